This design comes from an exercise in tuning for a short achievable clock period and few clock cycles on the open sky130 flow, not from production work.
The RTL was checked by simulation tests, not by an equivalence proof against the original design.
The runs stand in the order in which they began. Some may have run side by side, so a run need not build on the results above it, and the first need not be the original design.
Some runs may be left out. An edit can pass the tests and still lose a function that they never use.
No driver is modelled on the clock port, so clocking that relies on it looks cheaper here than on a real chip.

===== flow/run.sh =====
#!/bin/bash
# synth_recipe.tcl (not shown) runs the flow's synth.tcl, then flattens the netlist and writes it again
# the make line also repeats each setting of config.mk as NAME=value (left out here)
make -C /OpenROAD-flow-scripts/flow DESIGN_CONFIG=/design/flow/config.mk WORK_HOME=/design/flow/orfs CLKGATE_MAP_FILE= SYNTH_SCRIPT=/design/flow/synth_recipe.tcl finish

===== flow/config.mk =====
export PLATFORM = sky130hd
export DESIGN_NAME = soc_fabric
export DESIGN_NICKNAME = soc_fabric
export VERILOG_FILES = /design/flow/design.v
export SDC_FILE = /design/flow/constraint.sdc
export NUM_CORES = 8
export LEC_CHECK = 0
export CAP_MARGIN = 20
export CORE_MARGIN = 2
export CORE_UTILIZATION = 40
export SLEW_MARGIN = 20
export SYNTH_MEMORY_MAX_BITS = 16384

===== flow/constraint.sdc =====
create_clock -name core_clock -period 6.0 [get_ports {wb_clk_i}]
set_input_delay 1.2000 -clock core_clock [delete_from_list [all_inputs] [get_ports {wb_clk_i}]]
set_output_delay 1.2000 -clock core_clock [all_outputs]
set_load 0.01 [all_outputs]

===== flow/design.v =====
`default_nettype none
package soc_pkg;
   typedef struct packed {
      logic                   cyc;
      logic                   stb;
      logic                   we;
      logic [32-1:0] adr;
      logic [4-1:0]  sel;
      logic [32-1:0] dat;
   } wb_req_t;
   typedef struct packed {
      logic                   ack;
      logic                   err;
      logic [32-1:0] dat;
   } wb_rsp_t;
   typedef enum logic [1:0] {
      ARB_IDLE = 2'd0,
      ARB_CPU  = 2'd1,
      ARB_DBG  = 2'd2
   } arb_state_e;
   typedef enum logic [1:0] {
      SEL_SRAM = 2'd0,
      SEL_GPIO = 2'd1,
      SEL_NONE = 2'd2
   } slave_sel_e;
endpackage
`default_nettype wire
`timescale 1ns/10ps
`default_nettype none
module wb_rr_arbiter (
   input  logic    wb_clk_i,
   input  logic    rst_n_i,
   input  soc_pkg::wb_req_t cpu_req_i,
   output soc_pkg::wb_rsp_t cpu_rsp_o,
   input  soc_pkg::wb_req_t dbg_req_i,
   output soc_pkg::wb_rsp_t dbg_rsp_o,
   output soc_pkg::wb_req_t mst_req_o,
   input  soc_pkg::wb_rsp_t mst_rsp_i
);
   soc_pkg::arb_state_e state_q;
   soc_pkg::arb_state_e state_d;
   logic       last_dbg_q;
   always_comb begin
      state_d = state_q;
      case (state_q)
         soc_pkg::ARB_IDLE: begin
            if (cpu_req_i.cyc && dbg_req_i.cyc) begin
               state_d = last_dbg_q ? soc_pkg::ARB_CPU : soc_pkg::ARB_DBG;
            end else if (cpu_req_i.cyc) begin
               state_d = soc_pkg::ARB_CPU;
            end else if (dbg_req_i.cyc) begin
               state_d = soc_pkg::ARB_DBG;
            end
         end
         soc_pkg::ARB_CPU: begin
            if (!cpu_req_i.cyc) begin
               state_d = soc_pkg::ARB_IDLE;
            end
         end
         soc_pkg::ARB_DBG: begin
            if (!dbg_req_i.cyc) begin
               state_d = soc_pkg::ARB_IDLE;
            end
         end
         default: state_d = soc_pkg::ARB_IDLE;
      endcase
   end
   always_ff @(posedge wb_clk_i or negedge rst_n_i) begin
      if (!rst_n_i) begin
         state_q    <= soc_pkg::ARB_IDLE;
         last_dbg_q <= 1'b1;
      end else begin
         state_q <= state_d;
         if (state_q == soc_pkg::ARB_IDLE && state_d == soc_pkg::ARB_CPU) begin
            last_dbg_q <= 1'b0;
         end else if (state_q == soc_pkg::ARB_IDLE && state_d == soc_pkg::ARB_DBG) begin
            last_dbg_q <= 1'b1;
         end
      end
   end
   always_comb begin
      mst_req_o = '0;
      cpu_rsp_o = '0;
      dbg_rsp_o = '0;
      case (state_q)
         soc_pkg::ARB_CPU: begin
            mst_req_o = cpu_req_i;
            cpu_rsp_o = mst_rsp_i;
         end
         soc_pkg::ARB_DBG: begin
            mst_req_o = dbg_req_i;
            dbg_rsp_o = mst_rsp_i;
         end
         default: ;
      endcase
   end
endmodule
`default_nettype wire
`timescale 1ns/10ps
`default_nettype none
module wb_slave_decoder (
   input  logic    wb_clk_i,
   input  logic    rst_n_i,
   input  soc_pkg::wb_req_t mst_req_i,
   output soc_pkg::wb_rsp_t mst_rsp_o,
   output soc_pkg::wb_req_t sram_req_o,
   input  soc_pkg::wb_rsp_t sram_rsp_i,
   output soc_pkg::wb_req_t gpio_req_o,
   input  soc_pkg::wb_rsp_t gpio_rsp_i
);
   soc_pkg::slave_sel_e sel;
   logic       err_q;
   always_comb begin
      case (mst_req_i.adr[32-1 -: 4])
         4'hE: sel = soc_pkg::SEL_SRAM;
         4'h4: sel = soc_pkg::SEL_GPIO;
         default:        sel = soc_pkg::SEL_NONE;
      endcase
   end
   always_comb begin
      sram_req_o = mst_req_i;
      gpio_req_o = mst_req_i;
      sram_req_o.stb = mst_req_i.stb && (sel == soc_pkg::SEL_SRAM);
      gpio_req_o.stb = mst_req_i.stb && (sel == soc_pkg::SEL_GPIO);
   end
   always_ff @(posedge wb_clk_i or negedge rst_n_i) begin
      if (!rst_n_i) begin
         err_q <= 1'b0;
      end else begin
         err_q <= mst_req_i.cyc && mst_req_i.stb && (sel == soc_pkg::SEL_NONE) && !err_q;
      end
   end
   always_comb begin
      case (sel)
         soc_pkg::SEL_SRAM: mst_rsp_o = sram_rsp_i;
         soc_pkg::SEL_GPIO: mst_rsp_o = gpio_rsp_i;
         default: begin
            mst_rsp_o     = '0;
            mst_rsp_o.err = err_q;
         end
      endcase
   end
endmodule
`default_nettype wire
`timescale 1ns/10ps
`default_nettype none
module sram_slave (
   input  logic    wb_clk_i,
   input  logic    rst_n_i,
   input  soc_pkg::wb_req_t req_i,
   output soc_pkg::wb_rsp_t rsp_o
);
   localparam int unsigned DEPTH = 1 << 8;
   logic [32-1:0]    mem_q [DEPTH];
   logic [32-1:0]    rdata_q;
   logic [8-1:0] word_idx;
   logic                      access;
   logic                      ack_q;
   assign word_idx = req_i.adr[8+1:2];
   assign access = req_i.cyc && req_i.stb && !ack_q;
   always_ff @(posedge wb_clk_i) begin
      if (access) begin
         if (req_i.we) begin
            for (int b = 0; b < 4; b++) begin
               if (req_i.sel[b]) begin
                  mem_q[word_idx][8*b +: 8] <= req_i.dat[8*b +: 8];
               end
            end
         end
         rdata_q <= mem_q[word_idx];
      end
   end
   always_ff @(posedge wb_clk_i or negedge rst_n_i) begin
      if (!rst_n_i) begin
         ack_q <= 1'b0;
      end else begin
         ack_q <= access;
      end
   end
   assign rsp_o = {ack_q, 1'b0, rdata_q};
endmodule
`default_nettype wire
`timescale 1ns/10ps
`default_nettype none
module gpio_slave (
   input  logic              wb_clk_i,
   input  logic              rst_n_i,
   input  soc_pkg::wb_req_t           req_i,
   output soc_pkg::wb_rsp_t           rsp_o,
   input  logic [32-1:0] gpio_in_i,
   output logic [32-1:0] gpio_out_o,
   output logic [32-1:0] gpio_oe_o
);
   logic [32-1:0]     in_meta_q;
   logic [32-1:0]     in_sync_q;
   logic [32-1:0]     out_q;
   logic [32-1:0]     oe_q;
   logic [32-1:0] rdata_q;
   logic [7:0]             ofs;
   logic                   access;
   logic                   ack_q;
   logic                   err_q;
   function automatic logic [32-1:0] merge_lanes(
      input logic [32-1:0]     old_val,
      input logic [32-1:0] wdata,
      input logic [4-1:0]  sel
   );
      logic [32-1:0] res;
      res = old_val;
      for (int b = 0; b < 4; b++) begin
         if (sel[b]) begin
            res[8*b +: 8] = wdata[8*b +: 8];
         end
      end
      merge_lanes = res;
   endfunction
   assign ofs    = req_i.adr[7:0];
   assign access = req_i.cyc && req_i.stb && !(ack_q || err_q);
   always_ff @(posedge wb_clk_i or negedge rst_n_i) begin
      if (!rst_n_i) begin
         in_meta_q <= '0;
         in_sync_q <= '0;
         out_q     <= '0;
         oe_q      <= '0;
         ack_q     <= 1'b0;
         err_q     <= 1'b0;
      end else begin
         in_meta_q <= gpio_in_i;
         in_sync_q <= in_meta_q;
         ack_q     <= 1'b0;
         err_q     <= 1'b0;
         if (access) begin
            case (ofs)
               8'h00: begin
                  err_q <= req_i.we;
                  ack_q <= !req_i.we;
               end
               8'h04: begin
                  ack_q <= 1'b1;
                  if (req_i.we) out_q <= merge_lanes(out_q, req_i.dat, req_i.sel);
               end
               8'h08: begin
                  ack_q <= 1'b1;
                  if (req_i.we) oe_q <= merge_lanes(oe_q, req_i.dat, req_i.sel);
               end
               default: err_q <= 1'b1;
            endcase
         end
      end
   end
   always_ff @(posedge wb_clk_i) begin
      if (access) begin
         case (ofs)
            8'h00:  rdata_q <= in_sync_q;
            8'h04: rdata_q <= out_q;
            8'h08:  rdata_q <= oe_q;
            default:       rdata_q <= '0;
         endcase
      end
   end
   assign rsp_o      = {ack_q, err_q, rdata_q};
   assign gpio_out_o = out_q;
   assign gpio_oe_o  = oe_q;
endmodule
`default_nettype wire
`timescale 1ns/10ps
`default_nettype none
module soc_fabric_top (
   input  logic               wb_clk_i,
   input  logic               rst_n_i,
   input  soc_pkg::wb_req_t            cpu_req_i,
   output soc_pkg::wb_rsp_t            cpu_rsp_o,
   input  soc_pkg::wb_req_t            dbg_req_i,
   output soc_pkg::wb_rsp_t            dbg_rsp_o,
   input  logic [32-1:0] gpio_in_i,
   output logic [32-1:0] gpio_out_o,
   output logic [32-1:0] gpio_oe_o
);
   soc_pkg::wb_req_t mst_req;
   soc_pkg::wb_rsp_t mst_rsp;
   soc_pkg::wb_req_t sram_req;
   soc_pkg::wb_rsp_t sram_rsp;
   soc_pkg::wb_req_t gpio_req;
   soc_pkg::wb_rsp_t gpio_rsp;
   wb_rr_arbiter u_arb (
      .wb_clk_i  (wb_clk_i),
      .rst_n_i   (rst_n_i),
      .cpu_req_i (cpu_req_i),
      .cpu_rsp_o (cpu_rsp_o),
      .dbg_req_i (dbg_req_i),
      .dbg_rsp_o (dbg_rsp_o),
      .mst_req_o (mst_req),
      .mst_rsp_i (mst_rsp)
   );
   wb_slave_decoder u_dec (
      .wb_clk_i   (wb_clk_i),
      .rst_n_i    (rst_n_i),
      .mst_req_i  (mst_req),
      .mst_rsp_o  (mst_rsp),
      .sram_req_o (sram_req),
      .sram_rsp_i (sram_rsp),
      .gpio_req_o (gpio_req),
      .gpio_rsp_i (gpio_rsp)
   );
   sram_slave u_sram (
      .wb_clk_i (wb_clk_i),
      .rst_n_i  (rst_n_i),
      .req_i    (sram_req),
      .rsp_o    (sram_rsp)
   );
   gpio_slave u_gpio (
      .wb_clk_i   (wb_clk_i),
      .rst_n_i    (rst_n_i),
      .req_i      (gpio_req),
      .rsp_o      (gpio_rsp),
      .gpio_in_i  (gpio_in_i),
      .gpio_out_o (gpio_out_o),
      .gpio_oe_o  (gpio_oe_o)
   );
endmodule
`default_nettype wire
`timescale 1ns/10ps
`default_nettype none
module soc_fabric (
   input  logic                   wb_clk_i,
   input  logic                   rst_n_i,
   input  logic                   cpu_cyc_i,
   input  logic                   cpu_stb_i,
   input  logic                   cpu_we_i,
   input  logic [32-1:0] cpu_adr_i,
   input  logic [4-1:0]  cpu_sel_i,
   input  logic [32-1:0] cpu_dat_i,
   output logic                   cpu_ack_o,
   output logic                   cpu_err_o,
   output logic [32-1:0] cpu_dat_o,
   input  logic                   dbg_cyc_i,
   input  logic                   dbg_stb_i,
   input  logic                   dbg_we_i,
   input  logic [32-1:0] dbg_adr_i,
   input  logic [4-1:0]  dbg_sel_i,
   input  logic [32-1:0] dbg_dat_i,
   output logic                   dbg_ack_o,
   output logic                   dbg_err_o,
   output logic [32-1:0] dbg_dat_o,
   input  logic [32-1:0]     gpio_in_i,
   output logic [32-1:0]     gpio_out_o,
   output logic [32-1:0]     gpio_oe_o
);
   soc_pkg::wb_req_t cpu_req;
   soc_pkg::wb_rsp_t cpu_rsp;
   soc_pkg::wb_req_t dbg_req;
   soc_pkg::wb_rsp_t dbg_rsp;
   assign cpu_req = {cpu_cyc_i, cpu_stb_i, cpu_we_i, cpu_adr_i, cpu_sel_i, cpu_dat_i};
   assign dbg_req = {dbg_cyc_i, dbg_stb_i, dbg_we_i, dbg_adr_i, dbg_sel_i, dbg_dat_i};
   assign {cpu_ack_o, cpu_err_o, cpu_dat_o} = cpu_rsp;
   assign {dbg_ack_o, dbg_err_o, dbg_dat_o} = dbg_rsp;
   soc_fabric_top u_top (
      .wb_clk_i   (wb_clk_i),
      .rst_n_i    (rst_n_i),
      .cpu_req_i  (cpu_req),
      .cpu_rsp_o  (cpu_rsp),
      .dbg_req_i  (dbg_req),
      .dbg_rsp_o  (dbg_rsp),
      .gpio_in_i  (gpio_in_i),
      .gpio_out_o (gpio_out_o),
      .gpio_oe_o  (gpio_oe_o)
   );
endmodule
`default_nettype wire

==> results.yml, run 1 <==
worst_setup_path:
  path_class: "reg -> out"
  cp.required_ns: 4.80
  cp_data_arrival_time_ns: 4.51
  start_kind: "flop"
  path_max_fanout: 35
  setup.worst_path.end_class: "output pin"
detailed_routing:
  antenna_left: 0
  drt-total-wl_microns: 993000
  route.vias.total: 193000
  drt_iter0_drc: 28600
  avgViaCountPerCell: 6.16
  first_pass_iters: 9
  wl_per_cell_microns: 31.7
  drc: 0
timing:
  drv_slew: 0
  fin_crit_sh_pct: 95.2
  skew_ns: 0.0776
  grt_setup_unrepaired: "false"
  period_minus_slack_ns: 5.71
  setup_tns_ns: 0
  fmax_mhz: 175
  relSlewSlack_pct: 7.62
  worstMarginPinSlew_ns: 1.39
  setup_viol: 0
  finalHoldViolations: 0
final_layout:
  nFillCells: 65900
  multiInputGateArea_sq_mm: 0.0576
  fin_nets: 20400
  area_delta_synth_final_pct: 18.0
  seq_area_sq_mm: 0.251
  drive_gt1_share_pct: 17.4
floorplanning:
  rows: 325
  dieArea_sq_mm: 0.792
  coreArea_sq_mm: 0.782
  start_util_pct: 40.1
  ios: 308
  die_h_microns: 890
  die_x_microns: 890
global_route:
  grt_max_degree: 201
  antenna_found_initial: 65
  grt_pass1_vias: 185000
  globalRouteTotalUtil_pct: 24.1
  grt_overflow: 0
  grt_pass1_wl_microns: 1390000
clocking:
  clockBufferDepth: 4
  clk_latency_ns: 1.19
  cts_buffers: 781
  cts-root-buf: "clkbuf_16"
  hold_buffers: 0
  htreeDepth: 6
  cts_sinks: 8391
  clk_pin_slew_ns: 0.07
  cts_tree: "done"
synth:
  netlist_top_cells_area: "edfxtp_1 79%, a22oi_1 8.1%, a21oi_1 2.8%"
  yosys.area.top_type: "edfxtp_1"
  syn_area_sq_mm: 0.314
  synth_edf_count: 8256
  avgSynthCellArea_sq_um: 16.9
  synth_common_cells: "8256 x edfxtp_1, 3366 x a22oi_1, 1738 x a21oi_1, 930 x nor3_1, 609 x clkbuf_1"
  async_flop_share_pct: 1.61
  yosysMostFrequentCell: "edfxtp_1"
  ys_ff_latch: 8391
  synthFlopType: "edfxtp_1"
  syn-instance-count: 18500
  ys_warn_count: 4
  synth_seq_area_share_pct: 80.1
  synth_cell_types: 72
  netlist.area_leader.share_pct: 79.0
  synth_nets: 18700
hold_path:
  hp-class: "in -> async"
placement:
  place_hpwl_microns: 611000
  io_buffer_count: 271
  gp_congestion: 0.869
flow_run:
  cap_violations: 0
status:
  status: "timing/DRC/antenna clean"
==> through the flow <==
step	area, sq um	hold slack, ns	utilization, %	setup WS (ns)	instances
after floorplan	314000	0.331	-	-0.600	18500
after global routing	370000	0.137	47.3	0.112	31300
after global placement	344000	0.335	44.0	-0.0756	29800
after detailed placement	345000	0.335	44.0	-0.0998	29900
final	370000	0.109	47.3	0.288	31300
after CTS	370000	0.0653	47.2	0.0160	31300
==> area by class of cell <==
cell class	count	share of cell area (%)
antenna	30	0.0203
clock buffer	973	5.58
clock inverter	466	1.18
inverter	47	0.0497
multi-input combinational	8533	15.6
sequential	8391	67.9
tap	10500	3.54
timing repair buffer	2437	6.21
==> routing by layer <==
metal | GRT usage (%) | share of wire (%) | up-vias
met5 | 0 | 0.024 | -
met4 | 9.08 | 4.3 | 34
met3 | 4.57 | 11 | 1731
met2 | 37.8 | 46 | 11500
met1 | 33.4 | 39 | 99300
li1 | - | - | 80600
==> registers in the layout, summed over array words and instances, names as in the netlist <==
signal,flops
u_top.u_arb.last_dbg_q,1
u_top.u_sram.mem_q,8192
u_top.u_gpio.rdata_q,32
u_top.u_gpio.ack_q,1
u_top.u_gpio.oe_q,32
u_top.u_gpio.in_meta_q,32
u_top.u_gpio.out_q,32
u_top.u_sram.ack_q,1
u_top.u_arb.state_q,2
u_top.u_gpio.err_q,1
u_top.u_gpio.in_sync_q,32
u_top.u_dec.err_q,1
u_top.u_sram.rdata_q,32
==> kinds of logic after synthesis <==
| group | after synthesis | share of synthesized area [%] |
|---|---|---|
| multiplexers | 96 | 0.338 |
| buffers and inverters | 1604 | 2.13 |
| adder cells (fa/ha/maj) | 4 | 0.0159 |
| AND/OR/NAND/NOR | 1937 | 3.16 |
| AO/OA/AOI/OAI | 6496 | 14.3 |
| flip-flops | 8391 | 80.1 |
==> worst max-delay path, stage by stage (launching register included) <==
cell and delay [ns]:
dfrtp_1 0.45, inv_1 0.19, ha_4 0.29, a22oi_1 0.21
a221oi_1 0.31, nand2_1 0.20, nor3_4 0.34, buf_12 0.26
a22o_1 0.34, and2_1 0.18, clkdlybuf4s50_1 0.54
==> layout by cell type (no fill, tap or decap), drive strengths merged, types with 33 or more instances in the layout <==
master         netlist  routed
a22oi             3369    3369
clkdlybuf4s50        0     270
buf                948    2165
inv                 47      74
bufinv               0      70
nor3               934     934
nand4               54      54
nor2               218     218
nor4               391     391
nand3               42      42
o22ai              336     336
clkinv               0     342
o21ai              154     154
and2                73      73
edfxtp            8256    8256
clkbuf             609     975
a22o               349     349
nand2              197     197
a222oi              43      43
a221oi             296     296
a311oi              33      33
mux2                79      79
a21oi             1739    1739
dfrtp              134     134
==> what timing repair did <==
item / 4_1_cts / 5_1_grt
gates resized for setup: 0 / 1
endpoints found under the setup margin: 52 / 8
pin swaps: 1 / 1
setup buffers: 2 / 7
==> path summary, 6_finish.rpt <==
| kind | depth (start not counted) | slack [ns] | startpoint | endpoint |
|---|---|---|---|---|
| max | 10 | 0.29 | u_top.u_arb.state_q[1]$_DFF_PN0_ | cpu_dat_o[2] |
| min | 1 | 0.11 | rst_n_i | u_top.u_gpio.in_meta_q[9]$_DFF_PN0_ |
| max reg2reg | 16 | 0.53 | u_top.u_arb.state_q[0]$_DFF_PN0_ | u_top.u_sram.rdata_q[13]$_DFFE_PP_ |
| min reg2reg | 0 | 0.35 | u_top.u_gpio.in_meta_q[30]$_DFF_PN0_ | u_top.u_gpio.in_sync_q[30]$_DFF_PN0_ |
| max in group asynchronous | 2 | 4.77 | rst_n_i | u_top.u_gpio.oe_q[27]$_DFFE_PN0P_ |
| min in group core_clock | 0 | 0.35 | u_top.u_gpio.in_meta_q[30]$_DFF_PN0_ | u_top.u_gpio.in_sync_q[30]$_DFF_PN0_ |
Testbench counts, summed over its fixed seeds: cycles 25,592.
Power of run 1 is not shown: the default activity estimate is doubtful for this run.
==> inputs of run 2 (changes only) <==
==> flow/design.v (replaced) <==
`default_nettype none
package soc_pkg;
   typedef struct packed {
      logic                   cyc;
      logic                   stb;
      logic                   we;
      logic [32-1:0] adr;
      logic [4-1:0]  sel;
      logic [32-1:0] dat;
   } wb_req_t;
   typedef struct packed {
      logic                   ack;
      logic                   err;
      logic [32-1:0] dat;
   } wb_rsp_t;
   typedef enum logic [1:0] {
      ARB_IDLE = 2'd0,
      ARB_CPU  = 2'd1,
      ARB_DBG  = 2'd2
   } arb_state_e;
   typedef enum logic [1:0] {
      SEL_SRAM = 2'd0,
      SEL_GPIO = 2'd1,
      SEL_NONE = 2'd2
   } slave_sel_e;
endpackage
`default_nettype wire
`timescale 1ns/10ps
`default_nettype none
module soc_fabric_top (
   input  logic               wb_clk_i,
   input  logic               rst_n_i,
   input  soc_pkg::wb_req_t            cpu_req_i,
   output soc_pkg::wb_rsp_t            cpu_rsp_o,
   input  soc_pkg::wb_req_t            dbg_req_i,
   output soc_pkg::wb_rsp_t            dbg_rsp_o,
   input  logic [32-1:0] gpio_in_i,
   output logic [32-1:0] gpio_out_o,
   output logic [32-1:0] gpio_oe_o
);
   localparam int unsigned DEPTH = 1 << 8;
   logic [1:0]                         req_cyc;
   logic [1:0]                         req_we;
   logic [1:0][32-1:0]        req_adr;
   logic [1:0][4-1:0]         req_sel;
   logic [1:0][32-1:0]        req_dat;
   assign req_cyc = {dbg_req_i.cyc && dbg_req_i.stb, cpu_req_i.cyc && cpu_req_i.stb};
   assign req_we  = {dbg_req_i.we,  cpu_req_i.we};
   assign req_adr = {dbg_req_i.adr, cpu_req_i.adr};
   assign req_sel = {dbg_req_i.sel, cpu_req_i.sel};
   assign req_dat = {dbg_req_i.dat, cpu_req_i.dat};
   logic [DEPTH-1:0][32-1:0] mem_q;
   logic [1:0]                        ack_q;
   logic [1:0]                        err_q;
   logic [1:0][32-1:0]       rdata_q;
   logic [32-1:0]                in_meta_q;
   logic [32-1:0]                in_sync_q;
   logic [32-1:0]                out_q;
   logic [32-1:0]                oe_q;
   logic [1:0]                        first;
   logic [1:0]                        is_sram;
   logic [1:0]                        is_gpio;
   logic [1:0]                        ofs_in;
   logic [1:0]                        ofs_out;
   logic [1:0]                        ofs_oe;
   logic [1:0]                        ok;
   logic [1:0]                        wr_sram;
   logic [1:0]                        hold;
   logic [1:0]                        wr_out;
   logic [1:0]                        wr_oe;
   logic [1:0][8-1:0]    word_idx;
   logic [1:0][32-1:0]       rdata_d;
   assign hold[0] = 1'b0;
   assign hold[1] = first[0] && req_we[0] && is_sram[0] && req_we[1] && is_sram[1];
   for (genvar p = 0; p < 2; p++) begin : g_port
      assign first[p]    = req_cyc[p] && !(ack_q[p] || err_q[p]);
      assign is_sram[p]  = req_adr[p][32-1 -: 4] == 4'hE;
      assign is_gpio[p]  = req_adr[p][32-1 -: 4] == 4'h4;
      assign ofs_in[p]   = req_adr[p][7:0] == 8'h00;
      assign ofs_out[p]  = req_adr[p][7:0] == 8'h04;
      assign ofs_oe[p]   = req_adr[p][7:0] == 8'h08;
      assign ok[p]       = is_sram[p] ||
                           (is_gpio[p] && (ofs_out[p] || ofs_oe[p] || (ofs_in[p] && !req_we[p])));
      assign wr_sram[p]  = first[p] && req_we[p] && is_sram[p] && !hold[p];
      assign wr_out[p]   = first[p] && req_we[p] && is_gpio[p] && ofs_out[p];
      assign wr_oe[p]    = first[p] && req_we[p] && is_gpio[p] && ofs_oe[p];
      assign word_idx[p] = req_adr[p][8+1:2];
      always_comb begin
         if (is_sram[p]) begin
            rdata_d[p] = mem_q[word_idx[p]];
         end else if (ofs_in[p]) begin
            rdata_d[p] = in_sync_q;
         end else if (ofs_out[p]) begin
            rdata_d[p] = out_q;
         end else if (ofs_oe[p]) begin
            rdata_d[p] = oe_q;
         end else begin
            rdata_d[p] = '0;
         end
      end
      always_ff @(posedge wb_clk_i) begin
         rdata_q[p] <= rdata_d[p];
      end
      always_ff @(posedge wb_clk_i or negedge rst_n_i) begin
         if (!rst_n_i) begin
            ack_q[p] <= 1'b0;
            err_q[p] <= 1'b0;
         end else begin
            ack_q[p] <= first[p] && ok[p] && !hold[p];
            err_q[p] <= first[p] && !ok[p];
         end
      end
   end
   logic                      wr_any;
   logic [8-1:0] wr_idx;
   logic [4-1:0]     wr_sel;
   logic [32-1:0]    wr_dat;
   assign wr_any = wr_sram[0] || wr_sram[1];
   assign wr_idx = wr_sram[0] ? word_idx[0] : word_idx[1];
   assign wr_sel = wr_sram[0] ? req_sel[0]  : req_sel[1];
   assign wr_dat = wr_sram[0] ? req_dat[0]  : req_dat[1];
   for (genvar w = 0; w < DEPTH; w++) begin : g_word
      logic hit;
      assign hit = wr_any && wr_idx == w;
      for (genvar b = 0; b < 4; b++) begin : g_lane
         always_ff @(posedge wb_clk_i) begin
            if (hit && wr_sel[b]) begin
               mem_q[w][8*b +: 8] <= wr_dat[8*b +: 8];
            end
         end
      end
   end
   always_ff @(posedge wb_clk_i or negedge rst_n_i) begin
      if (!rst_n_i) begin
         in_meta_q <= '0;
         in_sync_q <= '0;
      end else begin
         in_meta_q <= gpio_in_i;
         in_sync_q <= in_meta_q;
      end
   end
   for (genvar b = 0; b < 4; b++) begin : g_gpio_lane
      always_ff @(posedge wb_clk_i or negedge rst_n_i) begin
         if (!rst_n_i) begin
            out_q[8*b +: 8] <= '0;
            oe_q[8*b +: 8]  <= '0;
         end else begin
            if (wr_out[0] && req_sel[0][b]) begin
               out_q[8*b +: 8] <= req_dat[0][8*b +: 8];
            end else if (wr_out[1] && req_sel[1][b]) begin
               out_q[8*b +: 8] <= req_dat[1][8*b +: 8];
            end
            if (wr_oe[0] && req_sel[0][b]) begin
               oe_q[8*b +: 8] <= req_dat[0][8*b +: 8];
            end else if (wr_oe[1] && req_sel[1][b]) begin
               oe_q[8*b +: 8] <= req_dat[1][8*b +: 8];
            end
         end
      end
   end
   assign cpu_rsp_o  = {ack_q[0], err_q[0], rdata_q[0]};
   assign dbg_rsp_o  = {ack_q[1], err_q[1], rdata_q[1]};
   assign gpio_out_o = out_q;
   assign gpio_oe_o  = oe_q;
endmodule
`default_nettype wire
`timescale 1ns/10ps
`default_nettype none
module soc_fabric (
   input  logic                   wb_clk_i,
   input  logic                   rst_n_i,
   input  logic                   cpu_cyc_i,
   input  logic                   cpu_stb_i,
   input  logic                   cpu_we_i,
   input  logic [32-1:0] cpu_adr_i,
   input  logic [4-1:0]  cpu_sel_i,
   input  logic [32-1:0] cpu_dat_i,
   output logic                   cpu_ack_o,
   output logic                   cpu_err_o,
   output logic [32-1:0] cpu_dat_o,
   input  logic                   dbg_cyc_i,
   input  logic                   dbg_stb_i,
   input  logic                   dbg_we_i,
   input  logic [32-1:0] dbg_adr_i,
   input  logic [4-1:0]  dbg_sel_i,
   input  logic [32-1:0] dbg_dat_i,
   output logic                   dbg_ack_o,
   output logic                   dbg_err_o,
   output logic [32-1:0] dbg_dat_o,
   input  logic [32-1:0]     gpio_in_i,
   output logic [32-1:0]     gpio_out_o,
   output logic [32-1:0]     gpio_oe_o
);
   soc_pkg::wb_req_t cpu_req;
   soc_pkg::wb_rsp_t cpu_rsp;
   soc_pkg::wb_req_t dbg_req;
   soc_pkg::wb_rsp_t dbg_rsp;
   assign cpu_req = {cpu_cyc_i, cpu_stb_i, cpu_we_i, cpu_adr_i, cpu_sel_i, cpu_dat_i};
   assign dbg_req = {dbg_cyc_i, dbg_stb_i, dbg_we_i, dbg_adr_i, dbg_sel_i, dbg_dat_i};
   assign {cpu_ack_o, cpu_err_o, cpu_dat_o} = cpu_rsp;
   assign {dbg_ack_o, dbg_err_o, dbg_dat_o} = dbg_rsp;
   soc_fabric_top u_top (
      .wb_clk_i   (wb_clk_i),
      .rst_n_i    (rst_n_i),
      .cpu_req_i  (cpu_req),
      .cpu_rsp_o  (cpu_rsp),
      .dbg_req_i  (dbg_req),
      .dbg_rsp_o  (dbg_rsp),
      .gpio_in_i  (gpio_in_i),
      .gpio_out_o (gpio_out_o),
      .gpio_oe_o  (gpio_oe_o)
   );
endmodule
`default_nettype wire
--- a/flow/config.mk
+++ b/flow/config.mk
@@ -7,6 +7,9 @@
 export LEC_CHECK = 0
 export CAP_MARGIN = 20
 export CORE_MARGIN = 2
-export CORE_UTILIZATION = 40
+export CORE_UTILIZATION = 50
+export PLACE_DENSITY = 0.65
+export SETUP_SLACK_MARGIN = 2.5
 export SLEW_MARGIN = 20
 export SYNTH_MEMORY_MAX_BITS = 16384
+export TNS_END_PERCENT = 10
==> run 2 against run 1 <==
Against the previous run: area after synthesis increased by 25%; sequential share of layout area is 12 points lower; first-iteration DRC count up 49%; critical path depth is 2 lower; hold slack got worse by 0.066 ns; synthesized cell count rose by 4.9%; final area is 22% higher; largest cell class unchanged.
==> results.yml, run 2 <==
status:
  status: "timing/DRC/antenna clean"
timing:
  finalHoldViolations: 0
  drv_slew: 0
  fin_crit_sh_pct: 71.1
  fmax_mhz: 234
  grt_setup_unrepaired: "true"
  worstMarginPinSlew_ns: 1.41
  relSlewSlack_pct: 5.67
  skew_ns: 0.0615
  whs_ns: 0.0430
  fin_ws_ns: 1.73
  setup_tns_ns: 0
  period_minus_slack_ns: 4.27
  setup_viol: 0
worst_setup_path:
  r2r_start: "u_top.ack_q[0]$_DFF_PN0_"
  cp-endpoint: "u_top.rdata_q[55]$_DFF_P_"
  cp_data_arrival_time_ns: 5.40
  path_max_fanout: 15
  start_kind: "input pin"
  cp.required_ns: 7.13
  setup.worst_path.end_class: "flop"
  timing.reg2reg.setup_slack_ns: 2.29
  crit_start: "dbg_adr_i[8]"
  worstReg2RegEnd: "u_top.mem_q[5662]$_DFFE_PP_"
  path_class: "in -> reg"
  ff2ff_path_depth: 11
synth:
  synth_common_cells: "8192 x edfxtp_1, 4486 x mux4_2, 1204 x nor2_1, 1158 x mux2i_1, 777 x clkbuf_1"
  syn_area_sq_mm: 0.391
  ys_ff_latch: 8388
  netlist_top_cells_area: "edfxtp_1 63%, mux4_2 26%, mux2i_1 3.0%"
  synth_nets: 19600
  synth_seq_area_share_pct: 64.0
  synthFlopType: "edfxtp_1"
  syn-instance-count: 19400
  yosysMostFrequentCell: "edfxtp_1"
  synth_cell_types: 76
  ys_warn_count: 1
  async_flop_share_pct: 1.57
  synth_edf_count: 8192
  yosys.area.top_type: "edfxtp_1"
  avgSynthCellArea_sq_um: 20.1
  netlist.area_leader.share_pct: 62.9
floorplanning:
  start_util_pct: 50.2
  rows: 324
  ios: 308
  coreArea_sq_mm: 0.779
  die_h_microns: 889
  die_x_microns: 889
  dieArea_sq_mm: 0.790
final_layout:
  drive_gt1_share_pct: 39.4
  area_delta_synth_final_pct: 15.6
  top_register: "u_top.mem_q"
  seq_area_sq_mm: 0.251
  nFillCells: 56900
  multiInputGateArea_sq_mm: 0.137
  largest_reg_flops: 8192
  layout_commonest_cell: "edfxtp_1"
  final_cell_mix: "8192 x edfxtp_1, 4486 x mux4_2, 1501 x buf_4, 1151 x mux2i_1, 888 x clkbuf_16"
  finish.utilization_pct: 58.1
  reg_top3: "u_top.mem_q: 8192 flops, u_top.rdata_q: 64 flops"
  fin_nets: 21000
clocking:
  cts-root-buf: "clkbuf_16"
  clk_latency_ns: 1.25
  cts_tree: "done"
  cts_sinks: 8388
  htreeDepth: 6
  clk_pin_slew_ns: 0.06
  cts_buffers: 849
  clockBufferDepth: 4
hold_path:
  hp-class: "in -> async"
global_route:
  grt_max_degree: 177
  grt_pass1_wl_microns: 1880000
  globalRouteTotalUtil_pct: 34.8
  grt_pass1_vias: 226000
  grt_overflow: 0
  antenna_found_initial: 164
placement:
  io_buffer_count: 271
  place_hpwl_microns: 918000
  gp_congestion: 0.935
  pre_cts_ws_ns: 0.171
detailed_routing:
  wl_per_cell_microns: 43.8
  drc: 0
  antenna_left: 0
  drt-total-wl_microns: 1410000
  first_pass_iters: 14
  avgViaCountPerCell: 7.30
  drt_iter0_drc: 42600
  route.vias.total: 236000
flow_run:
  cap_violations: 0
run 2: cell type report:
cell class | instances | area share [%]
flip-flops and latches | 8388 | 55.4
clock inverters | 536 | 1.23
clock buffers | 1036 | 4.97
inverters | 19 | 0.0268
repair buffers | 2187 | 4.97
diodes | 316 | 0.175
well taps | 10400 | 2.89
multi-input cells | 9384 | 30.3
run 2: timing repair:
item	4_1_cts	5_1_grt
setup buffers	22	117
cloned	8	20
gates resized for setup	547	331
endpoints found under the setup margin	6983	8090
pin swaps	10	39
hold buffers	0	0
endpoints found under the hold margin	0	0
run 2: how the worst min path moves through the flow:
stage,slack [ns],endpoint,depth (start not counted)
after floorplan,0.33,u_top.in_sync_q[0]$_DFF_PN0_,0
after global placement,0.34,u_top.in_sync_q[1]$_DFF_PN0_,0
after detailed placement,0.34,u_top.in_sync_q[30]$_DFF_PN0_,0
after CTS,0.05,u_top.oe_q[1]$_DFFE_PN0P_,1
after global routing,0.11,u_top.out_q[5]$_DFFE_PN0P_,1
final,0.04,u_top.out_q[5]$_DFFE_PN0P_,1
run 2: logic make-up after synthesis:
| logic type | after synthesis | share of synthesized area [%] |
|---|---|---|
| buffers and inverters | 1664 | 2.04 |
| flip-flops | 8388 | 64.0 |
| multiplexers | 5688 | 28.9 |
| AO/OA/AOI/OAI | 1539 | 2.73 |
| AND/OR/NAND/NOR | 2156 | 2.28 |
run 2: metrics by stage:
| stage | std cells | area (sq um) |
|---|---|---|
| floorplan | 19400 | 392000 |
| global placement | 30200 | 417000 |
| detailed placement | 30200 | 418000 |
| CTS | 31800 | 448000 |
| global route | 32200 | 452000 |
| finish | 32300 | 452000 |
run 2: metal layers:
| metal | global-route usage [%] | vias to the layer above | share of wire (%) |
|---|---|---|---|
| met4 | 19.8 | 86 | 6.8 |
| met1 | 45.9 | 125000 | 34 |
| li1 | - | 87500 | - |
| met5 | 0.162 | - | 0.057 |
| met3 | 11.3 | 3422 | 14 |
| met2 | 51.3 | 19300 | 45 |
run 2: worst max-delay path: stages:
cell and delay (ns):
buf_6 0.18, inv_6 0.47, buf_4 0.71, nand2_1 0.90, buf_4 0.48, nor3_1 0.82, nor3_1 0.18, nand3_1 0.23
Testbench counts for the RTL of run 2, summed over its fixed seeds: cycles 9,600.
Power of run 2 is not shown: the default activity estimate is doubtful for this run.
==> inputs of run 3 (changes only) <==
--- a/flow/design.v
+++ b/flow/design.v
@@ -27,6 +27,53 @@
 `default_nettype wire
 `timescale 1ns/10ps
 `default_nettype none
+module sram_aoi22 #(
+   parameter int unsigned W = 1
+) (
+   input  logic [W-1:0] a1,
+   input  logic [W-1:0] a2,
+   input  logic [W-1:0] b1,
+   input  logic [W-1:0] b2,
+   output logic [W-1:0] y
+);
+   assign y = ~((a1 & a2) | (b1 & b2));
+endmodule
+module sram_ao22 #(
+   parameter int unsigned W = 1
+) (
+   input  logic [W-1:0] a1,
+   input  logic [W-1:0] a2,
+   input  logic [W-1:0] b1,
+   input  logic [W-1:0] b2,
+   output logic [W-1:0] y
+);
+   assign y = (a1 & a2) | (b1 & b2);
+endmodule
+module sram_nand4 #(
+   parameter int unsigned W = 1
+) (
+   input  logic [W-1:0] a,
+   input  logic [W-1:0] b,
+   input  logic [W-1:0] c,
+   input  logic [W-1:0] d,
+   output logic [W-1:0] y
+);
+   assign y = ~(a & b & c & d);
+endmodule
+module sram_nor4 #(
+   parameter int unsigned W = 1
+) (
+   input  logic [W-1:0] a,
+   input  logic [W-1:0] b,
+   input  logic [W-1:0] c,
+   input  logic [W-1:0] d,
+   output logic [W-1:0] y
+);
+   assign y = ~(a | b | c | d);
+endmodule
+`default_nettype wire
+`timescale 1ns/10ps
+`default_nettype none
 module soc_fabric_top (
    input  logic               wb_clk_i,
    input  logic               rst_n_i,
@@ -39,20 +86,21 @@
    output logic [32-1:0] gpio_oe_o
 );
    localparam int unsigned DEPTH = 1 << 8;
+   localparam int unsigned DW    = 32;
    logic [1:0]                         req_cyc;
    logic [1:0]                         req_we;
    logic [1:0][32-1:0]        req_adr;
    logic [1:0][4-1:0]         req_sel;
-   logic [1:0][32-1:0]        req_dat;
+   logic [1:0][DW-1:0]                 req_dat;
    assign req_cyc = {dbg_req_i.cyc && dbg_req_i.stb, cpu_req_i.cyc && cpu_req_i.stb};
    assign req_we  = {dbg_req_i.we,  cpu_req_i.we};
    assign req_adr = {dbg_req_i.adr, cpu_req_i.adr};
    assign req_sel = {dbg_req_i.sel, cpu_req_i.sel};
    assign req_dat = {dbg_req_i.dat, cpu_req_i.dat};
-   logic [DEPTH-1:0][32-1:0] mem_q;
+   logic [DEPTH-1:0][DW-1:0]          mem_q;
    logic [1:0]                        ack_q;
    logic [1:0]                        err_q;
-   logic [1:0][32-1:0]       rdata_q;
+   logic [1:0][DW-1:0]                rdata_q;
    logic [32-1:0]                in_meta_q;
    logic [32-1:0]                in_sync_q;
    logic [32-1:0]                out_q;
@@ -69,7 +117,11 @@
    logic [1:0]                        wr_out;
    logic [1:0]                        wr_oe;
    logic [1:0][8-1:0]    word_idx;
-   logic [1:0][32-1:0]       rdata_d;
+   logic [1:0][DW-1:0]                rdata_d;
+   logic [1:0][DEPTH/2-1:0][DW-1:0]   l1_n;
+   logic [1:0][DEPTH/8-1:0][DW-1:0]   l2;
+   logic [1:0][DEPTH/32-1:0][DW-1:0]  l3_n;
+   logic [1:0][1:0][DW-1:0]           l4;
    assign hold[0] = 1'b0;
    assign hold[1] = first[0] && req_we[0] && is_sram[0] && req_we[1] && is_sram[1];
    for (genvar p = 0; p < 2; p++) begin : g_port
@@ -85,19 +137,38 @@
       assign wr_out[p]   = first[p] && req_we[p] && is_gpio[p] && ofs_out[p];
       assign wr_oe[p]    = first[p] && req_we[p] && is_gpio[p] && ofs_oe[p];
       assign word_idx[p] = req_adr[p][8+1:2];
-      always_comb begin
-         if (is_sram[p]) begin
-            rdata_d[p] = mem_q[word_idx[p]];
-         end else if (ofs_in[p]) begin
-            rdata_d[p] = in_sync_q;
-         end else if (ofs_out[p]) begin
-            rdata_d[p] = out_q;
-         end else if (ofs_oe[p]) begin
-            rdata_d[p] = oe_q;
-         end else begin
-            rdata_d[p] = '0;
-         end
-      end
+      logic [15:0]      pre_lo;
+      logic [15:0]      pre_hi;
+      logic [DEPTH-1:0] rsel;
+      logic [DW-1:0]    gpio_rd;
+      for (genvar i = 0; i < 16; i++) begin : g_pre
+         assign pre_lo[i] = word_idx[p][3:0] == i;
+         assign pre_hi[i] = is_sram[p] && word_idx[p][7:4] == i;
+      end
+      for (genvar w = 0; w < DEPTH; w++) begin : g_rsel
+         assign rsel[w] = pre_hi[w / 16] && pre_lo[w % 16];
+      end
+      assign gpio_rd = ({DW{is_gpio[p] && ofs_in[p]}}  & in_sync_q)
+                     | ({DW{is_gpio[p] && ofs_out[p]}} & out_q)
+                     | ({DW{is_gpio[p] && ofs_oe[p]}}  & oe_q);
+      for (genvar i = 0; i < DEPTH / 2; i++) begin : g_l1
+         sram_aoi22 #(.W(DW)) u_g (.a1({DW{rsel[2*i]}}),   .a2(mem_q[2*i]),
+                                   .b1({DW{rsel[2*i+1]}}), .b2(mem_q[2*i+1]),
+                                   .y (l1_n[p][i]));
+      end
+      for (genvar i = 0; i < DEPTH / 8; i++) begin : g_l2
+         sram_nand4 #(.W(DW)) u_g (.a(l1_n[p][4*i]), .b(l1_n[p][4*i+1]), .c(l1_n[p][4*i+2]), .d(l1_n[p][4*i+3]),
+                                   .y(l2[p][i]));
+      end
+      for (genvar i = 0; i < DEPTH / 32; i++) begin : g_l3
+         sram_nor4 #(.W(DW)) u_g (.a(l2[p][4*i]), .b(l2[p][4*i+1]), .c(l2[p][4*i+2]), .d(l2[p][4*i+3]),
+                                  .y(l3_n[p][i]));
+      end
+      for (genvar i = 0; i < 2; i++) begin : g_l4
+         sram_nand4 #(.W(DW)) u_g (.a(l3_n[p][4*i]), .b(l3_n[p][4*i+1]), .c(l3_n[p][4*i+2]), .d(l3_n[p][4*i+3]),
+                                   .y(l4[p][i]));
+      end
+      assign rdata_d[p] = l4[p][0] | l4[p][1] | gpio_rd;
       always_ff @(posedge wb_clk_i) begin
          rdata_q[p] <= rdata_d[p];
       end
@@ -111,20 +182,29 @@
          end
       end
    end
-   logic                      wr_any;
-   logic [8-1:0] wr_idx;
-   logic [4-1:0]     wr_sel;
-   logic [32-1:0]    wr_dat;
-   assign wr_any = wr_sram[0] || wr_sram[1];
-   assign wr_idx = wr_sram[0] ? word_idx[0] : word_idx[1];
-   assign wr_sel = wr_sram[0] ? req_sel[0]  : req_sel[1];
-   assign wr_dat = wr_sram[0] ? req_dat[0]  : req_dat[1];
+   logic [1:0][4-1:0][15:0]  wlo;
+   logic [1:0][15:0]                  whi;
+   logic [DW-1:0]                     wr_dat;
+   for (genvar p = 0; p < 2; p++) begin : g_wdec
+      for (genvar i = 0; i < 16; i++) begin : g_i
+         assign whi[p][i] = word_idx[p][7:4] == i;
+         for (genvar b = 0; b < 4; b++) begin : g_b
+            assign wlo[p][b][i] = wr_sram[p] && req_sel[p][b] && word_idx[p][3:0] == i;
+         end
+      end
+   end
+   assign wr_dat = wr_sram[0] ? req_dat[0] : req_dat[1];
    for (genvar w = 0; w < DEPTH; w++) begin : g_word
-      logic hit;
-      assign hit = wr_any && wr_idx == w;
+      logic [4-1:0] wen;
+      sram_ao22 #(.W(4)) u_wen (
+         .a1({4{whi[0][w / 16]}}),
+         .a2({wlo[0][3][w % 16], wlo[0][2][w % 16], wlo[0][1][w % 16], wlo[0][0][w % 16]}),
+         .b1({4{whi[1][w / 16]}}),
+         .b2({wlo[1][3][w % 16], wlo[1][2][w % 16], wlo[1][1][w % 16], wlo[1][0][w % 16]}),
+         .y (wen));
       for (genvar b = 0; b < 4; b++) begin : g_lane
          always_ff @(posedge wb_clk_i) begin
-            if (hit && wr_sel[b]) begin
+            if (wen[b]) begin
                mem_q[w][8*b +: 8] <= wr_dat[8*b +: 8];
             end
          end
--- a/flow/config.mk
+++ b/flow/config.mk
@@ -11,5 +11,7 @@
 export PLACE_DENSITY = 0.65
 export SETUP_SLACK_MARGIN = 2.5
 export SLEW_MARGIN = 20
+export SYNTH_HIERARCHICAL = 1
 export SYNTH_MEMORY_MAX_BITS = 16384
+export SYNTH_MINIMUM_KEEP_SIZE = 0
 export TNS_END_PERCENT = 10
==> run 3 against run 2 <==
Against the previous run: the layout now fails its checks (antenna rules); critical path depth is the same; utilization grew 4.8 points; sequential share of layout area shrank 4.1 points; non-clock buffer count grew 2341; clock skew shrank 0.0069 ns; routed wire length grew 40%; first-iteration DRC count grew 27%; count of clock-buffer cells in the layout grew 88; maximum frequency grew 2.8%; final cell count grew 20%; sequential cell count is the same; critical endpoint is now u_top.mem_q[5374]$_DFFE_PP_; largest cell class unchanged; highest routed layer unchanged.
==> results.yml, run 3 <==
detailed_routing:
  drt-total-wl_microns: 1990000
  antenna_left: 9
  drc: 0
  route.vias.total: 307000
  wl_per_cell_microns: 51.1
  first_pass_iters: 12
  drt_iter0_drc: 54000
  avgViaCountPerCell: 7.91
final_layout:
  instances_no_fill: 38800
  fin_nets: 27400
  area_delta_synth_final_pct: 25.4
  finish.utilization_pct: 62.8
  reg_top3: "u_top.mem_q: 8192 flops, u_top.rdata_q: 64 flops"
  final_cell_mix: "8192 x a22oi_2, 8192 x edfxtp_1, 2991 x buf_4, 2243 x nand4_1, 946 x a22o_1"
  largest_reg_flops: 8192
  top_register: "u_top.mem_q"
  drive_gt1_share_pct: 54.5
worst_setup_path:
  cp_num_cells: 8
  start_kind: "flop"
  crit_slowest_cell: "a22o_1"
  timing.reg2reg.setup_slack_ns: 1.85
  cp.buffers_inverters: 3
  cp-endpoint: "u_top.mem_q[5374]$_DFFE_PP_"
  cp_slowest_stage_delay_ns: 0.77
  worstReg2RegEnd: "u_top.mem_q[5374]$_DFFE_PP_"
  crit_start: "u_top.ack_q[0]$_DFF_PN0_"
  cp_top_family: "buffers and inverters"
  crit_chain: "and4bb_1 > and3_4 > buf_12 > nand2_1 > buf_4 > nor2_4 > buf_4 > a22o_1"
  r2r_start: "u_top.ack_q[0]$_DFF_PN0_"
  path_class: "reg -> reg"
  path_common_cell: "buf_4"
  cp.required_ns: 6.89
  ff2ff_path_depth: 8
  setup.worst_path.end_class: "flop"
  path_max_fanout: 16
  cp_data_arrival_time_ns: 5.03
global_route:
  antenna_found_initial: 267
  globalRouteTotalUtil_pct: 48.3
  top_usage_layer: "met2"
  grt_use_met2_pct: 65.1
  grt_pass1_vias: 275000
  grt_max_degree: 131
  use_met1_pct: 55.6
  grt_pass1_wl_microns: 2540000
  met3_usage_pct: 25.2
  grt_overflow: 0
hold_path:
  hp-class: "reg -> reg"
  hp-start: "u_top.in_meta_q[24]$_DFF_PN0_"
synth:
  syn_area_sq_mm: 0.390
  synth_nets: 22100
  synthFlopType: "edfxtp_1"
  netlist.area_leader.share_pct: 63.2
  synth_cell_types: 42
  syn-instance-count: 21900
  netlist_top_cells_area: "edfxtp_1 63%, a22oi_2 26%, nand4_1 3.6%"
  yosys.area.top_type: "edfxtp_1"
  synth_common_cells: "8192 x a22oi_2, 8192 x edfxtp_1, 2243 x nand4_1, 1024 x a22o_1, 745 x nor2_1"
  avgSynthCellArea_sq_um: 17.8
  ys_warn_count: 7
  synth_seq_area_share_pct: 64.3
  synth_edf_count: 8192
  async_flop_share_pct: 1.57
  ys_ff_latch: 8388
floorplanning:
  dieArea_sq_mm: 0.786
  rows: 324
  die_h_microns: 887
  coreArea_sq_mm: 0.778
  ios: 308
  start_util_pct: 50.1
  die_x_microns: 887
clocking:
  cts_tree: "done"
  clockBufferDepth: 4
  cts-root-buf: "clkbuf_16"
  cts_sinks: 8388
  clk_pin_slew_ns: 0.06
  cts_buffers: 885
  htreeDepth: 6
  clk_latency_ns: 1.29
placement:
  gp_congestion: 1.10
  dp.cells: 34500
  pre_cts_ws_ns: -0.672
  place_hpwl_microns: 1330000
  io_buffer_count: 271
timing:
  whs_ns: 0.342
  setup_viol: 0
  fmax_mhz: 241
  finalHoldViolations: 0
  relSlewSlack_pct: 5.94
  skew_ns: 0.0546
  worstMarginPinSlew_ns: 1.40
  fin_crit_sh_pct: 69.1
  period_minus_slack_ns: 4.15
  drv_slew: 0
  grt_setup_unrepaired: "true"
  fin_ws_ns: 1.85
flow_run:
  cap_violations: 0
status:
  so.violations: "antenna rules"
  status: "finished with violations"
[run 3: cell types whose count changed after synthesis, moves of 516 or more]
cell | before | now
a22o_1 | 2 | 1024
a22oi_2 | 0 | 8192
clkbuf_1 | 777 | 155
mux2i_1 | 1158 | 0
mux4_2 | 4486 | 0
nand4_1 | 16 | 2243
nor4_2 | 0 | 516
[run 3: final cells by class]
cell class	count	area (sq um)
diodes	628	1570
clock buffers	1124	23500
clock inverters	510	4470
fillers	55500	289000
inverters	5	18.8
multi-input cells	13400	147000
flip-flops and latches	8388	251000
well taps	10300	12800
repair buffers	4528	48200
[run 3: cell families after synthesis]
family,after synthesis,share of synthesized area [%]
DFF,8388,64.3
and+or+nand+nor,3814,6.40
AOI/OAI and AO/OA,9479,29.1
buffers and inverters,196,0.204
[run 3: routing by layer]
metal  routed length [microns]  part of all wire (%)
met2                    794000                    40
met1                    647000                    33
met4                    219000                    11
met3                    324000                    16
met5                      1960                 0.099
[run 3: worst min-delay path by stage]
stage	slack [ns]	cells after the start	endpoint
global route	0.35	0	u_top.in_sync_q[24]$_DFF_PN0_
global placement	0.33	0	u_top.in_sync_q[25]$_DFF_PN0_
finish	0.34	0	u_top.in_sync_q[24]$_DFF_PN0_
floorplan	0.33	0	u_top.in_sync_q[0]$_DFF_PN0_
CTS	0.33	1	u_top.in_meta_q[22]$_DFF_PN0_
detailed placement	0.34	0	u_top.in_sync_q[1]$_DFF_PN0_
[run 3: stage by stage]
step	instance area (sq um)	TNS [ns]
6_report	489000	0
5_1_grt	487000	0
4_1_cts	481000	0
3_5_place_dp	434000	-2.44
3_3_place_gp	433000	-2.42
2_1_floorplan	392000	0
[run 3: what timing repair did]
action                     in CTS  in global routing
hold buffers                    1                  0
pin swaps                     630                218
resized for setup             861                330
gates cloned                  111                 18
setup buffers                1389                569
hold endpoints to repair        5                  0
setup endpoints to repair    6085               7025
Testbench counts for the RTL of run 3, summed over its fixed seeds: cycles 9,600.
Power of run 3 is not shown: the default activity estimate is doubtful for this run.
==> inputs of run 4 (changes only) <==
--- a/flow/design.v
+++ b/flow/design.v
@@ -100,6 +100,7 @@
    logic [DEPTH-1:0][DW-1:0]          mem_q;
    logic [1:0]                        ack_q;
    logic [1:0]                        err_q;
+   logic [1:0]                        rsp_q;
    logic [1:0][DW-1:0]                rdata_q;
    logic [32-1:0]                in_meta_q;
    logic [32-1:0]                in_sync_q;
@@ -123,9 +124,9 @@
    logic [1:0][DEPTH/32-1:0][DW-1:0]  l3_n;
    logic [1:0][1:0][DW-1:0]           l4;
    assign hold[0] = 1'b0;
-   assign hold[1] = first[0] && req_we[0] && is_sram[0] && req_we[1] && is_sram[1];
+   assign hold[1] = req_cyc[0] && req_we[0] && is_sram[0] && req_we[1] && is_sram[1];
    for (genvar p = 0; p < 2; p++) begin : g_port
-      assign first[p]    = req_cyc[p] && !(ack_q[p] || err_q[p]);
+      assign first[p]    = req_cyc[p] && !rsp_q[p];
       assign is_sram[p]  = req_adr[p][32-1 -: 4] == 4'hE;
       assign is_gpio[p]  = req_adr[p][32-1 -: 4] == 4'h4;
       assign ofs_in[p]   = req_adr[p][7:0] == 8'h00;
@@ -133,7 +134,7 @@
       assign ofs_oe[p]   = req_adr[p][7:0] == 8'h08;
       assign ok[p]       = is_sram[p] ||
                            (is_gpio[p] && (ofs_out[p] || ofs_oe[p] || (ofs_in[p] && !req_we[p])));
-      assign wr_sram[p]  = first[p] && req_we[p] && is_sram[p] && !hold[p];
+      assign wr_sram[p]  = req_cyc[p] && req_we[p] && is_sram[p] && !hold[p];
       assign wr_out[p]   = first[p] && req_we[p] && is_gpio[p] && ofs_out[p];
       assign wr_oe[p]    = first[p] && req_we[p] && is_gpio[p] && ofs_oe[p];
       assign word_idx[p] = req_adr[p][8+1:2];
@@ -143,14 +144,14 @@
       logic [DW-1:0]    gpio_rd;
       for (genvar i = 0; i < 16; i++) begin : g_pre
          assign pre_lo[i] = word_idx[p][3:0] == i;
-         assign pre_hi[i] = is_sram[p] && word_idx[p][7:4] == i;
+         assign pre_hi[i] = word_idx[p][7:4] == i;
       end
       for (genvar w = 0; w < DEPTH; w++) begin : g_rsel
          assign rsel[w] = pre_hi[w / 16] && pre_lo[w % 16];
       end
-      assign gpio_rd = ({DW{is_gpio[p] && ofs_in[p]}}  & in_sync_q)
-                     | ({DW{is_gpio[p] && ofs_out[p]}} & out_q)
-                     | ({DW{is_gpio[p] && ofs_oe[p]}}  & oe_q);
+      assign gpio_rd = ({DW{ofs_in[p]}}  & in_sync_q)
+                     | ({DW{ofs_out[p]}} & out_q)
+                     | ({DW{ofs_oe[p]}}  & oe_q);
       for (genvar i = 0; i < DEPTH / 2; i++) begin : g_l1
          sram_aoi22 #(.W(DW)) u_g (.a1({DW{rsel[2*i]}}),   .a2(mem_q[2*i]),
                                    .b1({DW{rsel[2*i+1]}}), .b2(mem_q[2*i+1]),
@@ -168,7 +169,7 @@
          sram_nand4 #(.W(DW)) u_g (.a(l3_n[p][4*i]), .b(l3_n[p][4*i+1]), .c(l3_n[p][4*i+2]), .d(l3_n[p][4*i+3]),
                                    .y(l4[p][i]));
       end
-      assign rdata_d[p] = l4[p][0] | l4[p][1] | gpio_rd;
+      assign rdata_d[p] = is_gpio[p] ? gpio_rd : (l4[p][0] | l4[p][1]);
       always_ff @(posedge wb_clk_i) begin
          rdata_q[p] <= rdata_d[p];
       end
@@ -176,9 +177,11 @@
          if (!rst_n_i) begin
             ack_q[p] <= 1'b0;
             err_q[p] <= 1'b0;
+            rsp_q[p] <= 1'b0;
          end else begin
             ack_q[p] <= first[p] && ok[p] && !hold[p];
             err_q[p] <= first[p] && !ok[p];
+            rsp_q[p] <= first[p] && !hold[p];
          end
       end
    end
==> flow/flow/run.sh (new file) <==
#!/bin/bash
set -euo pipefail
here=$(pwd)

# Standard synthesis, unchanged
bash standard.sh synth > synth.log 2>&1

# The rest of the standard flow with the extra settings
extra="MATCH_CELL_FOOTPRINT=0 \"BUFFER_PORTS_ARGS=-buffer_cell sky130_fd_sc_hd__buf_8\""
extra="$extra POST_FLOORPLAN_TCL=$here/flow/upsize.tcl MAX_REPAIR_ANTENNAS_ITER_DRT=20"
sed "s|\"\\\${@:-finish}\"|$extra \"\${@:-finish}\"|" standard.sh > layout.sh
grep -q POST_FLOORPLAN_TCL layout.sh
for step in floorplan place cts route finish; do
   bash layout.sh "$step" > "layout_$step.log" 2>&1
done
test -s out/final.def
==> flow/flow/upsize.tcl (new file) <==
# Upsize the 4-input gates of the wide AND-OR read trees (levels 2 to 4,
# which drive the longer wires) before placement.
set n 0
foreach inst [get_cells *] {
  set r [get_property $inst ref_name]
  switch -- $r {
    sky130_fd_sc_hd__nand4_1 - sky130_fd_sc_hd__nand4_2 { replace_cell $inst sky130_fd_sc_hd__nand4_4; incr n }
    sky130_fd_sc_hd__nor4_1 - sky130_fd_sc_hd__nor4_2 { replace_cell $inst sky130_fd_sc_hd__nor4_4; incr n }
  }
}
puts "upsize.tcl: replaced $n cells"
==> flow/standard.sh (new file) <==
#!/bin/bash
# synth_recipe.tcl (not shown) runs the flow's synth.tcl, then flattens the netlist and writes it again
# the make line also repeats each setting of config.mk as NAME=value (left out here)
make -C /OpenROAD-flow-scripts/flow DESIGN_CONFIG=/design/flow/config.mk WORK_HOME=/design/flow/orfs CLKGATE_MAP_FILE= SYNTH_SCRIPT=/design/flow/synth_recipe.tcl "${@:-finish}"
--- a/flow/config.mk
+++ b/flow/config.mk
@@ -5,12 +5,12 @@
 export SDC_FILE = /design/flow/constraint.sdc
 export NUM_CORES = 8
 export LEC_CHECK = 0
-export CAP_MARGIN = 20
+export CAP_MARGIN = 50
 export CORE_MARGIN = 2
 export CORE_UTILIZATION = 50
 export PLACE_DENSITY = 0.65
 export SETUP_SLACK_MARGIN = 2.5
-export SLEW_MARGIN = 20
+export SLEW_MARGIN = 80
 export SYNTH_HIERARCHICAL = 1
 export SYNTH_MEMORY_MAX_BITS = 16384
 export SYNTH_MINIMUM_KEEP_SIZE = 0
removed: flow/run.sh
==> run 4 against run 3 <==
Against the previous run: the run now finishes clean; maximum frequency rose by 2.1%; clock skew increased by 0.012 ns; sequential share of layout area decreased by 5.5 points; first-iteration DRC count is 14% lower; global-route usage is 1.1 points lower; count of clock-buffer cells in the layout down 10; hold slack worse by 0.31 ns.
==> results.yml, run 4 <==
status:
  status: "timing/DRC/antenna clean"
final_layout:
  top_register: "u_top.mem_q"
  fin_nets: 28600
  seq_area_sq_mm: 0.251
  design_area_sq_mm: 0.548
  multiInputGateArea_sq_mm: 0.188
  largest_reg_flops: 8192
  drive_gt1_share_pct: 67.9
  final_cell_mix: "8192 x a22oi_2, 8192 x edfxtp_1, 2179 x nand4_4, 1440 x buf_4, 920 x clkbuf_16"
  area_delta_synth_final_pct: 40.5
  reg_top3: "u_top.mem_q: 8192 flops, u_top.rdata_q: 64 flops"
  nFillCells: 48500
floorplanning:
  rows: 324
  ios: 308
  die_x_microns: 887
  die_h_microns: 887
  start_util_pct: 50.1
  coreArea_sq_mm: 0.778
  dieArea_sq_mm: 0.787
global_route:
  globalRouteTotalUtil_pct: 47.1
  grt_pass1_wl_microns: 2510000
  grt_pass1_vias: 281000
  antenna_found_initial: 148
  grt_overflow: 0
  grt_max_degree: 66
synth:
  synth_nets: 22000
  synth_edf_count: 8192
  synth_seq_area_share_pct: 64.3
  synth_cell_types: 43
  async_flop_share_pct: 1.60
  netlist_top_cells_area: "edfxtp_1 63%, a22oi_2 26%, nand4_1 3.5%"
  syn-instance-count: 21800
  syn_area_sq_mm: 0.390
  yosys.area.top_type: "edfxtp_1"
  synth_common_cells: "8192 x a22oi_2, 8192 x edfxtp_1, 2179 x nand4_1, 1024 x a22o_1, 652 x nor2_1"
  avgSynthCellArea_sq_um: 17.9
  synthFlopType: "edfxtp_1"
  netlist.area_leader.share_pct: 63.1
  ys_warn_count: 7
  ys_ff_latch: 8390
timing:
  fin_crit_sh_pct: 67.7
  worstMarginPinSlew_ns: 0.395
  grt_setup_unrepaired: "true"
  skew_ns: 0.0667
  setup_viol: 0
  relSlewSlack_pct: 73.7
  finalHoldViolations: 0
  period_minus_slack_ns: 4.06
  drv_slew: 0
  fmax_mhz: 246
worst_setup_path:
  path_max_fanout: 11
  cp.required_ns: 7.15
  setup.worst_path.end_class: "flop"
  path_class: "in -> reg"
  cp_data_arrival_time_ns: 5.21
  start_kind: "input pin"
hold_path:
  hp-class: "in -> reg"
detailed_routing:
  drt-total-wl_microns: 1910000
  antenna_left: 0
  drc: 0
  wl_per_cell_microns: 48.3
  drt_iter0_drc: 46300
  route.vias.total: 300000
  first_pass_iters: 8
  avgViaCountPerCell: 7.58
clocking:
  cts_tree: "done"
  cts_sinks: 8390
  cts_buffers: 886
  clk_latency_ns: 1.29
  clk_pin_slew_ns: 0.07
  cts-root-buf: "clkbuf_16"
  clockBufferDepth: 4
  htreeDepth: 6
placement:
  gp_congestion: 1.08
  io_buffer_count: 271
  placed_area_sq_mm: 0.507
  place_hpwl_microns: 1460000
flow_run:
  cap_violations: 0
run 4: worst max-delay path: stages:
cell	delay [ns]
buf_8	0.13
nor2_1	0.08
buf_6	0.16
buf_4	0.17
nand2_8	0.09
buf_16	0.20
buf_16	0.18
buf_8	0.15
buf_8	0.12
nor2_4	0.05
buf_6	0.14
buf_6	0.13
buf_6	0.14
buf_12	0.15
a22oi_2	0.21
nand4_4	0.14
nor4_4	0.25
buf_2	0.22
buf_6	0.11
nand4_4	0.25
nor3_4	0.28
buf_2	0.20
buf_6	0.12
buf_6	0.11
buf_6	0.09
a21oi_2	0.03
run 4: routing by layer:
layer | up-vias | track usage [%] | wire length (microns)
met5 | - | 3.02 | 3480
met4 | 134 | 27.0 | 139000
met3 | 4743 | 26.8 | 323000
met2 | 24800 | 62.3 | 759000
met1 | 157000 | 59.8 | 690000
li1 | 113000 | - | -
run 4: kinds of logic after synthesis:
| kind of cell | share of synthesized area, % |
|---|---|
| buffers and inverters | 0.254 |
| DFF | 64.3 |
| muxes | 0.0924 |
| and+or+nand+nor | 6.04 |
| AOI/OAI and AO/OA | 29.3 |
run 4: path summary, 6_finish.rpt:
check | end | cells after the start | from | slack, ns
worst min register to register | u_top.in_sync_q[0]$_DFF_PN0_ | 0 | u_top.in_meta_q[0]$_DFF_PN0_ | 0.34
worst max-delay path | u_top.rdata_q[36]$_DFF_P_ | 26 | dbg_adr_i[3] | 1.94
max in group asynchronous | u_top.out_q[5]$_DFFE_PN0P_ | 7 | rst_n_i | 4.46
worst max register to register | u_top.rdata_q[11]$_DFF_P_ | 13 | u_top.mem_q[7947]$_DFFE_PP_ | 2.99
worst min-delay path | u_top.in_meta_q[7]$_DFF_PN0_ | 1 | gpio_in_i[7] | 0.04
min in group asynchronous | u_top.in_sync_q[23]$_DFF_PN0_ | 2 | rst_n_i | 0.38
run 4: layout make-up:
cell class,instances,area share [%]
sequential,8390,45.8
multi-input combinational,13200,34.3
timing repair buffer,5904,12.4
clock buffer,1114,4.25
tap,10300,2.34
clock inverter,522,0.825
antenna,237,0.108
inverter,36,0.0669
run 4: through the flow:
step,hold slack [ns],worst slack [ns],util (%),TNS [ns],std cells
5_1_grt,0.0407,2.09,70.4,0,39500
4_1_cts,0.00380,2.32,69.8,0,39100
3_5_place_dp,0.335,-0.197,65.2,-0.671,37100
2_1_floorplan,0.331,1.63,-,0,21800
3_3_place_gp,0.331,-0.0852,59.6,-0.173,33700
6_report,0.0353,1.94,70.5,0,39600
run 4: repair_timing:
item                                    4_1_cts  5_1_grt
gates cloned                                 16        3
resized for setup                          1703      347
hold endpoints to repair                     28        0
setup buffers                               427      143
hold buffers                                  9        0
pin swaps                                   478      201
endpoints found under the setup margin       64       64
Testbench counts for the RTL of run 4, summed over its fixed seeds: cycles 9,608.
Power of run 4 is not shown: the default activity estimate is doubtful for this run.
==> inputs of run 5 (changes only) <==
--- a/flow/design.v
+++ b/flow/design.v
@@ -27,6 +27,15 @@
 `default_nettype wire
 `timescale 1ns/10ps
 `default_nettype none
+module sram_and2 #(
+   parameter int unsigned W = 1
+) (
+   input  logic [W-1:0] a,
+   input  logic [W-1:0] b,
+   output logic [W-1:0] y
+);
+   assign y = a & b;
+endmodule
 module sram_aoi22 #(
    parameter int unsigned W = 1
 ) (
@@ -113,18 +122,21 @@
    logic [1:0]                        ofs_out;
    logic [1:0]                        ofs_oe;
    logic [1:0]                        ok;
+   logic [1:0]                        sram_wr;
    logic [1:0]                        wr_sram;
    logic [1:0]                        hold;
+   logic [1:0]                        wack;
    logic [1:0]                        wr_out;
    logic [1:0]                        wr_oe;
    logic [1:0][8-1:0]    word_idx;
    logic [1:0][DW-1:0]                rdata_d;
+   logic [1:0][4-1:0][DEPTH-1:0] rsel;
    logic [1:0][DEPTH/2-1:0][DW-1:0]   l1_n;
    logic [1:0][DEPTH/8-1:0][DW-1:0]   l2;
    logic [1:0][DEPTH/32-1:0][DW-1:0]  l3_n;
    logic [1:0][1:0][DW-1:0]           l4;
    assign hold[0] = 1'b0;
-   assign hold[1] = req_cyc[0] && req_we[0] && is_sram[0] && req_we[1] && is_sram[1];
+   assign hold[1] = sram_wr[0] && sram_wr[1];
    for (genvar p = 0; p < 2; p++) begin : g_port
       assign first[p]    = req_cyc[p] && !rsp_q[p];
       assign is_sram[p]  = req_adr[p][32-1 -: 4] == 4'hE;
@@ -134,27 +146,38 @@
       assign ofs_oe[p]   = req_adr[p][7:0] == 8'h08;
       assign ok[p]       = is_sram[p] ||
                            (is_gpio[p] && (ofs_out[p] || ofs_oe[p] || (ofs_in[p] && !req_we[p])));
-      assign wr_sram[p]  = req_cyc[p] && req_we[p] && is_sram[p] && !hold[p];
+      assign sram_wr[p]  = req_cyc[p] && req_we[p] && is_sram[p];
+      assign wr_sram[p]  = sram_wr[p] && !hold[p];
+      assign wack[p]     = wr_sram[p];
       assign wr_out[p]   = first[p] && req_we[p] && is_gpio[p] && ofs_out[p];
       assign wr_oe[p]    = first[p] && req_we[p] && is_gpio[p] && ofs_oe[p];
       assign word_idx[p] = req_adr[p][8+1:2];
       logic [15:0]      pre_lo;
       logic [15:0]      pre_hi;
-      logic [DEPTH-1:0] rsel;
+      logic [DEPTH-1:0] pre_lo_w;
+      logic [DEPTH-1:0] pre_hi_w;
       logic [DW-1:0]    gpio_rd;
       for (genvar i = 0; i < 16; i++) begin : g_pre
          assign pre_lo[i] = word_idx[p][3:0] == i;
          assign pre_hi[i] = word_idx[p][7:4] == i;
       end
-      for (genvar w = 0; w < DEPTH; w++) begin : g_rsel
-         assign rsel[w] = pre_hi[w / 16] && pre_lo[w % 16];
+      for (genvar w = 0; w < DEPTH; w++) begin : g_prew
+         assign pre_lo_w[w] = pre_lo[w % 16];
+         assign pre_hi_w[w] = pre_hi[w / 16];
+      end
+      for (genvar k = 0; k < 4; k++) begin : g_rsel
+         sram_and2 #(.W(DEPTH)) u_g (.a(pre_hi_w), .b(pre_lo_w), .y(rsel[p][k]));
       end
       assign gpio_rd = ({DW{ofs_in[p]}}  & in_sync_q)
                      | ({DW{ofs_out[p]}} & out_q)
                      | ({DW{ofs_oe[p]}}  & oe_q);
       for (genvar i = 0; i < DEPTH / 2; i++) begin : g_l1
-         sram_aoi22 #(.W(DW)) u_g (.a1({DW{rsel[2*i]}}),   .a2(mem_q[2*i]),
-                                   .b1({DW{rsel[2*i+1]}}), .b2(mem_q[2*i+1]),
+         sram_aoi22 #(.W(DW)) u_g (.a1({{8{rsel[p][3][2*i]}},   {8{rsel[p][2][2*i]}},
+                                         {8{rsel[p][1][2*i]}},   {8{rsel[p][0][2*i]}}}),
+                                   .a2(mem_q[2*i]),
+                                   .b1({{8{rsel[p][3][2*i+1]}}, {8{rsel[p][2][2*i+1]}},
+                                         {8{rsel[p][1][2*i+1]}}, {8{rsel[p][0][2*i+1]}}}),
+                                   .b2(mem_q[2*i+1]),
                                    .y (l1_n[p][i]));
       end
       for (genvar i = 0; i < DEPTH / 8; i++) begin : g_l2
@@ -169,7 +192,14 @@
          sram_nand4 #(.W(DW)) u_g (.a(l3_n[p][4*i]), .b(l3_n[p][4*i+1]), .c(l3_n[p][4*i+2]), .d(l3_n[p][4*i+3]),
                                    .y(l4[p][i]));
       end
-      assign rdata_d[p] = is_gpio[p] ? gpio_rd : (l4[p][0] | l4[p][1]);
+      logic                  byp_word;
+      logic [4-1:0] byp;
+      logic [DW-1:0]         byp_mask;
+      assign byp_word = wr_sram[1-p] && word_idx[p] == word_idx[1-p];
+      assign byp      = {4{byp_word}} & req_sel[1-p];
+      assign byp_mask = {{8{byp[3]}}, {8{byp[2]}}, {8{byp[1]}}, {8{byp[0]}}};
+      assign rdata_d[p] = is_gpio[p] ? gpio_rd
+                        : ((byp_mask & req_dat[1-p]) | (~byp_mask & (l4[p][0] | l4[p][1])));
       always_ff @(posedge wb_clk_i) begin
          rdata_q[p] <= rdata_d[p];
       end
@@ -179,9 +209,9 @@
             err_q[p] <= 1'b0;
             rsp_q[p] <= 1'b0;
          end else begin
-            ack_q[p] <= first[p] && ok[p] && !hold[p];
+            ack_q[p] <= first[p] && ok[p] && !sram_wr[p];
             err_q[p] <= first[p] && !ok[p];
-            rsp_q[p] <= first[p] && !hold[p];
+            rsp_q[p] <= first[p] && !sram_wr[p];
          end
       end
    end
@@ -241,8 +271,8 @@
          end
       end
    end
-   assign cpu_rsp_o  = {ack_q[0], err_q[0], rdata_q[0]};
-   assign dbg_rsp_o  = {ack_q[1], err_q[1], rdata_q[1]};
+   assign cpu_rsp_o  = {ack_q[0] || wack[0], err_q[0], rdata_q[0]};
+   assign dbg_rsp_o  = {ack_q[1] || wack[1], err_q[1], rdata_q[1]};
    assign gpio_out_o = out_q;
    assign gpio_oe_o  = oe_q;
 endmodule
==> run 5 against run 4 <==
Against the previous run: count of clock-buffer cells in the layout shrank 60; clock skew is 0.014 ns lower; final area down 3.3%; first-iteration DRC count decreased by 13%; critical path depth is 9 lower; global-route usage shrank 7.8 points; synthesized cell count up 6.7%; highest routed layer unchanged.
==> results.yml, run 5 <==
clocking:
  clockBufferDepth: 4
  cts_tree: "done"
  cts_buffers: 885
  clk_latency_ns: 1.25
  cts_sinks: 8390
  clk_pin_slew_ns: 0.06
  htreeDepth: 6
  cts-root-buf: "clkbuf_16"
worst_setup_path:
  path_max_fanout: 32
  path_class: "in -> reg"
  crit_start: "dbg_adr_i[7]"
  start_kind: "input pin"
  cp.required_ns: 7.08
  setup.worst_path.end_class: "flop"
  cp_data_arrival_time_ns: 4.92
  r2r_start: "u_top.mem_q[8131]$_DFFE_PP_"
timing:
  drv_slew: 0
  relSlewSlack_pct: 73.6
  setup_tns_ns: 0
  grt_setup_unrepaired: "true"
  fin_crit_sh_pct: 64.0
  finalHoldViolations: 0
  whs_ns: 0.0526
  setup_viol: 0
  skew_ns: 0.0527
  fin_ws_ns: 2.16
  period_minus_slack_ns: 3.84
  worstMarginPinSlew_ns: 0.396
  fmax_mhz: 260
detailed_routing:
  wl_per_cell_microns: 42.4
  first_pass_iters: 9
  drt-total-wl_microns: 1650000
  route.vias.total: 286000
  avgViaCountPerCell: 7.32
  drc: 0
  drt_iter0_drc: 40400
  antenna_left: 0
global_route:
  grt_pass1_vias: 275000
  use_met1_pct: 53.5
  grt_use_met2_pct: 57.5
  grt_pass1_wl_microns: 2240000
  top_usage_layer: "met2"
  globalRouteTotalUtil_pct: 39.3
  grt_overflow: 0
  grt_max_degree: 57
  met3_usage_pct: 11.0
  antenna_found_initial: 194
final_layout:
  fin_nets: 27600
  multiInputGateArea_sq_mm: 0.194
  area_delta_synth_final_pct: 32.2
  nFillCells: 52500
  final_cell_mix: "8192 x a22oi_2, 8192 x edfxtp_1, 2183 x nand4_4, 1490 x and2_2, 995 x a22o_2"
  drive_gt1_share_pct: 66.7
  seq_area_sq_mm: 0.251
  reg_top3: "u_top.mem_q: 8192 flops, u_top.rdata_q: 64 flops"
  largest_reg_flops: 8192
  top_register: "u_top.mem_q"
  finish.utilization_pct: 66.4
synth:
  ys_ff_latch: 8390
  syn_area_sq_mm: 0.401
  yosys.area.top_type: "edfxtp_1"
  synth_edf_count: 8192
  synth_nets: 23400
  synth_seq_area_share_pct: 62.5
  netlist_top_cells_area: "edfxtp_1 61%, a22oi_2 26%, nand4_1 3.4%"
  ys_warn_count: 7
  async_flop_share_pct: 1.60
  avgSynthCellArea_sq_um: 17.2
  synth_cell_types: 54
  netlist.area_leader.share_pct: 61.4
  synth_common_cells: "8192 x a22oi_2, 8192 x edfxtp_1, 2181 x nand4_1, 2053 x and2_1, 1024 x a22o_1"
  syn-instance-count: 23300
  synthFlopType: "edfxtp_1"
hold_path:
  hp-class: "in -> reg"
  hp-start: "gpio_in_i[31]"
floorplanning:
  ios: 308
  rows: 328
  die_x_microns: 899
  start_util_pct: 50.2
  dieArea_sq_mm: 0.809
  die_h_microns: 899
  coreArea_sq_mm: 0.798
status:
  status: "timing/DRC/antenna clean"
placement:
  io_buffer_count: 271
  pre_cts_ws_ns: 0.393
  place_hpwl_microns: 1220000
  gp_congestion: 0.982
flow_run:
  cap_violations: 0
## run 5: changes by cell type after synthesis, moves of 64 or more
cell	delta
a222oi_1	+64
and2_1	+2050
mux2i_1	+96
nor2_1	-436
a32oi_1	-64
a22oi_1	-65
a2bb2oi_1	-128
clkbuf_1	-158
## run 5: layout make-up
| cell class | count | area share [%] |
|---|---|---|
| Timing Repair inverter | 1 | 0.00378 |
| Multi-Input combinational cell | 14800 | 36.7 |
| Clock inverter | 598 | 1.15 |
| Inverter | 32 | 0.163 |
| Tap cell | 10600 | 2.49 |
| Sequential cell | 8390 | 47.3 |
| Antenna cell | 232 | 0.110 |
| Clock buffer | 1054 | 4.43 |
| Timing Repair Buffer | 3360 | 7.64 |
## run 5: routing by layer
layer	wire length, microns	vias to the layer above	part of all wire (%)
li1	-	113000	-
met1	636000	150000	38
met2	718000	19300	43
met3	193000	3711	12
met4	105000	58	6.3
met5	423	-	0.026
## run 5: worst paths after layout
kind / slack [ns] / endpoint / cells after the start
min in group asynchronous: 0.36 / u_top.in_sync_q[18]$_DFF_PN0_ / 2
hold / removal: 0.05 / u_top.in_meta_q[31]$_DFF_PN0_ / 1
max in group asynchronous: 4.24 / u_top.oe_q[7]$_DFFE_PN0P_ / 7
setup / recovery: 2.16 / u_top.rdata_q[32]$_DFF_P_ / 17
setup reg to reg: 2.98 / u_top.rdata_q[3]$_DFF_P_ / 13
hold reg to reg: 0.35 / u_top.in_sync_q[7]$_DFF_PN0_ / 0
## run 5: worst max-delay path, cell delays in order
cell and delay [ns]:
buf_8 0.21, nand2b_4 0.22, buf_4 0.18, nor2_4 0.08
buf_12 0.16, buf_12 0.16, and2_2 0.34, a22oi_2 0.31
nand4_4 0.18, nor4_4 0.35, clkbuf_2 0.20, dlymetal6s2s_1 0.17
nand4_4 0.22, or2_4 0.37, buf_16 0.18, mux2i_4 0.16
o21ai_1 0.07
## run 5: repair_timing
action                                  4_1_cts  5_1_grt
pin swaps                                   342      201
endpoints found under the hold margin        37        0
endpoints found under the setup margin       66       66
hold buffers                                  2        0
setup buffers                               217       79
cloned                                       12        6
resized for setup                           637      235
## run 5: logic make-up (layout without fill, tap and decap cells)
kind of cell    after synthesis  after routing  synth area share, %
compound gates             9447           9447                 28.2
buf+inv                     115           5045                0.142
flops                      8390           8390                 62.5
mux                         128            128                0.330
xor+xnor                      8              8               0.0175
simple gates               5172           5172                 8.75
other cells                   0            232                    0
## run 5: through the flow
stage	cell area (sq um)	instances
6_report	530000	39000
5_1_grt	529000	38800
4_1_cts	526000	38400
3_5_place_dp	493000	36600
3_3_place_gp	465000	34700
2_1_floorplan	401000	23300
Testbench counts for the RTL of run 5, summed over its fixed seeds: cycles 8,326.
Power of run 5 is not shown: the default activity estimate is doubtful for this run.
==> inputs of run 6 (changes only) <==
--- a/flow/design.v
+++ b/flow/design.v
@@ -36,6 +36,35 @@
 );
    assign y = a & b;
 endmodule
+module sram_o21ai #(
+   parameter int unsigned W = 1
+) (
+   input  logic [W-1:0] a1,
+   input  logic [W-1:0] a2,
+   input  logic [W-1:0] b1,
+   output logic [W-1:0] y
+);
+   assign y = ~((a1 | a2) & b1);
+endmodule
+module sram_o21bai #(
+   parameter int unsigned W = 1
+) (
+   input  logic [W-1:0] a1,
+   input  logic [W-1:0] a2,
+   input  logic [W-1:0] b1_n,
+   output logic [W-1:0] y
+);
+   assign y = ~((a1 | a2) & ~b1_n);
+endmodule
+module sram_nand2 #(
+   parameter int unsigned W = 1
+) (
+   input  logic [W-1:0] a,
+   input  logic [W-1:0] b,
+   output logic [W-1:0] y
+);
+   assign y = ~(a & b);
+endmodule
 module sram_aoi22 #(
    parameter int unsigned W = 1
 ) (
@@ -136,7 +165,7 @@
    logic [1:0][DEPTH/32-1:0][DW-1:0]  l3_n;
    logic [1:0][1:0][DW-1:0]           l4;
    assign hold[0] = 1'b0;
-   assign hold[1] = sram_wr[0] && sram_wr[1];
+   assign hold[1] = req_cyc[0] && req_we[0];
    for (genvar p = 0; p < 2; p++) begin : g_port
       assign first[p]    = req_cyc[p] && !rsp_q[p];
       assign is_sram[p]  = req_adr[p][32-1 -: 4] == 4'hE;
@@ -198,8 +227,13 @@
       assign byp_word = wr_sram[1-p] && word_idx[p] == word_idx[1-p];
       assign byp      = {4{byp_word}} & req_sel[1-p];
       assign byp_mask = {{8{byp[3]}}, {8{byp[2]}}, {8{byp[1]}}, {8{byp[0]}}};
-      assign rdata_d[p] = is_gpio[p] ? gpio_rd
-                        : ((byp_mask & req_dat[1-p]) | (~byp_mask & (l4[p][0] | l4[p][1])));
+      logic [DW-1:0] keep;
+      logic [DW-1:0] other_n;
+      logic [DW-1:0] tree_n;
+      assign keep    = ~byp_mask & {DW{!is_gpio[p]}};
+      assign other_n = ~(is_gpio[p] ? gpio_rd : (byp_mask & req_dat[1-p]));
+      sram_o21ai #(.W(DW)) u_tree (.a1(l4[p][0]), .a2(l4[p][1]), .b1(keep), .y(tree_n));
+      sram_nand2 #(.W(DW)) u_rd (.a(tree_n), .b(other_n), .y(rdata_d[p]));
       always_ff @(posedge wb_clk_i) begin
          rdata_q[p] <= rdata_d[p];
       end
@@ -226,7 +260,7 @@
          end
       end
    end
-   assign wr_dat = wr_sram[0] ? req_dat[0] : req_dat[1];
+   assign wr_dat = hold[1] ? req_dat[0] : req_dat[1];
    for (genvar w = 0; w < DEPTH; w++) begin : g_word
       logic [4-1:0] wen;
       sram_ao22 #(.W(4)) u_wen (
@@ -271,8 +305,18 @@
          end
       end
    end
-   assign cpu_rsp_o  = {ack_q[0] || wack[0], err_q[0], rdata_q[0]};
-   assign dbg_rsp_o  = {ack_q[1] || wack[1], err_q[1], rdata_q[1]};
+   logic [1:0] ack;
+   logic [1:0] page_n;
+   logic [1:0] wreq_n;
+   logic       hold_n;
+   assign page_n[0] = !is_sram[0];
+   assign page_n[1] = !is_sram[1];
+   sram_nand2 #(.W(1)) u_hold_n (.a(req_cyc[0]), .b(req_we[0]), .y(hold_n));
+   assign wreq_n[0] = !(req_cyc[0] && req_we[0]);
+   assign wreq_n[1] = !(req_cyc[1] && req_we[1] && hold_n);
+   sram_o21bai #(.W(2)) u_ack (.a1(page_n), .a2(wreq_n), .b1_n(ack_q), .y(ack));
+   assign cpu_rsp_o  = {ack[0], err_q[0], rdata_q[0]};
+   assign dbg_rsp_o  = {ack[1], err_q[1], rdata_q[1]};
    assign gpio_out_o = out_q;
    assign gpio_oe_o  = oe_q;
 endmodule
==> flow/flow/run.sh (replaced) <==
#!/bin/bash
set -euo pipefail
here=$(pwd)
f=$here/flow

# Standard synthesis, unchanged
bash standard.sh synth > synth.log 2>&1

# The rest of the standard flow with the extra settings
extra="MATCH_CELL_FOOTPRINT=0 \"BUFFER_PORTS_ARGS=-buffer_cell sky130_fd_sc_hd__buf_8\""
extra="$extra POST_FLOORPLAN_TCL=$f/floorplan.tcl PRE_IO_PLACEMENT_TCL=$f/pins.tcl POST_CTS_TCL=$f/cts.tcl"
for s in GLOBAL_PLACE RESIZE DETAIL_PLACE CTS GLOBAL_ROUTE REPAIR_TIMING_POST_PLACE; do
   extra="$extra PRE_${s}_TCL=$f/dontuse.tcl"
done
extra="$extra MAX_REPAIR_ANTENNAS_ITER_DRT=20"
sed "s|\"\\\${@:-finish}\"|$extra \"\${@:-finish}\"|" standard.sh > layout.sh
grep -q POST_CTS_TCL layout.sh
for step in floorplan place cts route finish; do
   bash layout.sh "$step" > "layout_$step.log" 2>&1
done
test -s out/final.def
==> flow/flow/cts.tcl (new file) <==
# After CTS and its timing repair: replace the small repeaters that the
# design repair left on long wires by stronger buffers, then legalize.
set n 0
foreach i [get_cells wire*] {
  set r [get_property $i ref_name]
  if {[lsearch {sky130_fd_sc_hd__dlymetal6s2s_1 sky130_fd_sc_hd__clkbuf_2 sky130_fd_sc_hd__buf_2 sky130_fd_sc_hd__clkbuf_1 sky130_fd_sc_hd__buf_1 sky130_fd_sc_hd__buf_4 sky130_fd_sc_hd__clkbuf_4} $r] >= 0} {
    replace_cell $i sky130_fd_sc_hd__buf_6; incr n
  }
}
puts "cts.tcl: resized $n wire buffers"
detailed_placement
check_placement -verbose
==> flow/flow/dontuse.tcl (new file) <==
# Keep the optimizer from using delay cells and the weakest buffers as
# buffers (hold fixing keeps its dlygate cells)
set_dont_use [get_lib_cells {sky130_fd_sc_hd__dlymetal6s* sky130_fd_sc_hd__clkdlybuf4s* sky130_fd_sc_hd__clkbuf_1 sky130_fd_sc_hd__clkbuf_2 sky130_fd_sc_hd__buf_1 sky130_fd_sc_hd__buf_2}]
==> flow/flow/floorplan.tcl (new file) <==
# After floorplan: upsize the 4-input gates of the wide AND-OR read trees
# (levels 2 to 4, which drive the longer wires) before placement.
source [file join [file dirname [info script]] dontuse.tcl]
set n 0
foreach inst [get_cells *] {
  set r [get_property $inst ref_name]
  switch -- $r {
    sky130_fd_sc_hd__nand4_1 - sky130_fd_sc_hd__nand4_2 { replace_cell $inst sky130_fd_sc_hd__nand4_4; incr n }
    sky130_fd_sc_hd__nor4_1 - sky130_fd_sc_hd__nor4_2 { replace_cell $inst sky130_fd_sc_hd__nor4_4; incr n }
  }
}
puts "floorplan.tcl: upsized $n tree gates"
==> flow/flow/pins.tcl (new file) <==
# Before pin placement: keep each port's request control pins and its ack and
# err pins together, since ack follows from them within the cycle.
set grp {}
foreach p {cpu dbg} {
  foreach n {cyc_i stb_i we_i adr_i[31] adr_i[30] adr_i[29] adr_i[28] ack_o err_o} {
    lappend grp ${p}_$n
  }
}
set_io_pin_constraint -group -order -pin_names $grp
removed: flow/flow/upsize.tcl
==> run 6 against run 5 <==
Against the previous run: routed wire length rose by 0.99%; still clean; non-clock buffer count fell by 135; maximum frequency rose by 1.4%; global-route usage rose by 0.48 points; critical path depth rose by 2; largest cell class unchanged.
==> results.yml, run 6 <==
worst_setup_path:
  crit_start: "dbg_adr_i[5]"
  ff2ff_path_depth: 11
  crit_chain: "buf_8 > nor2b_4 > nand2_4 > clkinv_16 > buf_16 > buf_16 > buf_6 > buf_16 > and2_2 > a22oi_2 > nand4_4 > nor4_4 > dlygate4sd1_1 > buf_6 > buf_6 > buf_6 > nand4_4 > o21ai_4 > nand2_1"
  setup.worst_path.end_class: "flop"
  path_max_fanout: 18
  start_kind: "input pin"
  path_class: "in -> reg"
  cp_data_arrival_time_ns: 4.91
  timing.reg2reg.setup_slack_ns: 3.20
  cp_slowest_stage_delay_ns: 0.31
  path_common_cell: "buf_6"
  r2r_start: "u_top.rsp_q[1]$_DFF_PN0_"
  worstReg2RegEnd: "u_top.oe_q[29]$_DFFE_PN0P_"
  cp.buffers_inverters: 10
  cp.required_ns: 7.12
  crit_slowest_cell: "o21ai_4"
  cp_top_family: "buffers and inverters"
timing:
  grt_setup_unrepaired: "true"
  worstMarginPinSlew_ns: 0.460
  finalHoldViolations: 0
  fmax_mhz: 264
  fin_crit_sh_pct: 63.1
  period_minus_slack_ns: 3.79
  skew_ns: 0.0573
  setup_viol: 0
  drv_slew: 0
  relSlewSlack_pct: 69.3
  setup_tns_ns: 0
synth:
  synthFlopType: "edfxtp_1"
  avgSynthCellArea_sq_um: 17.1
  netlist_top_cells_area: "edfxtp_1 61%, a22oi_2 25%, nand4_1 3.4%"
  ys_warn_count: 7
  synth_edf_count: 8192
  synth_cell_types: 48
  yosys.area.top_type: "edfxtp_1"
  ys_ff_latch: 8390
  netlist.area_leader.share_pct: 61.2
  synth_compound_area_share_pct: 28.4
  syn-instance-count: 23500
  syn_area_sq_mm: 0.402
  synth_nets: 23700
  synth_xor_area_share_pct: 0.0174
  synthAdderAreaFrac_pct: 0
  synth_common_cells: "8192 x a22oi_2, 8192 x edfxtp_1, 2183 x nand4_1, 2054 x and2_1, 1024 x a22o_1"
  synth_mux_area_share_pct: 0.264
  synth_comb_area_leader: "compound AO/OA/AOI/OAI gates"
  async_flop_share_pct: 1.60
  synth_simple_gate_area_share_pct: 8.82
  synth_seq_area_share_pct: 62.3
detailed_routing:
  drt-total-wl_microns: 1670000
  first_pass_iters: 6
  avgViaCountPerCell: 7.35
  drc: 0
  wl_per_cell_microns: 42.6
  route.vias.total: 288000
  drt_iter0_drc: 39600
  antenna_left: 0
final_layout:
  final_cell_mix: "8193 x a22oi_2, 8192 x edfxtp_1, 2183 x nand4_4, 1752 x and2_2, 1024 x buf_6"
  fin_nets: 27700
  drive_gt1_share_pct: 66.1
  seq_area_sq_mm: 0.251
  nFillCells: 52500
  area_delta_synth_final_pct: 33.3
  largest_reg_flops: 8192
  design_area_sq_mm: 0.536
  top_register: "u_top.mem_q"
  layout_commonest_cell: "a22oi_2"
  reg_top3: "u_top.mem_q: 8192 flops, u_top.rdata_q: 64 flops"
  multiInputGateArea_sq_mm: 0.196
clocking:
  cts_tree: "done"
  clk_latency_ns: 1.30
  clk_pin_slew_ns: 0.06
  cts_sinks: 8390
global_route:
  grt_max_degree: 45
  globalRouteTotalUtil_pct: 39.8
  grt_pass1_wl_microns: 2270000
  grt_overflow: 0
  antenna_found_initial: 208
  grt_pass1_vias: 278000
hold_path:
  hold_depth: 1
  hp-class: "in -> reg"
  whs_endpoint: "u_top.in_meta_q[19]$_DFF_PN0_"
  hp-start: "gpio_in_i[19]"
placement:
  place_hpwl_microns: 1260000
  placed_area_sq_mm: 0.498
  gp_congestion: 0.980
  io_buffer_count: 271
status:
  status: "timing/DRC/antenna clean"
flow_run:
  cap_violations: 0
floorplanning:
  dieArea_sq_mm: 0.811
  start_util_pct: 50.1
  ios: 308
  coreArea_sq_mm: 0.802
  die_h_microns: 901
  die_x_microns: 901
  rows: 329
run 6: cell count changes after synthesis, sizes merged, moves of 74 or more:
cell / previous run / this run
o21ai: 33 / 129
mux2i: 96 / 17
clkbuf: 28 / 102
nand2: 41 / 115
run 6: metrics by stage:
step	hold WS (ns)	setup WS, ns	instances	util, %
global route	0.0153	2.34	38900	66.7
global placement	0.335	0.475	34900	57.9
detailed placement	0.336	0.623	36900	62.1
floorplan	0.331	1.07	23500	-
finish	0.0200	2.21	39200	66.8
run 6: final cells by class:
cell class              count  share of cell area (%)
flip-flops and latches   8390                    46.8
multi-input cells       14900                    36.5
repair buffers           3225                    8.31
clock buffers            1062                    4.46
well taps               10600                    2.47
clock inverters           567                    1.12
inverters                  38                   0.176
diodes                    353                   0.165
run 6: kinds of logic after synthesis:
kind of cell | count (synthesis)
buf+inv | 167
flops | 8390
compound gates | 9615
xor+xnor | 8
mux | 96
simple gates | 5222
run 6: worst max path at each step:
stage / to / slack [ns] / cells after the start
floorplan: u_top.rdata_q[40]$_DFF_P_ / 1.07 / 9
global placement: u_top.rdata_q[26]$_DFF_P_ / 0.47 / 13
detailed placement: u_top.rdata_q[60]$_DFF_P_ / 0.62 / 18
global route: u_top.rdata_q[10]$_DFF_P_ / 2.34 / 21
finish: u_top.rdata_q[46]$_DFF_P_ / 2.21 / 19
run 6: per-layer routing:
layer / global-route usage [%] / wire [microns]
met5: 0.0933 / 318
met4: 22.4 / 107000
met3: 11.6 / 192000
met2: 58.6 / 735000
met1: 53.0 / 634000
Testbench counts for the RTL of run 6, summed over its fixed seeds: cycles 8,366.
Power of run 6 is not shown: the default activity estimate is doubtful for this run.
==> inputs of run 7 (changes only) <==
--- a/flow/design.v
+++ b/flow/design.v
@@ -159,6 +159,9 @@
    logic [1:0]                        wr_oe;
    logic [1:0][8-1:0]    word_idx;
    logic [1:0][DW-1:0]                rdata_d;
+   logic [1:0][DW-1:0]                other_d;
+   logic [1:0][DW-1:0]                other_q;
+   logic [1:0][DW-1:0]                dat_o;
    logic [1:0][4-1:0][DEPTH-1:0] rsel;
    logic [1:0][DEPTH/2-1:0][DW-1:0]   l1_n;
    logic [1:0][DEPTH/8-1:0][DW-1:0]   l2;
@@ -233,10 +236,13 @@
       assign keep    = ~byp_mask & {DW{!is_gpio[p]}};
       assign other_n = ~(is_gpio[p] ? gpio_rd : (byp_mask & req_dat[1-p]));
       sram_o21ai #(.W(DW)) u_tree (.a1(l4[p][0]), .a2(l4[p][1]), .b1(keep), .y(tree_n));
-      sram_nand2 #(.W(DW)) u_rd (.a(tree_n), .b(other_n), .y(rdata_d[p]));
+      assign rdata_d[p] = tree_n;
+      assign other_d[p] = other_n;
       always_ff @(posedge wb_clk_i) begin
          rdata_q[p] <= rdata_d[p];
+         other_q[p] <= other_d[p];
       end
+      sram_nand2 #(.W(DW)) u_rd (.a(rdata_q[p]), .b(other_q[p]), .y(dat_o[p]));
       always_ff @(posedge wb_clk_i or negedge rst_n_i) begin
          if (!rst_n_i) begin
             ack_q[p] <= 1'b0;
@@ -315,8 +321,8 @@
    assign wreq_n[0] = !(req_cyc[0] && req_we[0]);
    assign wreq_n[1] = !(req_cyc[1] && req_we[1] && hold_n);
    sram_o21bai #(.W(2)) u_ack (.a1(page_n), .a2(wreq_n), .b1_n(ack_q), .y(ack));
-   assign cpu_rsp_o  = {ack[0], err_q[0], rdata_q[0]};
-   assign dbg_rsp_o  = {ack[1], err_q[1], rdata_q[1]};
+   assign cpu_rsp_o  = {ack[0], err_q[0], dat_o[0]};
+   assign dbg_rsp_o  = {ack[1], err_q[1], dat_o[1]};
    assign gpio_out_o = out_q;
    assign gpio_oe_o  = oe_q;
 endmodule
==> run 7 against run 6 <==
Against the previous run: still clean on timing, DRC and antenna; clock skew fell by 0.016 ns; routed wire length rose by 0.67%; global-route usage rose by 0.067 points; critical path depth fell by 2; sequential share of layout area rose by 0.34 points; critical path type unchanged.
==> results.yml, run 7 <==
detailed_routing:
  drc: 0
  first_pass_iters: 7
  antenna_left: 0
  avgViaCountPerCell: 7.38
  wl_per_cell_microns: 42.9
  route.vias.total: 289000
  drt-total-wl_microns: 1680000
  drt_iter0_drc: 40500
synth:
  yosys.area.top_type: "edfxtp_1"
  async_flop_share_pct: 1.59
  synth_nets: 23700
  netlist_top_cells_area: "edfxtp_1 61%, a22oi_2 25%, nand4_1 3.4%"
  avgSynthCellArea_sq_um: 17.1
  syn_area_sq_mm: 0.403
  synthFlopType: "edfxtp_1"
  synth_seq_area_share_pct: 62.6
  synth_common_cells: "8192 x a22oi_2, 8192 x edfxtp_1, 2182 x nand4_1, 2048 x and2_1, 1024 x a22o_1"
  ys_warn_count: 7
  synth_edf_count: 8192
  netlist.area_leader.share_pct: 61.1
  syn-instance-count: 23600
  synth_cell_types: 48
  ys_ff_latch: 8454
final_layout:
  drive_gt1_share_pct: 65.5
  final_cell_mix: "8200 x a22oi_2, 8192 x edfxtp_1, 2182 x nand4_4, 1840 x and2_2, 1003 x a22o_2"
  design_area_sq_mm: 0.535
  instances_no_fill: 39200
  top_register: "u_top.mem_q"
  nFillCells: 53000
  finish.utilization_pct: 66.6
  fin_nets: 27600
  layout_commonest_cell: "a22oi_2"
  reg_top3: "u_top.mem_q: 8192 flops, u_top.other_q: 64 flops, u_top.rdata_q: 64 flops"
  area_delta_synth_final_pct: 32.8
  largest_reg_flops: 8192
global_route:
  grt_overflow: 0
  grt_max_degree: 51
  grt_pass1_vias: 278000
  antenna_found_initial: 244
  grt_pass1_wl_microns: 2270000
  globalRouteTotalUtil_pct: 39.9
clocking:
  clk_pin_slew_ns: 0.06
  clk_latency_ns: 1.27
  cts_sinks: 8454
  cts_tree: "done"
placement:
  gp_congestion: 0.977
  place_hpwl_microns: 1260000
  placed_area_sq_mm: 0.497
  dp.cells: 36800
  io_buffer_count: 271
floorplanning:
  die_h_microns: 901
  start_util_pct: 50.2
  die_x_microns: 901
  rows: 329
  coreArea_sq_mm: 0.803
  ios: 308
  dieArea_sq_mm: 0.813
timing:
  drv_slew: 0
  worstMarginPinSlew_ns: 0.472
  finalHoldViolations: 0
  period_minus_slack_ns: 3.73
  fmax_mhz: 268
  setup_viol: 0
  relSlewSlack_pct: 68.2
  fin_crit_sh_pct: 62.2
  skew_ns: 0.0413
  grt_setup_unrepaired: "true"
  setup_tns_ns: 0
worst_setup_path:
  setup.worst_path.end_class: "flop"
  path_class: "in -> reg"
  cp_data_arrival_time_ns: 4.92
  cp.required_ns: 7.18
  path_max_fanout: 17
  start_kind: "input pin"
  timing.reg2reg.setup_slack_ns: 3.53
status:
  status: "timing/DRC/antenna clean"
hold_path:
  hp-class: "in -> reg"
flow_run:
  cap_violations: 0
run 7: cells by family (layout without fill, tap and decap cells):
group	count (synthesis)	count (layout)	share of synthesized area [%]
buffers and inverters	153	4749	0.163
AOI/OAI and AO/OA	9611	9611	28.3
other	0	410	0
and+or+nand+nor	5274	5274	8.75
DFF	8454	8454	62.6
xor gates and xnor gates	8	8	0.0174
muxes	64	64	0.159
run 7: metrics by stage:
stage,setup WS [ns],hold WS [ns]
after global routing,2.37,0.0156
after floorplan,1.06,0.331
after detailed placement,0.886,0.335
final,2.27,0.0327
after global placement,0.702,0.334
run 7: final timing paths:
| kind | startpoint | end | cells after the start |
|---|---|---|---|
| hold / removal | gpio_in_i[14] | u_top.in_meta_q[14]$_DFF_PN0_ | 1 |
| setup / recovery | dbg_adr_i[3] | u_top.rdata_q[54]$_DFF_P_ | 17 |
| max in group asynchronous | rst_n_i | u_top.in_meta_q[10]$_DFF_PN0_ | 8 |
| min in group asynchronous | rst_n_i | u_top.in_sync_q[30]$_DFF_PN0_ | 2 |
| hold reg to reg | u_top.in_meta_q[4]$_DFF_PN0_ | u_top.in_sync_q[4]$_DFF_PN0_ | 0 |
| setup reg to reg | u_top.mem_q[413]$_DFFE_PP_ | u_top.rdata_q[61]$_DFF_P_ | 9 |
run 7: area by class of cell:
type,instances,area [sq um],area share (%)
Antenna cell,410,1030,0.192
Clock buffer,1115,24800,4.63
Clock inverter,539,5540,1.04
Inverter,40,973,0.182
Multi-Input combinational cell,15000,195000,36.4
Sequential cell,8454,252000,47.1
Tap cell,10600,13300,2.48
Timing Repair Buffer,3055,42400,7.93
run 7: metal layers:
layer  vias to the layer above  wire [microns]  global-route usage, %
met2                     20300          727000                   57.5
met4                        40          110000                   23.0
li1                     113000               -                      -
met5                         -             362                      0
met1                    152000          641000                   53.7
met3                      3835          201000                   12.0
run 7: worst max-delay path, cell delays in order:
cell and delay [ns]:
buf_8 0.18, nor2b_2 0.22, nand3_1 0.19, buf_12 0.17, clkinv_16 0.10, buf_16 0.22, buf_16 0.21, buf_8 0.24
buf_12 0.18, and2_4 0.20, a22oi_2 0.29, nand4_4 0.18, nor4_4 0.34, dlygate4sd1_1 0.33, buf_6 0.13, nand4_4 0.17
o21ai_1 0.20
Testbench counts for the RTL of run 7, summed over its fixed seeds: cycles 8,366.
Power of run 7 is not shown: the default activity estimate is doubtful for this run.
==> inputs of run 8 (changes only) <==
--- a/flow/design.v
+++ b/flow/design.v
@@ -98,6 +98,17 @@
 );
    assign y = ~(a & b & c & d);
 endmodule
+module sram_nand4b #(
+   parameter int unsigned W = 1
+) (
+   input  logic [W-1:0] a_n,
+   input  logic [W-1:0] b,
+   input  logic [W-1:0] c,
+   input  logic [W-1:0] d,
+   output logic [W-1:0] y
+);
+   assign y = ~(~a_n & b & c & d);
+endmodule
 module sram_nor4 #(
    parameter int unsigned W = 1
 ) (
@@ -315,8 +326,11 @@
    logic [1:0] page_n;
    logic [1:0] wreq_n;
    logic       hold_n;
-   assign page_n[0] = !is_sram[0];
-   assign page_n[1] = !is_sram[1];
+   sram_nand4b #(.W(2)) u_page_n (.a_n({req_adr[1][28], req_adr[0][28]}),
+                                  .b({req_adr[1][29], req_adr[0][29]}),
+                                  .c({req_adr[1][30], req_adr[0][30]}),
+                                  .d({req_adr[1][31], req_adr[0][31]}),
+                                  .y(page_n));
    sram_nand2 #(.W(1)) u_hold_n (.a(req_cyc[0]), .b(req_we[0]), .y(hold_n));
    assign wreq_n[0] = !(req_cyc[0] && req_we[0]);
    assign wreq_n[1] = !(req_cyc[1] && req_we[1] && hold_n);
==> run 8 against run 7 <==
Against the previous run: now fails the layout checks on antenna rules; non-clock buffer count increased by 27; final area increased by 0.28%; die area increased by 0.14%; sequential share of layout area decreased by 0.13 points; utilization increased by 0.15 points; final cell count increased by 0.27%; critical path depth unchanged; worst setup slack got worse by 0.066 ns; maximum frequency decreased by 1.7%; largest cell class unchanged.
==> results.yml, run 8 <==
status:
  status: "finished with violations"
  so.violations: "antenna rules"
worst_setup_path:
  crit_slowest_cell: "nor4_4"
  path_class: "in -> reg"
  r2r_start: "u_top.rsp_q[0]$_DFF_PN0_"
  cp.required_ns: 7.15
  cp_data_arrival_time_ns: 4.95
  ff2ff_path_depth: 13
  path_max_fanout: 16
  timing.reg2reg.setup_slack_ns: 2.92
  crit_chain: "buf_8 > nor2_1 > buf_4 > nand3_4 > clkinv_16 > buf_16 > buf_8 > buf_12 > and2_4 > a22oi_2 > nand4_4 > nor4_4 > dlygate4sd1_1 > buf_6 > buf_6 > nand4_4 > o21ai_4"
  crit_start: "cpu_adr_i[3]"
  start_kind: "input pin"
  setup.worst_path.end_class: "flop"
  worstReg2RegEnd: "u_top.out_q[22]$_DFFE_PN0P_"
  cp_slowest_stage_delay_ns: 0.37
synth:
  synth_seq_area_share_pct: 62.5
  ys_warn_count: 7
  async_flop_share_pct: 1.59
  synth_common_cells: "8192 x a22oi_2, 8192 x edfxtp_1, 2181 x nand4_1, 2052 x and2_1, 1024 x a22o_1"
  avgSynthCellArea_sq_um: 17.1
  synth_nets: 23700
  yosys.area.top_type: "edfxtp_1"
  syn_area_sq_mm: 0.403
  synth_cell_types: 47
  ys_ff_latch: 8454
  netlist.area_leader.share_pct: 61.0
  netlist_top_cells_area: "edfxtp_1 61%, a22oi_2 25%, nand4_1 3.4%"
  syn-instance-count: 23600
  synth_edf_count: 8192
  synthFlopType: "edfxtp_1"
timing:
  skew_ns: 0.0597
  setup_tns_ns: 0
  fin_crit_sh_pct: 63.3
  fin_ws_ns: 2.20
  relSlewSlack_pct: 61.6
  finalHoldViolations: 0
  setup_viol: 0
  fmax_mhz: 263
  grt_setup_unrepaired: "true"
  drv_slew: 0
  worstMarginPinSlew_ns: 0.577
  period_minus_slack_ns: 3.80
placement:
  io_buffer_count: 271
  placed_area_sq_mm: 0.498
  gp_congestion: 0.981
  place_hpwl_microns: 1250000
  pre_cts_ws_ns: 0.628
final_layout:
  drive_gt1_share_pct: 65.5
  nFillCells: 52200
  top_register: "u_top.mem_q"
  reg_top3: "u_top.mem_q: 8192 flops, u_top.other_q: 64 flops, u_top.rdata_q: 64 flops"
  final_cell_mix: "8192 x a22oi_2, 8192 x edfxtp_1, 2181 x nand4_4, 1805 x and2_2, 1008 x a22o_2"
  multiInputGateArea_sq_mm: 0.195
  fin_nets: 27600
  design_area_sq_mm: 0.536
  seq_area_sq_mm: 0.252
  area_delta_synth_final_pct: 33.0
  largest_reg_flops: 8192
floorplanning:
  dieArea_sq_mm: 0.814
  ios: 308
  die_x_microns: 902
  start_util_pct: 50.2
  die_h_microns: 902
  coreArea_sq_mm: 0.803
  rows: 329
hold_path:
  hold_depth: 1
  hp-class: "in -> reg"
  hp-start: "gpio_in_i[30]"
  whs_endpoint: "u_top.in_meta_q[30]$_DFF_PN0_"
clocking:
  clk_latency_ns: 1.28
  cts_sinks: 8454
  cts_tree: "done"
  clk_pin_slew_ns: 0.06
global_route:
  grt_pass1_vias: 278000
  globalRouteTotalUtil_pct: 39.8
  grt_pass1_wl_microns: 2270000
  antenna_found_initial: 262
  grt_max_degree: 51
  grt_overflow: 0
detailed_routing:
  first_pass_iters: 9
  avgViaCountPerCell: 7.36
  drc: 0
  wl_per_cell_microns: 42.8
  drt-total-wl_microns: 1680000
  antenna_left: 1
  drt_iter0_drc: 40900
  route.vias.total: 289000
flow_run:
  cap_violations: 0
run 8: cell types whose count changed after synthesis, sizes merged, moves of 20 or more:
cell,delta
nor3b,+65
nor2,+62
clkbuf,+20
or2,-32
a21oi,+70
mux2,+32
a31oi,-33
a41oi,+64
a211oi,-34
nand2,-162
a22oi,-24
o21ai,-33
run 8: metrics by stage:
step	std cells	utilization, %	hold slack (ns)
finish	39300	66.8	0.0989
global route	39000	66.7	0.0734
detailed placement	36900	62.0	0.336
global placement	35000	57.9	0.333
floorplan	23600	-	0.331
run 8: worst max path at each step:
| stage | endpoint | slack [ns] |
|---|---|---|
| 2_1_floorplan | u_top.rdata_q[32]$_DFF_P_ | 1.06 |
| 3_3_place_gp | u_top.rdata_q[15]$_DFF_P_ | 0.59 |
| 3_5_place_dp | u_top.rdata_q[1]$_DFF_P_ | 0.63 |
| 5_1_grt | u_top.rdata_q[59]$_DFF_P_ | 2.34 |
| 6_report | u_top.rdata_q[10]$_DFF_P_ | 2.20 |
run 8: logic make-up (layout without fill, tap and decap cells):
family                    count (synthesis)  count (layout)  synth area share (%)
AOI/OAI and AO/OA                      9615            9615                  28.3
buffers and inverters                   171            4788                 0.183
and+or+nand+nor                        5211            5211                  8.76
other                                     0             340                     0
muxes                                    96              96                 0.248
xor gates and xnor gates                  8               8                0.0174
DFF                                    8454            8454                  62.5
run 8: cell type report:
class                   instances  area share (%)
flip-flops and latches       8454            47.0
multi-input cells           14900            36.3
repair buffers               3082            8.07
clock buffers                1042            4.42
well taps                   10800            2.51
clock inverters               630            1.32
inverters                      34           0.179
diodes                        340           0.159
run 8: worst max-delay path: cells and delay by family:
family / cells / cell delay [ns]
buf+inv: 9 / 1.78
compound gates: 2 / 0.56
simple gates: 6 / 1.27
run 8: metal layers:
| layer | GRT usage, % | share of wire [%] |
|---|---|---|
| met4 | 24.1 | 7.2 |
| met3 | 11.7 | 12 |
| met5 | 0.286 | 0.049 |
| met2 | 57.6 | 43 |
| met1 | 53.2 | 38 |
Testbench counts for the RTL of run 8, summed over its fixed seeds: cycles 8,366.
Power of run 8 is not shown: the default activity estimate is doubtful for this run.
==> inputs of run 9 (changes only) <==
--- a/flow/config.mk
+++ b/flow/config.mk
@@ -7,8 +7,8 @@
 export LEC_CHECK = 0
 export CAP_MARGIN = 50
 export CORE_MARGIN = 2
-export CORE_UTILIZATION = 50
-export PLACE_DENSITY = 0.65
+export CORE_UTILIZATION = 58
+export PLACE_DENSITY = 0.72
 export SETUP_SLACK_MARGIN = 2.5
 export SLEW_MARGIN = 80
 export SYNTH_HIERARCHICAL = 1
==> run 9 against run 8 <==
Against the previous run: via count is 2.4% higher; utilization is 10 points higher; global-route usage is 6.2 points higher; final area is 0.71% lower; hold slack got worse by 0.072 ns; worst setup slack better by 0.045 ns; now clean on timing, DRC and antenna; synthesized cell count did not move; non-clock buffer count fell by 57; critical path type unchanged.
==> results.yml, run 9 <==
synth:
  avgSynthCellArea_sq_um: 17.1
  synthFlopType: "edfxtp_1"
  netlist.area_leader.share_pct: 61.0
  syn_area_sq_mm: 0.403
  async_flop_share_pct: 1.59
  yosys.area.top_type: "edfxtp_1"
  ys_ff_latch: 8454
  synth_seq_area_share_pct: 62.5
  synth_nets: 23700
  netlist_top_cells_area: "edfxtp_1 61%, a22oi_2 25%, nand4_1 3.4%"
  ys_warn_count: 7
  synth_common_cells: "8192 x a22oi_2, 8192 x edfxtp_1, 2181 x nand4_1, 2052 x and2_1, 1024 x a22o_1"
  syn-instance-count: 23600
  synth_edf_count: 8192
  synth_cell_types: 47
worst_setup_path:
  path_class: "in -> reg"
  cp.required_ns: 7.14
  crit_slowest_cell: "nor4_4"
  cp_data_arrival_time_ns: 4.90
  cp.buffers_inverters: 9
  path_max_fanout: 14
  setup.worst_path.end_class: "flop"
  start_kind: "input pin"
  cp_top_family: "buffers and inverters"
  cp_slowest_stage_delay_ns: 0.39
  crit_chain: "buf_8 > nor2_4 > buf_4 > nand2_4 > clkinv_16 > buf_8 > buf_12 > and2_2 > a22oi_2 > dlygate4sd1_1 > nand4_4 > nor4_4 > dlygate4sd1_1 > buf_6 > buf_6 > nand4_4 > o21ai_1"
detailed_routing:
  avgViaCountPerCell: 7.85
  drt-total-wl_microns: 1670000
  wl_per_cell_microns: 44.3
  met2_length_microns: 718000
  top_layer: "met5"
  drt_iter0_drc: 44800
  first_pass_iters: 8
  wl_met3_microns: 224000
  route.vias.total: 296000
  wl_met1_microns: 588000
  drc: 0
  antenna_left: 0
status:
  status: "timing/DRC/antenna clean"
final_layout:
  reg_top3: "u_top.mem_q: 8192 flops, u_top.other_q: 64 flops, u_top.rdata_q: 64 flops"
  top_register: "u_top.mem_q"
  drive_gt1_share_pct: 65.4
  seq_area_sq_mm: 0.252
  final_cell_mix: "8192 x a22oi_2, 8192 x edfxtp_1, 2181 x nand4_4, 1856 x and2_2, 1018 x a22o_2"
  multiInputGateArea_sq_mm: 0.195
  largest_reg_flops: 8192
  area_delta_synth_final_pct: 32.0
  fin_nets: 27500
  nFillCells: 38500
timing:
  setup_viol: 0
  setup_tns_ns: 0
  skew_ns: 0.0499
  finalHoldViolations: 0
  fin_crit_sh_pct: 62.6
  grt_setup_unrepaired: "true"
  worstMarginPinSlew_ns: 0.474
  period_minus_slack_ns: 3.76
  drv_slew: 0
  fmax_mhz: 266
  relSlewSlack_pct: 68.3
global_route:
  grt_pass1_wl_microns: 2270000
  grt_pass1_vias: 282000
  grt_max_degree: 51
  grt_overflow: 0
  globalRouteTotalUtil_pct: 46.0
  antenna_found_initial: 249
clocking:
  clk_pin_slew_ns: 0.06
  cts_sinks: 8454
  clk_latency_ns: 1.27
  cts_tree: "done"
floorplanning:
  ios: 308
  die_x_microns: 838
  die_h_microns: 838
  rows: 306
  start_util_pct: 58.1
  dieArea_sq_mm: 0.702
  coreArea_sq_mm: 0.694
placement:
  io_buffer_count: 271
  place_hpwl_microns: 1230000
  gp_congestion: 1.00
flow_run:
  cap_violations: 0
hold_path:
  hp-class: "in -> reg"
run 9: cell counts after synthesis:
No cell type changed its count.
run 9: metrics by stage:
step	area [sq um]	instances	utilization [%]	hold WS, ns	setup slack [ns]
floorplan	404000	23600	-	0.331	1.06
global placement	464000	33500	66.8	0.332	0.301
detailed placement	497000	35400	71.6	0.335	1.02
global route	532000	37500	76.6	0.0238	2.40
finish	532000	37700	76.7	0.0267	2.24
run 9: final timing paths:
path	slack [ns]	start	end	cells after the start
setup / recovery	2.24	cpu_adr_i[2]	u_top.rdata_q[10]$_DFF_P_	17
hold / removal	0.03	gpio_in_i[23]	u_top.in_meta_q[23]$_DFF_PN0_	1
setup reg to reg	3.24	u_top.rsp_q[0]$_DFF_PN0_	u_top.out_q[15]$_DFFE_PN0P_	11
hold reg to reg	0.32	u_top.in_meta_q[15]$_DFF_PN0_	u_top.in_sync_q[15]$_DFF_PN0_	0
max in group asynchronous	4.54	rst_n_i	u_top.oe_q[19]$_DFFE_PN0P_	6
min in group asynchronous	0.37	rst_n_i	u_top.in_meta_q[18]$_DFF_PN0_	2
run 9: cell families after synthesis:
logic type | share of synthesized area [%]
AOI/OAI and AO/OA | 28.3
xor gates and xnor gates | 0.0174
buffers and inverters | 0.183
DFF | 62.5
muxes | 0.248
and+or+nand+nor | 8.76
run 9: layout make-up:
type | instances | area share (%)
well taps | 9240 | 2.17
flip-flops and latches | 8454 | 47.3
repair buffers | 3025 | 8.08
inverters | 34 | 0.178
diodes | 444 | 0.209
clock inverters | 554 | 0.983
multi-input cells | 14900 | 36.6
clock buffers | 1055 | 4.43
run 9: layer usage:
metal / vias up / global-route usage [%]
met2: 24900 / 65.5
met4: 78 / 33.1
met1: 152000 / 59.3
met5: - / 0.501
li1: 113000 / -
met3: 5645 / 15.1
Power of run 9 is not shown: the default activity estimate is doubtful for this run.
==> inputs of run 10 (changes only) <==
--- a/flow/design.v
+++ b/flow/design.v
@@ -150,7 +150,8 @@
    logic [1:0]                        ack_q;
    logic [1:0]                        err_q;
    logic [1:0]                        rsp_q;
-   logic [1:0][DW-1:0]                rdata_q;
+   logic [1:0][1:0][DW-1:0]           tree_q;
+   logic [1:0][DW-1:0]                keep_q;
    logic [32-1:0]                in_meta_q;
    logic [32-1:0]                in_sync_q;
    logic [32-1:0]                out_q;
@@ -169,7 +170,6 @@
    logic [1:0]                        wr_out;
    logic [1:0]                        wr_oe;
    logic [1:0][8-1:0]    word_idx;
-   logic [1:0][DW-1:0]                rdata_d;
    logic [1:0][DW-1:0]                other_d;
    logic [1:0][DW-1:0]                other_q;
    logic [1:0][DW-1:0]                dat_o;
@@ -244,16 +244,18 @@
       logic [DW-1:0] keep;
       logic [DW-1:0] other_n;
       logic [DW-1:0] tree_n;
+      logic [DW-1:0] keep_d;
       assign keep    = ~byp_mask & {DW{!is_gpio[p]}};
       assign other_n = ~(is_gpio[p] ? gpio_rd : (byp_mask & req_dat[1-p]));
-      sram_o21ai #(.W(DW)) u_tree (.a1(l4[p][0]), .a2(l4[p][1]), .b1(keep), .y(tree_n));
-      assign rdata_d[p] = tree_n;
+      assign keep_d     = keep;
       assign other_d[p] = other_n;
       always_ff @(posedge wb_clk_i) begin
-         rdata_q[p] <= rdata_d[p];
+         tree_q[p]  <= l4[p];
+         keep_q[p]  <= keep_d;
          other_q[p] <= other_d[p];
       end
-      sram_nand2 #(.W(DW)) u_rd (.a(rdata_q[p]), .b(other_q[p]), .y(dat_o[p]));
+      sram_o21ai #(.W(DW)) u_tree (.a1(tree_q[p][0]), .a2(tree_q[p][1]), .b1(keep_q[p]), .y(tree_n));
+      sram_nand2 #(.W(DW)) u_rd (.a(tree_n), .b(other_q[p]), .y(dat_o[p]));
       always_ff @(posedge wb_clk_i or negedge rst_n_i) begin
          if (!rst_n_i) begin
             ack_q[p] <= 1'b0;
--- a/flow/config.mk
+++ b/flow/config.mk
@@ -7,8 +7,8 @@
 export LEC_CHECK = 0
 export CAP_MARGIN = 50
 export CORE_MARGIN = 2
-export CORE_UTILIZATION = 58
-export PLACE_DENSITY = 0.72
+export CORE_UTILIZATION = 50
+export PLACE_DENSITY = 0.65
 export SETUP_SLACK_MARGIN = 2.5
 export SLEW_MARGIN = 80
 export SYNTH_HIERARCHICAL = 1
==> run 10 against run 9 <==
Against the previous run: sequential cell count is 72 higher; critical path depth is 2 higher; routed wire length is 1.0% higher; die area is 16% higher; maximum frequency is 0.41% higher; largest cell class unchanged; utilization is 9.8 points lower; worst setup slack better by 0.015 ns; global-route usage is 6.0 points lower; highest routed layer unchanged; sequential share of layout area is 0.38 points lower; count of clock-buffer cells in the layout is 58 higher; still clean; clock skew is 0.0045 ns lower.
==> results.yml, run 10 <==
worst_setup_path:
  path_max_fanout: 21
  crit_slowest_cell: "a22oi_2"
  cp_data_arrival_time_ns: 4.84
  crit_chain: "buf_8 > buf_16 > buf_12 > nor2_1 > buf_6 > nand2_1 > buf_8 > inv_16 > buf_12 > buf_16 > buf_12 > and2_2 > a22oi_2 > nand4_4 > nor4_4 > dlygate4sd1_1 > buf_6 > buf_6 > nand4_4"
  setup.worst_path.end_class: "flop"
  path_class: "in -> reg"
  start_kind: "input pin"
  cp_slowest_stage_delay_ns: 0.33
  cp.required_ns: 7.10
timing:
  relSlewSlack_pct: 69.9
  finalHoldViolations: 0
  setup_viol: 0
  skew_ns: 0.0454
  setup_tns_ns: 0
  drv_slew: 0
  worstMarginPinSlew_ns: 0.448
  fin_crit_sh_pct: 62.3
  fmax_mhz: 267
  period_minus_slack_ns: 3.74
  grt_setup_unrepaired: "true"
global_route:
  met3_usage_pct: 12.1
  grt_use_met2_pct: 58.1
  top_usage_layer: "met2"
  grt_max_degree: 51
  use_met1_pct: 53.4
  antenna_found_initial: 249
  globalRouteTotalUtil_pct: 40.0
  grt_pass1_vias: 279000
  grt_pass1_wl_microns: 2280000
  grt_overflow: 0
synth:
  avgSynthCellArea_sq_um: 17.1
  ys_ff_latch: 8526
  synth_compound_area_share_pct: 28.2
  synthAdderAreaFrac_pct: 0
  synth_comb_area_leader: "compound AO/OA/AOI/OAI gates"
  yosys.area.top_type: "edfxtp_1"
  syn-instance-count: 23700
  syn_area_sq_mm: 0.404
  netlist.area_leader.share_pct: 60.8
  synth_seq_area_share_pct: 62.7
  synth_nets: 23900
  synth_mux_area_share_pct: 0.158
  synth_common_cells: "8192 x a22oi_2, 8192 x edfxtp_1, 2184 x nand4_1, 2050 x and2_1, 1024 x a22o_1"
  ys_warn_count: 7
  async_flop_share_pct: 1.57
  netlist_top_cells_area: "edfxtp_1 61%, a22oi_2 25%, nand4_1 3.4%"
  synthFlopType: "edfxtp_1"
  synth_edf_count: 8192
  synth_cell_types: 48
  synth_simple_gate_area_share_pct: 8.82
  synth_xor_area_share_pct: 0.0173
detailed_routing:
  drc: 0
  first_pass_iters: 6
  wl_per_cell_microns: 42.7
  drt-total-wl_microns: 1690000
  avgViaCountPerCell: 7.36
  antenna_left: 0
  drt_iter0_drc: 41500
  route.vias.total: 291000
floorplanning:
  die_h_microns: 903
  start_util_pct: 50.1
  die_x_microns: 903
  rows: 330
  ios: 308
  dieArea_sq_mm: 0.816
  coreArea_sq_mm: 0.807
placement:
  place_hpwl_microns: 1260000
  dp.cells: 37200
  gp_congestion: 0.965
  placed_area_sq_mm: 0.502
  io_buffer_count: 271
final_layout:
  largest_reg_flops: 8192
  instances_no_fill: 39500
  fin_nets: 27800
  top_register: "u_top.mem_q"
  layout_commonest_cell: "a22oi_2"
  reg_top3: "u_top.mem_q: 8192 flops, u_top.tree_q: 128 flops, u_top.other_q: 64 flops"
  area_delta_synth_final_pct: 33.5
  design_area_sq_mm: 0.540
  final_cell_mix: "8205 x a22oi_2, 8192 x edfxtp_1, 2184 x nand4_4, 1796 x and2_2, 1016 x a22o_2"
  drive_gt1_share_pct: 65.7
clocking:
  clk_pin_slew_ns: 0.06
  cts_sinks: 8526
  cts_tree: "done"
  clk_latency_ns: 1.24
flow_run:
  cap_violations: 0
hold_path:
  hp-class: "in -> reg"
status:
  status: "timing/DRC/antenna clean"
## run 10: changes by cell type after synthesis, sizes merged, moves of 32 or more
cell     delta
nor2       -62
a2bb2oi    -56
a22oi      +32
a41oi      -64
nand2     +147
mux2       -32
o21ai      +55
dfxtp      +72
## run 10: stage by stage
stage	hold slack [ns]	util [%]	setup slack [ns]
after floorplan	0.331	-	1.18
after global placement	0.335	57.8	0.781
after detailed placement	0.335	62.2	0.740
after global routing	0.0424	66.8	2.36
final	0.0517	66.9	2.26
## run 10: worst paths after layout
| check | from | to | slack [ns] | cells after the start |
|---|---|---|---|---|
| min in group asynchronous | rst_n_i | u_top.in_sync_q[14]$_DFF_PN0_ | 0.36 | 2 |
| worst min register to register | u_top.in_meta_q[25]$_DFF_PN0_ | u_top.in_sync_q[25]$_DFF_PN0_ | 0.35 | 0 |
| worst max-delay path | dbg_adr_i[3] | u_top.tree_q[95]$_DFF_P_ | 2.26 | 19 |
| worst max register to register | u_top.rsp_q[0]$_DFF_PN0_ | u_top.oe_q[29]$_DFFE_PN0P_ | 2.90 | 12 |
| worst min-delay path | gpio_in_i[20] | u_top.in_meta_q[20]$_DFF_PN0_ | 0.05 | 1 |
| max in group asynchronous | rst_n_i | u_top.in_meta_q[28]$_DFF_PN0_ | 4.32 | 7 |
## run 10: logic make-up (layout without fill, tap and decap cells)
kind of cell	after synthesis	count (layout)
other	0	377
flip-flops	8526	8526
AND/OR/NAND/NOR	5300	5300
multiplexers	64	64
AO/OA/AOI/OAI	9612	9612
buffers and inverters	165	4866
XOR/XNOR	8	8
## run 10: worst max-delay path, delay by kind of cell
kind,cells,cell delay (ns)
AO/OA/AOI/OAI,1,0.33
AND/OR/NAND/NOR,6,1.04
buffers and inverters,12,2.13
## run 10: final cells by class
class / count / area [sq um]
diodes: 377 / 943
clock buffers: 1113 / 24700
clock inverters: 571 / 6230
fillers: 52700 / 267000
inverters: 38 / 985
multi-input cells: 15000 / 195000
flip-flops and latches: 8526 / 253000
well taps: 10800 / 13500
repair buffers: 3144 / 45200
## run 10: layer usage
metal / up-vias / wire [microns]
met5: - / 1450
met4: 54 / 112000
met3: 4170 / 206000
met2: 21000 / 736000
met1: 152000 / 635000
li1: 114000 / -
Testbench counts for the RTL of run 10, summed over its fixed seeds: cycles 8,366.
Power of run 10 is not shown: the default activity estimate is doubtful for this run.
==> inputs of run 11 (changes only) <==
--- a/flow/config.mk
+++ b/flow/config.mk
@@ -7,8 +7,8 @@
 export LEC_CHECK = 0
 export CAP_MARGIN = 50
 export CORE_MARGIN = 2
-export CORE_UTILIZATION = 50
-export PLACE_DENSITY = 0.65
+export CORE_UTILIZATION = 58
+export PLACE_DENSITY = 0.72
 export SETUP_SLACK_MARGIN = 2.5
 export SLEW_MARGIN = 80
 export SYNTH_HIERARCHICAL = 1
==> run 11 against run 10 <==
Against the previous run: maximum frequency shrank 0.12%; still clean on timing, DRC and antenna; critical path type unchanged; area after synthesis is the same; sequential share of layout area grew 0.35 points; register-to-register slack gained 0.18 ns; sequential cell count is the same.
==> results.yml, run 11 <==
synth:
  avgSynthCellArea_sq_um: 17.1
  synthFlopType: "edfxtp_1"
  netlist_top_cells_area: "edfxtp_1 61%, a22oi_2 25%, nand4_1 3.4%"
  async_flop_share_pct: 1.57
  ys_ff_latch: 8526
  synth_common_cells: "8192 x a22oi_2, 8192 x edfxtp_1, 2184 x nand4_1, 2050 x and2_1, 1024 x a22o_1"
  synth_cell_types: 48
  ys_warn_count: 7
  syn_area_sq_mm: 0.404
  synth_nets: 23900
  synth_edf_count: 8192
  synth_seq_area_share_pct: 62.7
  netlist.area_leader.share_pct: 60.8
  syn-instance-count: 23700
  yosys.area.top_type: "edfxtp_1"
worst_setup_path:
  path_class: "in -> reg"
  cp.required_ns: 7.09
  r2r_start: "u_top.rsp_q[0]$_DFF_PN0_"
  worstReg2RegEnd: "u_top.out_q[4]$_DFFE_PN0P_"
  ff2ff_path_depth: 11
  setup.worst_path.end_class: "flop"
  timing.reg2reg.setup_slack_ns: 3.08
  cp_top_family: "buffers and inverters"
  crit_slowest_cell: "nor4_4"
  crit_chain: "buf_8 > buf_12 > and2_2 > nand2_1 > buf_12 > clkinv_16 > buf_16 > buf_8 > buf_12 > and2_2 > a22oi_2 > nand4_4 > nor4_4 > dlygate4sd1_1 > buf_6 > buf_6 > nand4_4"
  cp_slowest_stage_delay_ns: 0.32
  cp.buffers_inverters: 10
  path_common_cell: "buf_12"
  start_kind: "input pin"
  path_max_fanout: 12
  cp_data_arrival_time_ns: 4.84
timing:
  finalHoldViolations: 0
  fmax_mhz: 267
  setup_viol: 0
  worstMarginPinSlew_ns: 0.508
  relSlewSlack_pct: 66.2
  skew_ns: 0.0372
  setup_tns_ns: 0
  whs_ns: 0.0568
  drv_slew: 0
  fin_ws_ns: 2.26
  fin_crit_sh_pct: 62.4
  period_minus_slack_ns: 3.74
  grt_setup_unrepaired: "true"
hold_path:
  hp-class: "in -> reg"
  whs_endpoint: "u_top.in_meta_q[27]$_DFF_PN0_"
  hp-start: "gpio_in_i[27]"
  hold_depth: 1
floorplanning:
  die_h_microns: 839
  start_util_pct: 58.2
  ios: 308
  coreArea_sq_mm: 0.695
  die_x_microns: 839
  rows: 306
  dieArea_sq_mm: 0.704
detailed_routing:
  antenna_left: 0
  drt_iter0_drc: 47300
  route.vias.total: 298000
  avgViaCountPerCell: 7.84
  drt-total-wl_microns: 1670000
  drc: 0
  wl_per_cell_microns: 43.9
  first_pass_iters: 9
final_layout:
  area_delta_synth_final_pct: 32.5
  fin_nets: 27700
  drive_gt1_share_pct: 65.6
  nFillCells: 38200
  reg_top3: "u_top.mem_q: 8192 flops, u_top.tree_q: 128 flops, u_top.other_q: 64 flops"
  largest_reg_flops: 8192
  final_cell_mix: "8199 x a22oi_2, 8192 x edfxtp_1, 2184 x nand4_4, 1837 x and2_2, 1008 x a22o_2"
  layout_commonest_cell: "a22oi_2"
  top_register: "u_top.mem_q"
global_route:
  grt_pass1_vias: 283000
  grt_pass1_wl_microns: 2260000
  grt_overflow: 0
  globalRouteTotalUtil_pct: 45.8
  grt_max_degree: 58
  antenna_found_initial: 242
placement:
  gp_congestion: 0.992
  place_hpwl_microns: 1230000
  io_buffer_count: 271
  pre_cts_ws_ns: 0.839
flow_run:
  cap_violations: 0
clocking:
  cts_tree: "done"
  clk_pin_slew_ns: 0.06
  cts_sinks: 8526
  clk_latency_ns: 1.24
status:
  status: "timing/DRC/antenna clean"
## run 11: kinds of logic after synthesis
logic type	count (synthesis)	share of synthesized area, %
multiplexers	64	0.158
flip-flops	8526	62.7
AND/OR/NAND/NOR	5300	8.82
AO/OA/AOI/OAI	9612	28.2
XOR/XNOR	8	0.0173
buffers and inverters	165	0.174
## run 11: routing by layer
layer	vias to the layer above	routed length (microns)	GRT usage, %
met1	153000	594000	60.2
met5	-	1940	1.14
met3	5326	231000	15.4
met2	25700	715000	65.6
li1	114000	-	-
met4	92	127000	28.8
## run 11: layout make-up
class | instances | area [sq um] | area share [%]
Sequential cell | 8526 | 253000 | 47.3
Multi-Input combinational cell | 15000 | 195000 | 36.4
Timing Repair Buffer | 3114 | 43600 | 8.14
Clock buffer | 1164 | 25200 | 4.71
Tap cell | 9240 | 11600 | 2.16
Clock inverter | 481 | 4980 | 0.930
Antenna cell | 456 | 1140 | 0.213
Inverter | 38 | 973 | 0.182
## run 11: how the worst max path moves through the flow
stage                  from                        to  slack [ns]  cells after the start
5_1_grt        cpu_adr_i[2]  u_top.tree_q[11]$_DFF_P_        2.36                     17
3_3_place_gp   cpu_adr_i[3]  u_top.tree_q[50]$_DFF_P_        0.60                     10
6_report       cpu_adr_i[2]  u_top.tree_q[11]$_DFF_P_        2.26                     17
2_1_floorplan  cpu_adr_i[7]   u_top.tree_q[0]$_DFF_P_        1.18                      7
3_5_place_dp   cpu_adr_i[3]  u_top.tree_q[49]$_DFF_P_        0.84                     20
## run 11: per-stage QoR
step                      instances  cell area (sq um)  utilization (%)
after floorplan               23700             405000                -
after global placement        33600             465000             66.9
after detailed placement      35600             498000             71.7
after global routing          37600             535000             77.0
final                         38000             536000             77.2
Power of run 11 is not shown: the default activity estimate is doubtful for this run.

static timing again, ports no longer ideal:
The results above use ideal ports. As a check the final layouts listed here were re-extracted and re-timed, cells and wires unchanged. Step 1 assumes that a clkbuf_16 drives the clock port and a buf_2 every other input. Step 2 moves the port delays by t, midway between the first and last clock arrival at a register: inputs arrive t later, outputs are due t later. That takes back most of the time a late clock gives input paths. Slacks: no drivers / after step 1 / after step 2; pairs: no drivers / after step 1.
| run | t (ns) | setup WS [ns] | hold slack, ns | worst setup path at the end | worst data-port slew with drivers (ns) |
|---|---|---|---|---|---|
| run 1 | 1.303 | 0.288 / 0.143 / -0.261 | 0.109 / 0.010 / 0.346 | input to register | 0.11 |
| run 2 | 1.381 | 1.735 / 1.775 / 0.395 | 0.043 / -0.076 / 0.351 | input to register | 0.54 |
| run 3 | 1.450 | 1.852 / 1.852 / 0.427 | 0.342 / 0.194 / 0.342 | input to register | 0.54 |
| run 4 | 1.421 | 1.935 / 1.881 / 0.460 | 0.035 / -0.077 / 0.338 | input to register | 0.46 |
| run 5 | 1.385 | 2.160 / 1.956 / 0.571 | 0.053 / -0.059 / 0.346 | input to register | 0.45 |
| run 6 | 1.444 | 2.213 / 2.120 / 0.677 | 0.020 / -0.091 / 0.332 | input to register | 0.91 |
| run 7 | 1.421 | 2.265 / 1.966 / 0.545 | 0.033 / -0.083 / 0.331 | input to register | 0.62 |
| run 8 | 1.401 | 2.199 / 2.111 / 0.709 | 0.099 / -0.002 / 0.326 | input to register | 0.69 |
| run 9 | 1.427 | 2.244 / 2.080 / 0.652 | 0.027 / -0.099 / 0.321 | input to register | 0.51 |
| run 10 | 1.406 | 2.260 / 2.210 / 0.964 | 0.052 / -0.068 / 0.345 | input to register | 0.51 |
| run 11 | 1.377 | 2.255 / 2.158 / 0.781 | 0.057 / -0.048 / 0.342 | input to register | 0.57 |
Met with ideal ports but missed after step 2: setup timing in run 1. For run 7, which loses most, drivers alone change the setup slack by -0.299 ns; drivers and shift together by -1.720 ns.
